This design comes from an exercise in tuning for small area on the open sky130 flow, not from production work. Only simulation tests tie the RTL to the original design; equivalence was not proved. The runs stand in the order in which they began. Some may have run side by side, so a run need not build on the results above it, and the first need not be the original design. Some runs may be left out. An edit can pass the tests and still lose a function that they never use. No activity file was given, so power comes from the tool's default toggle rates.

[flow/design.v]
package csr_pkg;
    typedef logic [63:0] xlen_t;
    typedef logic [11:0] csr_addr_t;
    typedef logic [2:0] reg_sel_t;
    typedef logic [1:0] redir_t;
    typedef enum logic [1:0] {
        PRIV_U = 2'b00,
        PRIV_S = 2'b01,
        PRIV_M = 2'b11
    } priv_e;
    typedef struct packed {
        logic  valid;
        xlen_t cause;
        xlen_t epc;
        xlen_t tval;
    } except_t;
    typedef struct packed {
        logic     trap;
        xlen_t    epc;
        xlen_t    cause;
        xlen_t    tval;
        reg_sel_t wr_sel;
        logic     wr_en;
        xlen_t    wr_data;
    } bank_upd_t;
    typedef struct packed {
        xlen_t tvec;
        xlen_t scratch;
        xlen_t epc;
        xlen_t cause;
        xlen_t tval;
    } bank_regs_t;
    typedef struct packed {
        logic [1:0] mpp;
        logic       spp;
        logic       mpie;
        logic       spie;
        logic       mie;
        logic       sie;
    } status_t;
    localparam int NUM_BANKS = 2;
    localparam int BANK_S    = 0;
    localparam int BANK_M    = 1;
    localparam reg_sel_t BANK_TVEC    = 3'd0;
    localparam reg_sel_t BANK_SCRATCH = 3'd1;
    localparam reg_sel_t BANK_EPC     = 3'd2;
    localparam reg_sel_t BANK_CAUSE   = 3'd3;
    localparam reg_sel_t BANK_TVAL    = 3'd4;
    localparam redir_t REDIR_NONE = 2'd0;
    localparam redir_t REDIR_TRAP = 2'd1;
    localparam redir_t REDIR_RET  = 2'd2;
    localparam csr_addr_t CSR_SSTATUS  = 12'h100;
    localparam csr_addr_t CSR_STVEC    = 12'h105;
    localparam csr_addr_t CSR_SSCRATCH = 12'h140;
    localparam csr_addr_t CSR_SEPC     = 12'h141;
    localparam csr_addr_t CSR_SCAUSE   = 12'h142;
    localparam csr_addr_t CSR_STVAL    = 12'h143;
    localparam csr_addr_t CSR_MSTATUS  = 12'h300;
    localparam csr_addr_t CSR_MEDELEG  = 12'h302;
    localparam csr_addr_t CSR_MTVEC    = 12'h305;
    localparam csr_addr_t CSR_MSCRATCH = 12'h340;
    localparam csr_addr_t CSR_MEPC     = 12'h341;
    localparam csr_addr_t CSR_MCAUSE   = 12'h342;
    localparam csr_addr_t CSR_MTVAL    = 12'h343;
endpackage
module trap_ctrl (
    input  logic               clk,
    input  logic               rst,
    input  logic               valid_wb,
    input  logic               csr_we_wb,
    input  csr_pkg::csr_addr_t csr_addr_wb,
    input  csr_pkg::xlen_t     csr_val_wb,
    input  csr_pkg::xlen_t     pc_wb,
    input  logic [1:0]         csr_ret_wb,
    input  csr_pkg::except_t   except_wb,
    output csr_pkg::bank_upd_t bank_upd_s,
    output csr_pkg::bank_upd_t bank_upd_m,
    output csr_pkg::status_t   status,
    output csr_pkg::xlen_t     medeleg,
    output csr_pkg::priv_e     priv,
    output logic               switch_mode,
    output csr_pkg::redir_t    redir_kind,
    output logic               redir_bank
);
    logic     exc;
    logic     deleg;
    logic     s_trap;
    logic     m_trap;
    logic     s_ret;
    logic     m_ret;
    logic     we;
    logic     wr_hit;
    csr_pkg::reg_sel_t wr_sel;
    csr_pkg::xlen_t    trap_epc;
    assign exc = except_wb.valid & valid_wb;
    assign we  = valid_wb & csr_we_wb;
    assign deleg  = (except_wb.cause[63:6] == '0) & medeleg[except_wb.cause[5:0]];
    assign s_trap = exc & (priv == csr_pkg::PRIV_S) & deleg;
    assign m_trap = exc & ~s_trap;
    assign s_ret = csr_ret_wb[0] & ~exc;
    assign m_ret = csr_ret_wb[1] & ~exc;
    assign switch_mode = s_trap | m_trap | s_ret | m_ret;
    always_comb begin
        if (exc) begin
            redir_kind = csr_pkg::REDIR_TRAP;
            redir_bank = m_trap;
        end else if (m_ret) begin
            redir_kind = csr_pkg::REDIR_RET;
            redir_bank = 1'b1;
        end else if (s_ret) begin
            redir_kind = csr_pkg::REDIR_RET;
            redir_bank = 1'b0;
        end else begin
            redir_kind = csr_pkg::REDIR_NONE;
            redir_bank = 1'b0;
        end
    end
    always_comb begin
        wr_hit = 1'b1;
        wr_sel = csr_pkg::BANK_TVEC;
        case (csr_addr_wb)
            csr_pkg::CSR_STVEC, csr_pkg::CSR_MTVEC:       wr_sel = csr_pkg::BANK_TVEC;
            csr_pkg::CSR_SSCRATCH, csr_pkg::CSR_MSCRATCH: wr_sel = csr_pkg::BANK_SCRATCH;
            csr_pkg::CSR_SEPC, csr_pkg::CSR_MEPC:         wr_sel = csr_pkg::BANK_EPC;
            csr_pkg::CSR_SCAUSE, csr_pkg::CSR_MCAUSE:     wr_sel = csr_pkg::BANK_CAUSE;
            csr_pkg::CSR_STVAL, csr_pkg::CSR_MTVAL:       wr_sel = csr_pkg::BANK_TVAL;
            default:                    wr_hit = 1'b0;
        endcase
    end
    assign trap_epc = except_wb.valid ? except_wb.epc : pc_wb;
    always_comb begin
        bank_upd_s.trap    = s_trap;
        bank_upd_s.epc     = trap_epc;
        bank_upd_s.cause   = except_wb.cause;
        bank_upd_s.tval    = except_wb.tval;
        bank_upd_s.wr_sel  = wr_sel;
        bank_upd_s.wr_en   = we & wr_hit & ~csr_addr_wb[9];
        bank_upd_s.wr_data = csr_val_wb;
        bank_upd_m.trap    = m_trap;
        bank_upd_m.epc     = trap_epc;
        bank_upd_m.cause   = except_wb.cause;
        bank_upd_m.tval    = except_wb.tval;
        bank_upd_m.wr_sel  = wr_sel;
        bank_upd_m.wr_en   = we & wr_hit & csr_addr_wb[9];
        bank_upd_m.wr_data = csr_val_wb;
    end
    always_ff @(posedge clk) begin
        if (rst) begin
            priv   <= csr_pkg::PRIV_M;
            status <= '0;
        end else if (m_trap) begin
            priv        <= csr_pkg::PRIV_M;
            status.mpie <= status.mie;
            status.mie  <= 1'b0;
            status.mpp  <= priv;
        end else if (s_trap) begin
            priv        <= csr_pkg::PRIV_S;
            status.spie <= status.sie;
            status.sie  <= 1'b0;
            status.spp  <= priv[0];
        end else if (m_ret) begin
            priv        <= csr_pkg::priv_e'(status.mpp);
            status.mie  <= status.mpie;
            status.mpie <= 1'b1;
            status.mpp  <= 2'b00;
        end else if (s_ret) begin
            priv        <= status.spp ? csr_pkg::PRIV_S : csr_pkg::PRIV_U;
            status.sie  <= status.spie;
            status.spie <= 1'b1;
            status.spp  <= 1'b0;
        end else if (we && csr_addr_wb == csr_pkg::CSR_MSTATUS) begin
            status.sie  <= csr_val_wb[1];
            status.mie  <= csr_val_wb[3];
            status.spie <= csr_val_wb[5];
            status.mpie <= csr_val_wb[7];
            status.spp  <= csr_val_wb[8];
            status.mpp  <= csr_val_wb[12:11];
        end else if (we && csr_addr_wb == csr_pkg::CSR_SSTATUS) begin
            status.sie  <= csr_val_wb[1];
            status.spie <= csr_val_wb[5];
            status.spp  <= csr_val_wb[8];
        end
    end
    always_ff @(posedge clk) begin
        if (rst) begin
            medeleg <= '0;
        end else if (we && csr_addr_wb == csr_pkg::CSR_MEDELEG) begin
            medeleg <= csr_val_wb;
        end
    end
endmodule
module trap_bank (
    input  logic                clk,
    input  logic                rst,
    input  csr_pkg::bank_upd_t  upd,
    output csr_pkg::bank_regs_t regs
);
    csr_pkg::bank_regs_t regs_q;
    assign regs = regs_q;
    always_ff @(posedge clk) begin
        if (rst) begin
            regs_q <= '0;
        end else begin
            if (upd.wr_en) begin
                case (upd.wr_sel)
                    csr_pkg::BANK_TVEC: begin
                        regs_q.tvec <= upd.wr_data;
                    end
                    csr_pkg::BANK_SCRATCH: begin
                        regs_q.scratch <= upd.wr_data;
                    end
                    csr_pkg::BANK_EPC: begin
                        regs_q.epc <= upd.wr_data;
                    end
                    csr_pkg::BANK_CAUSE: begin
                        regs_q.cause <= upd.wr_data;
                    end
                    csr_pkg::BANK_TVAL: begin
                        regs_q.tval <= upd.wr_data;
                    end
                    default: begin
                        regs_q.tvec <= regs_q.tvec;
                    end
                endcase
            end
            if (upd.trap) begin
                regs_q.epc   <= upd.epc;
                regs_q.cause <= upd.cause;
                regs_q.tval  <= upd.tval;
            end
        end
    end
endmodule
module csr_read_mux (
    input  csr_pkg::csr_addr_t  csr_addr_id,
    input  csr_pkg::bank_regs_t s_regs,
    input  csr_pkg::bank_regs_t m_regs,
    input  csr_pkg::status_t    status,
    input  csr_pkg::xlen_t      medeleg,
    input  csr_pkg::redir_t     redir_kind,
    input  logic                redir_bank,
    output csr_pkg::xlen_t      csr_val_id,
    output csr_pkg::xlen_t      pc_csr
);
    csr_pkg::xlen_t      mstatus_view;
    csr_pkg::xlen_t      sstatus_view;
    always_comb begin
        mstatus_view        = '0;
        mstatus_view[1]     = status.sie;
        mstatus_view[3]     = status.mie;
        mstatus_view[5]     = status.spie;
        mstatus_view[7]     = status.mpie;
        mstatus_view[8]     = status.spp;
        mstatus_view[12:11] = status.mpp;
    end
    always_comb begin
        sstatus_view    = '0;
        sstatus_view[1] = status.sie;
        sstatus_view[5] = status.spie;
        sstatus_view[8] = status.spp;
    end
    always_comb begin
        case (csr_addr_id)
            csr_pkg::CSR_SSTATUS:  csr_val_id = sstatus_view;
            csr_pkg::CSR_STVEC:    csr_val_id = s_regs.tvec;
            csr_pkg::CSR_SSCRATCH: csr_val_id = s_regs.scratch;
            csr_pkg::CSR_SEPC:     csr_val_id = s_regs.epc;
            csr_pkg::CSR_SCAUSE:   csr_val_id = s_regs.cause;
            csr_pkg::CSR_STVAL:    csr_val_id = s_regs.tval;
            csr_pkg::CSR_MSTATUS:  csr_val_id = mstatus_view;
            csr_pkg::CSR_MEDELEG:  csr_val_id = medeleg;
            csr_pkg::CSR_MTVEC:    csr_val_id = m_regs.tvec;
            csr_pkg::CSR_MSCRATCH: csr_val_id = m_regs.scratch;
            csr_pkg::CSR_MEPC:     csr_val_id = m_regs.epc;
            csr_pkg::CSR_MCAUSE:   csr_val_id = m_regs.cause;
            csr_pkg::CSR_MTVAL:    csr_val_id = m_regs.tval;
            default:      csr_val_id = '0;
        endcase
    end
    always_comb begin
        case (redir_kind)
            csr_pkg::REDIR_TRAP: pc_csr = redir_bank ? m_regs.tvec : s_regs.tvec;
            csr_pkg::REDIR_RET:  pc_csr = redir_bank ? m_regs.epc : s_regs.epc;
            default:    pc_csr = '0;
        endcase
    end
endmodule
module csr_unit (
    input  logic               clk,
    input  logic               rst,
    input  logic               valid_wb,
    input  logic               csr_we_wb,
    input  csr_pkg::csr_addr_t csr_addr_wb,
    input  csr_pkg::xlen_t     csr_val_wb,
    input  csr_pkg::csr_addr_t csr_addr_id,
    input  csr_pkg::xlen_t     pc_wb,
    input  logic [1:0]         csr_ret_wb,
    input  csr_pkg::except_t   except_wb,
    output csr_pkg::xlen_t     csr_val_id,
    output csr_pkg::xlen_t     pc_csr,
    output csr_pkg::priv_e     priv,
    output logic               switch_mode
);
    csr_pkg::bank_upd_t  bank_upd_s;
    csr_pkg::bank_upd_t  bank_upd_m;
    csr_pkg::bank_regs_t s_regs;
    csr_pkg::bank_regs_t m_regs;
    csr_pkg::status_t    status;
    csr_pkg::xlen_t      medeleg;
    csr_pkg::redir_t     redir_kind;
    logic       redir_bank;
    trap_ctrl trap_ctrl_inst (
        .clk        (clk),
        .rst        (rst),
        .valid_wb   (valid_wb),
        .csr_we_wb  (csr_we_wb),
        .csr_addr_wb(csr_addr_wb),
        .csr_val_wb (csr_val_wb),
        .pc_wb      (pc_wb),
        .csr_ret_wb (csr_ret_wb),
        .except_wb  (except_wb),
        .bank_upd_s (bank_upd_s),
        .bank_upd_m (bank_upd_m),
        .status     (status),
        .medeleg    (medeleg),
        .priv       (priv),
        .switch_mode(switch_mode),
        .redir_kind (redir_kind),
        .redir_bank (redir_bank)
    );
    trap_bank trap_bank_s (
        .clk (clk),
        .rst (rst),
        .upd (bank_upd_s),
        .regs(s_regs)
    );
    trap_bank trap_bank_m (
        .clk (clk),
        .rst (rst),
        .upd (bank_upd_m),
        .regs(m_regs)
    );
    csr_read_mux csr_read_mux_inst (
        .csr_addr_id(csr_addr_id),
        .s_regs     (s_regs),
        .m_regs     (m_regs),
        .status     (status),
        .medeleg    (medeleg),
        .redir_kind (redir_kind),
        .redir_bank (redir_bank),
        .csr_val_id (csr_val_id),
        .pc_csr     (pc_csr)
    );
endmodule
[flow/run.sh]
#!/bin/bash
# synth_recipe.tcl (not shown) runs the flow's synth.tcl, then flattens the netlist and writes it again
# the make line also repeats each setting of config.mk as NAME=value (left out here)
make -C /OpenROAD-flow-scripts/flow DESIGN_CONFIG=/design/flow/config.mk WORK_HOME=/design/flow/orfs CLKGATE_MAP_FILE= SYNTH_SCRIPT=/design/flow/synth_recipe.tcl finish
[flow/config.mk]
export PLATFORM = sky130hd
export DESIGN_NAME = csr_unit
export DESIGN_NICKNAME = csr_unit
export VERILOG_FILES = /design/flow/design.v
export SDC_FILE = /design/flow/constraint.sdc
export NUM_CORES = 4
export LEC_CHECK = 0
export CAP_MARGIN = 20
export CORE_MARGIN = 2
export CORE_UTILIZATION = 40
export SLEW_MARGIN = 20
[flow/constraint.sdc]
create_clock -name core_clock -period 7.0 [get_ports {clk}]
set_input_delay 1.4000 -clock core_clock [delete_from_list [all_inputs] [get_ports {clk}]]
set_output_delay 1.4000 -clock core_clock [all_outputs]
set_load 0.01 [all_outputs]
==> out/metrics.cfg, run 1 <==
[clocking]
cts-root-buf=clkbuf_16
cts_buffers=82
cts_sinks=713
cts_tree=built
clk_latency_ns=0.66
postCtsHoldBufs=0
h-tree-depth=3
clk_path_buf_depth=3
path_clk_slew_ns=0.06
cts_setup_buffers=0

[floorplanning]
io_pins=482
die_w_um=301
core_area_mm2=0.0872
die_area_mm2=0.0907
die_h_um=301
initial_core_util_pct=40.5
rows=108

[global_routing]
grt_pass1_wl_mm=224
grt_max_degree=197
grtUsageTotal_pct=32.7
antenna_found_initial=16
grt_pass1_vias=34114
grt_overflow_total=0

[run_status]
status=complete, no violations

[worst_setup_path]
reg2reg_depth=11
cp_data_arrival_time_ns=5.35
criticalPathCategory=primary input to output pin
required_ns=5.60
endpoint_kind=output pin
critical_path.max_fanout=34
start_kind=primary input

[logic_synthesis]
netlist.area_leader.share_pct=40.4
synthTopCellsByArea=dfxtp_1 (40%), mux2i_1 (10%), nand2_1 (9.6%), a21oi_1 (7.1%), a211oi_1 (5.6%)
yosys.area.top_type=dfxtp_1
avgSynthCellArea_um2=8.01
syn_inst=4408
ys_warn_count=3
ys_ff_latch=713
synth_edf_count=0
yosys-top-cells-count=nand2_1 (907), dfxtp_1 (713), a21oi_1 (501)
seq_area_frac_synth_pct=40.4
synth_ff_type=dfxtp_1
synth.distinct_cells=49
synthArstFlopShare_pct=0
syn-cell-area_mm2=0.0353
synthMostInstantiatedCell=nand2_1
synthesis.nets=4759

[timing]
clock.fmax_mhz=148
finalMaxSlewViolations=0
finalCritPeriodShare_pct=96.5
relSlewSlack_pct=20.2
fin_worst_skew_ns=0.0331
finalHoldViolCount=0
grt_setup_unrepaired=no
fin_setup_tns_ns=0
period_needed_ns=6.75
tightest_slew_ns=1.20
whs_ns=0.450
finalSetupViolCount=0

[detailed_routing]
vias_per_cell=6.07
drcViolationCount=0
first_pass_iters=6
drt_iter0_markers=4123
num_vias=35545
detail-route-antenna-nets=0
drt-total-wl_mm=154
drt-wirelength-per-cell_um=26.3

[hold_path]
worstHoldPathCells=2
hold_class=register to register

[place]
dp.cells=5692
dp_hpwl_mm=95.1
portBuffers=481
gp_congestion=0.838

[cells_and_area]
final_nets=4974
syn_to_final_growth_pct=24.8
fin_cells=5853
drive_gt1_share_pct=7.70

[pwr]
max-vdd-ir-drop_mv=0.184
p_leak_nw=15.6
power_density_mw_per_mm2=215
total_power_mw=9.46

[run]
drv_cap=0

## stage by stage
stage	util [%]	worst slack, ns	cell area [um2]
floorplan	-	2.23	35300
global placement	47.3	0.107	41200
detailed placement	47.3	0.0328	41200
CTS	50.5	0.00540	44000
global route	50.6	0.147	44100
finish	50.6	0.247	44100
## placed cells by master, fill, tap and decap left out, types with 6 or more instances in the layout
cell / count
nor2_4: 7
clkbuf_8: 21
nor3_1: 67
buf_4: 74
nand2b_1: 7
a221o_1: 64
mux2_2: 68
clkinv_2: 10
buf_12: 43
dfxtp_1: 713
diode_2: 12
mux2i_1: 362
a222oi_1: 60
clkbuf_1: 20
a221oi_1: 15
a21oi_1: 501
o21ai_0: 8
clkbuf_16: 84
a211oi_1: 265
bufinv_16: 7
nand4_1: 14
nor4_1: 20
a21o_1: 63
nand3_1: 186
nand2_1: 902
nor2_1: 338
and2_4: 6
a22oi_1: 196
a22o_1: 12
clkdlybuf4s50_1: 477
## sequential cells by signal, summed over array words and instances (netlist names)
register / cells
trap_ctrl_inst.medeleg: 64
trap_bank_s.regs_q: 320
trap_ctrl_inst.priv: 2
trap_bank_m.regs_q: 320
trap_ctrl_inst.status: 7
## logic make-up after synthesis
kind of cell	after synthesis	share of synthesized area [%]
and+or+nand+nor	1594	18.6
AOI/OAI and AO/OA	1200	22.9
DFF	713	40.4
buffers and inverters	471	5.59
muxes	430	12.4
## layout make-up
cell class / count / area (um2)
inverter: 6 / 22.5
multi-input combinational: 3224 / 19300
clock inverter: 22 / 327
clock buffer: 125 / 2470
timing repair buffer: 596 / 6210
tap: 1155 / 1450
antenna: 12 / 30.0
sequential: 713 / 14300
fill: 8282 / 43100
## path summary, 6_finish.rpt
check,startpoint,endpoint,slack [ns]
setup / recovery,except_wb[129],pc_csr[7],0.25
hold / removal,trap_bank_s.regs_q[118]$_SDFFE_PP0P_,trap_bank_s.regs_q[118]$_SDFFE_PP0P_,0.45
setup reg to reg,trap_ctrl_inst.priv[1]$_SDFFE_PP1P_,trap_bank_m.regs_q[38]$_SDFFE_PP0P_,3.38
hold reg to reg,trap_bank_s.regs_q[118]$_SDFFE_PP0P_,trap_bank_s.regs_q[118]$_SDFFE_PP0P_,0.45
## critical path: stages
cell and delay, ns:
clkdlybuf4s50_1 0.69, nor2b_2 0.78, a22oi_1 0.23, nand3_1 0.20
o21ai_1 0.13, nor3_2 0.42, nor3_4 0.10, buf_12 0.20
buf_12 0.18, buf_4 0.15, a221o_1 0.34, clkdlybuf4s50_1 0.48
## routing by layer
metal	part of all wire, %	global-route usage, %	vias up	wire length (um)
met5	0.031	0	-	47
met4	3.9	13.5	8	5950
met3	8.9	6.06	320	13700
met2	46	52.9	1819	70800
met1	41	42.7	17148	63300
li1	-	-	16250	-
## what timing repair did
item                                   CTS  global route
resized for setup                        0             1
setup endpoints to repair                0             3
endpoints found under the hold margin    0             0
## power breakdown
part           internal, mW  switching (mW)  total (mW)
clock network          2.69            1.82        4.50
logic                 0.337           0.445       0.782
registers              4.13          0.0490        4.18
==> run 2: changes to the inputs <==
==> flow/design.v (replaced) <==
package csr_pkg;
    typedef logic [63:0] xlen_t;
    typedef logic [11:0] csr_addr_t;
    typedef logic [2:0] reg_sel_t;
    typedef logic [1:0] redir_t;
    typedef enum logic [1:0] {
        PRIV_U = 2'b00,
        PRIV_S = 2'b01,
        PRIV_M = 2'b11
    } priv_e;
    typedef struct packed {
        logic  valid;
        xlen_t cause;
        xlen_t epc;
        xlen_t tval;
    } except_t;
    typedef struct packed {
        logic     trap;
        xlen_t    epc;
        xlen_t    cause;
        xlen_t    tval;
        reg_sel_t wr_sel;
        logic     wr_en;
        xlen_t    wr_data;
    } bank_upd_t;
    typedef struct packed {
        xlen_t tvec;
        xlen_t scratch;
        xlen_t epc;
        xlen_t cause;
        xlen_t tval;
    } bank_regs_t;
    typedef struct packed {
        logic [1:0] mpp;
        logic       spp;
        logic       mpie;
        logic       spie;
        logic       mie;
        logic       sie;
    } status_t;
    localparam int NUM_BANKS = 2;
    localparam int BANK_S    = 0;
    localparam int BANK_M    = 1;
    localparam reg_sel_t BANK_TVEC    = 3'd0;
    localparam reg_sel_t BANK_SCRATCH = 3'd1;
    localparam reg_sel_t BANK_EPC     = 3'd2;
    localparam reg_sel_t BANK_CAUSE   = 3'd3;
    localparam reg_sel_t BANK_TVAL    = 3'd4;
    localparam redir_t REDIR_NONE = 2'd0;
    localparam redir_t REDIR_TRAP = 2'd1;
    localparam redir_t REDIR_RET  = 2'd2;
    localparam csr_addr_t CSR_SSTATUS  = 12'h100;
    localparam csr_addr_t CSR_STVEC    = 12'h105;
    localparam csr_addr_t CSR_SSCRATCH = 12'h140;
    localparam csr_addr_t CSR_SEPC     = 12'h141;
    localparam csr_addr_t CSR_SCAUSE   = 12'h142;
    localparam csr_addr_t CSR_STVAL    = 12'h143;
    localparam csr_addr_t CSR_MSTATUS  = 12'h300;
    localparam csr_addr_t CSR_MEDELEG  = 12'h302;
    localparam csr_addr_t CSR_MTVEC    = 12'h305;
    localparam csr_addr_t CSR_MSCRATCH = 12'h340;
    localparam csr_addr_t CSR_MEPC     = 12'h341;
    localparam csr_addr_t CSR_MCAUSE   = 12'h342;
    localparam csr_addr_t CSR_MTVAL    = 12'h343;
endpackage
module trap_ctrl (
    input  logic               clk,
    input  logic               rst,
    input  logic               valid_wb,
    input  logic               csr_we_wb,
    input  csr_pkg::csr_addr_t csr_addr_wb,
    input  csr_pkg::xlen_t     csr_val_wb,
    input  csr_pkg::csr_addr_t csr_addr_id,
    input  logic [1:0]         csr_ret_wb,
    input  logic               exc_valid,
    input  csr_pkg::xlen_t     cause,
    input  csr_pkg::xlen_t     medeleg,
    output logic [4:0]         plain_en,    
    output logic [5:0]         trap_t,      
    output logic [5:0]         trap_w,
    output logic [5:0]         trap_h,
    output logic [10:0]        rd_sel,
    output logic [3:0]         pc_sel,
    output logic [6:0]         status_rd,   
    output csr_pkg::priv_e     priv,
    output logic               switch_mode
);
    logic exc;
    logic we;
    logic deleg;
    logic s_trap;
    logic m_trap;
    logic s_ret;
    logic m_ret;
    csr_pkg::status_t status;
    logic [4:0] plain_v;
    assign exc = exc_valid & valid_wb;
    assign we  = valid_wb & csr_we_wb;
    assign deleg  = (cause[63:6] == '0) & medeleg[cause[5:0]] & plain_v[4];
    assign s_trap = exc & (priv == csr_pkg::PRIV_S) & deleg;
    assign m_trap = exc & ~s_trap;
    assign s_ret  = csr_ret_wb[0] & ~exc;
    assign m_ret  = csr_ret_wb[1] & ~exc;
    assign switch_mode = exc | s_ret | m_ret;
    logic w_sstatus, w_mstatus;
    logic [4:0] w_plain;
    logic [5:0] w_trap;
    assign w_sstatus  = we & (csr_addr_wb == csr_pkg::CSR_SSTATUS);
    assign w_mstatus  = we & (csr_addr_wb == csr_pkg::CSR_MSTATUS);
    assign w_plain[0] = we & (csr_addr_wb == csr_pkg::CSR_STVEC);
    assign w_plain[1] = we & (csr_addr_wb == csr_pkg::CSR_SSCRATCH);
    assign w_plain[2] = we & (csr_addr_wb == csr_pkg::CSR_MTVEC);
    assign w_plain[3] = we & (csr_addr_wb == csr_pkg::CSR_MSCRATCH);
    assign w_plain[4] = we & (csr_addr_wb == csr_pkg::CSR_MEDELEG);
    assign w_trap[0]  = we & (csr_addr_wb == csr_pkg::CSR_SEPC);
    assign w_trap[1]  = we & (csr_addr_wb == csr_pkg::CSR_SCAUSE);
    assign w_trap[2]  = we & (csr_addr_wb == csr_pkg::CSR_STVAL);
    assign w_trap[3]  = we & (csr_addr_wb == csr_pkg::CSR_MEPC);
    assign w_trap[4]  = we & (csr_addr_wb == csr_pkg::CSR_MCAUSE);
    assign w_trap[5]  = we & (csr_addr_wb == csr_pkg::CSR_MTVAL);
    assign plain_en = w_plain;
    logic [5:0] tr;
    assign tr     = {{3{m_trap}}, {3{s_trap}}};
    assign trap_t = tr & {6{~rst}};
    assign trap_w = w_trap & ~tr & {6{~rst}};
    assign trap_h = ~w_trap & ~tr & {6{~rst}};
    always_ff @(posedge clk) begin
        if (rst) plain_v <= '0;
        else     plain_v <= plain_v | w_plain;
    end
    assign rd_sel[0]  = (csr_addr_id == csr_pkg::CSR_STVEC)    & plain_v[0];
    assign rd_sel[1]  = (csr_addr_id == csr_pkg::CSR_SSCRATCH) & plain_v[1];
    assign rd_sel[2]  = (csr_addr_id == csr_pkg::CSR_SEPC);
    assign rd_sel[3]  = (csr_addr_id == csr_pkg::CSR_SCAUSE);
    assign rd_sel[4]  = (csr_addr_id == csr_pkg::CSR_STVAL);
    assign rd_sel[5]  = (csr_addr_id == csr_pkg::CSR_MTVEC)    & plain_v[2];
    assign rd_sel[6]  = (csr_addr_id == csr_pkg::CSR_MSCRATCH) & plain_v[3];
    assign rd_sel[7]  = (csr_addr_id == csr_pkg::CSR_MEPC);
    assign rd_sel[8]  = (csr_addr_id == csr_pkg::CSR_MCAUSE);
    assign rd_sel[9]  = (csr_addr_id == csr_pkg::CSR_MTVAL);
    assign rd_sel[10] = (csr_addr_id == csr_pkg::CSR_MEDELEG)  & plain_v[4];
    logic r_sstatus, r_mstatus;
    assign r_sstatus = (csr_addr_id == csr_pkg::CSR_SSTATUS);
    assign r_mstatus = (csr_addr_id == csr_pkg::CSR_MSTATUS);
    always_comb begin
        status_rd[0]     = (r_sstatus | r_mstatus) & status.sie;
        status_rd[1]     = r_mstatus & status.mie;
        status_rd[2]     = (r_sstatus | r_mstatus) & status.spie;
        status_rd[3]     = r_mstatus & status.mpie;
        status_rd[4]     = (r_sstatus | r_mstatus) & status.spp;
        status_rd[6:5]   = {2{r_mstatus}} & status.mpp;
    end
    assign pc_sel[0] = m_trap & plain_v[2];
    assign pc_sel[1] = s_trap & plain_v[0];
    assign pc_sel[2] = m_ret;
    assign pc_sel[3] = s_ret & ~csr_ret_wb[1];
    always_ff @(posedge clk) begin
        if (rst) begin
            priv   <= csr_pkg::PRIV_M;
            status <= '0;
        end else if (m_trap) begin
            priv        <= csr_pkg::PRIV_M;
            status.mpie <= status.mie;
            status.mie  <= 1'b0;
            status.mpp  <= priv;
        end else if (s_trap) begin
            priv        <= csr_pkg::PRIV_S;
            status.spie <= status.sie;
            status.sie  <= 1'b0;
            status.spp  <= priv[0];
        end else if (m_ret) begin
            priv        <= csr_pkg::priv_e'(status.mpp);
            status.mie  <= status.mpie;
            status.mpie <= 1'b1;
            status.mpp  <= 2'b00;
        end else if (s_ret) begin
            priv        <= status.spp ? csr_pkg::PRIV_S : csr_pkg::PRIV_U;
            status.sie  <= status.spie;
            status.spie <= 1'b1;
            status.spp  <= 1'b0;
        end else if (w_mstatus) begin
            status.sie  <= csr_val_wb[1];
            status.mie  <= csr_val_wb[3];
            status.spie <= csr_val_wb[5];
            status.mpie <= csr_val_wb[7];
            status.spp  <= csr_val_wb[8];
            status.mpp  <= csr_val_wb[12:11];
        end else if (w_sstatus) begin
            status.sie  <= csr_val_wb[1];
            status.spie <= csr_val_wb[5];
            status.spp  <= csr_val_wb[8];
        end
    end
endmodule
module csr_reg64 (
    input  logic           clk,
    input  logic           en,
    input  csr_pkg::xlen_t d,
    output csr_pkg::xlen_t q
);
    always_ff @(posedge clk) begin
        if (en) q <= d;
    end
endmodule
module csr_trap_reg64 (
    input  logic           clk,
    input  logic           t,
    input  logic           w,
    input  logic           h,
    input  csr_pkg::xlen_t e,
    input  csr_pkg::xlen_t d,
    output csr_pkg::xlen_t q
);
    always_ff @(posedge clk) begin
        q <= ({64{t}} & e) | ({64{w}} & d) | ({64{h}} & q);
    end
endmodule
module csr_aoi222_64 (
    input  logic [2:0]     s,
    input  csr_pkg::xlen_t a,
    input  csr_pkg::xlen_t b,
    input  csr_pkg::xlen_t c,
    output csr_pkg::xlen_t y
);
    assign y = ~(({64{s[0]}} & a) | ({64{s[1]}} & b) | ({64{s[2]}} & c));
endmodule
module csr_aoi22_64 (
    input  logic [1:0]     s,
    input  csr_pkg::xlen_t a,
    input  csr_pkg::xlen_t b,
    output csr_pkg::xlen_t y
);
    assign y = ~(({64{s[0]}} & a) | ({64{s[1]}} & b));
endmodule
module csr_nand4_64 (
    input  csr_pkg::xlen_t a,
    input  csr_pkg::xlen_t b,
    input  csr_pkg::xlen_t c,
    input  csr_pkg::xlen_t d,
    output csr_pkg::xlen_t y
);
    assign y = ~(a & b & c & d);
endmodule
module csr_nand2_64 (
    input  csr_pkg::xlen_t a,
    input  csr_pkg::xlen_t b,
    output csr_pkg::xlen_t y
);
    assign y = ~(a & b);
endmodule
module csr_read_mux (
    input  logic [10:0]    sel,      
    input  csr_pkg::xlen_t stvec,
    input  csr_pkg::xlen_t sscratch,
    input  csr_pkg::xlen_t sepc,
    input  csr_pkg::xlen_t scause,
    input  csr_pkg::xlen_t stval,
    input  csr_pkg::xlen_t mtvec,
    input  csr_pkg::xlen_t mscratch,
    input  csr_pkg::xlen_t mepc,
    input  csr_pkg::xlen_t mcause,
    input  csr_pkg::xlen_t mtval,
    input  csr_pkg::xlen_t medeleg,
    output csr_pkg::xlen_t csr_val_id
);
    csr_pkg::xlen_t g0, g1, g2, g3;
    csr_aoi222_64 u_g0 (.s(sel[2:0]), .a(stvec),    .b(sscratch), .c(sepc),   .y(g0));
    csr_aoi222_64 u_g1 (.s(sel[5:3]), .a(scause),   .b(stval),    .c(mtvec),  .y(g1));
    csr_aoi222_64 u_g2 (.s(sel[8:6]), .a(mscratch), .b(mepc),     .c(mcause), .y(g2));
    csr_aoi22_64  u_g3 (.s(sel[10:9]), .a(mtval),   .b(medeleg),  .y(g3));
    csr_nand4_64  u_or (.a(g0), .b(g1), .c(g2), .d(g3), .y(csr_val_id));
endmodule
module csr_pc_mux (
    input  logic [3:0]     sel,      
    input  csr_pkg::xlen_t mtvec,
    input  csr_pkg::xlen_t stvec,
    input  csr_pkg::xlen_t mepc,
    input  csr_pkg::xlen_t sepc,
    output csr_pkg::xlen_t pc_csr
);
    csr_pkg::xlen_t g0, g1;
    csr_aoi22_64 u_g0 (.s(sel[1:0]), .a(mtvec), .b(stvec), .y(g0));
    csr_aoi22_64 u_g1 (.s(sel[3:2]), .a(mepc),  .b(sepc),  .y(g1));
    csr_nand2_64 u_or (.a(g0), .b(g1), .y(pc_csr));
endmodule
module csr_unit (
    input  logic               clk,
    input  logic               rst,
    input  logic               valid_wb,
    input  logic               csr_we_wb,
    input  csr_pkg::csr_addr_t csr_addr_wb,
    input  csr_pkg::xlen_t     csr_val_wb,
    input  csr_pkg::csr_addr_t csr_addr_id,
    input  csr_pkg::xlen_t     pc_wb,
    input  logic [1:0]         csr_ret_wb,
    input  csr_pkg::except_t   except_wb,
    output csr_pkg::xlen_t     csr_val_id,
    output csr_pkg::xlen_t     pc_csr,
    output csr_pkg::priv_e     priv,
    output logic               switch_mode
);
    logic [4:0]  plain_en;
    logic [5:0]  trap_t;
    logic [5:0]  trap_w;
    logic [5:0]  trap_h;
    logic [10:0] rd_sel;
    logic [3:0]  pc_sel;
    logic [6:0]  status_rd;
    csr_pkg::xlen_t rd_val;
    csr_pkg::xlen_t stvec, sscratch, sepc, scause, stval;
    csr_pkg::xlen_t mtvec, mscratch, mepc, mcause, mtval;
    csr_pkg::xlen_t medeleg;
    trap_ctrl trap_ctrl_inst (
        .clk        (clk),
        .rst        (rst),
        .valid_wb   (valid_wb),
        .csr_we_wb  (csr_we_wb),
        .csr_addr_wb(csr_addr_wb),
        .csr_val_wb (csr_val_wb),
        .csr_addr_id(csr_addr_id),
        .csr_ret_wb (csr_ret_wb),
        .exc_valid  (except_wb.valid),
        .cause      (except_wb.cause),
        .medeleg    (medeleg),
        .plain_en   (plain_en),
        .trap_t     (trap_t),
        .trap_w     (trap_w),
        .trap_h     (trap_h),
        .rd_sel     (rd_sel),
        .pc_sel     (pc_sel),
        .status_rd  (status_rd),
        .priv       (priv),
        .switch_mode(switch_mode)
    );
    csr_reg64 stvec_r    (.clk(clk), .en(plain_en[0]), .d(csr_val_wb), .q(stvec));
    csr_reg64 sscratch_r (.clk(clk), .en(plain_en[1]), .d(csr_val_wb), .q(sscratch));
    csr_reg64 mtvec_r    (.clk(clk), .en(plain_en[2]), .d(csr_val_wb), .q(mtvec));
    csr_reg64 mscratch_r (.clk(clk), .en(plain_en[3]), .d(csr_val_wb), .q(mscratch));
    csr_reg64 medeleg_r  (.clk(clk), .en(plain_en[4]), .d(csr_val_wb), .q(medeleg));
    csr_trap_reg64 sepc_r   (.clk(clk), .t(trap_t[0]), .w(trap_w[0]), .h(trap_h[0]),
                             .e(except_wb.epc),   .d(csr_val_wb), .q(sepc));
    csr_trap_reg64 scause_r (.clk(clk), .t(trap_t[1]), .w(trap_w[1]), .h(trap_h[1]),
                             .e(except_wb.cause), .d(csr_val_wb), .q(scause));
    csr_trap_reg64 stval_r  (.clk(clk), .t(trap_t[2]), .w(trap_w[2]), .h(trap_h[2]),
                             .e(except_wb.tval),  .d(csr_val_wb), .q(stval));
    csr_trap_reg64 mepc_r   (.clk(clk), .t(trap_t[3]), .w(trap_w[3]), .h(trap_h[3]),
                             .e(except_wb.epc),   .d(csr_val_wb), .q(mepc));
    csr_trap_reg64 mcause_r (.clk(clk), .t(trap_t[4]), .w(trap_w[4]), .h(trap_h[4]),
                             .e(except_wb.cause), .d(csr_val_wb), .q(mcause));
    csr_trap_reg64 mtval_r  (.clk(clk), .t(trap_t[5]), .w(trap_w[5]), .h(trap_h[5]),
                             .e(except_wb.tval),  .d(csr_val_wb), .q(mtval));
    csr_read_mux csr_read_mux_inst (
        .sel       (rd_sel),
        .stvec     (stvec),
        .sscratch  (sscratch),
        .sepc      (sepc),
        .scause    (scause),
        .stval     (stval),
        .mtvec     (mtvec),
        .mscratch  (mscratch),
        .mepc      (mepc),
        .mcause    (mcause),
        .mtval     (mtval),
        .medeleg   (medeleg),
        .csr_val_id(rd_val)
    );
    always_comb begin
        csr_val_id        = rd_val;
        csr_val_id[1]     = rd_val[1]  | status_rd[0];
        csr_val_id[3]     = rd_val[3]  | status_rd[1];
        csr_val_id[5]     = rd_val[5]  | status_rd[2];
        csr_val_id[7]     = rd_val[7]  | status_rd[3];
        csr_val_id[8]     = rd_val[8]  | status_rd[4];
        csr_val_id[12:11] = rd_val[12:11] | status_rd[6:5];
    end
    csr_pc_mux csr_pc_mux_inst (
        .sel   (pc_sel),
        .mtvec (mtvec),
        .stvec (stvec),
        .mepc  (mepc),
        .sepc  (sepc),
        .pc_csr(pc_csr)
    );
endmodule
--- a/flow/config.mk
+++ b/flow/config.mk
@@ -10,2 +10,3 @@
 export CORE_UTILIZATION = 40
 export SLEW_MARGIN = 20
+export SYNTH_HIERARCHICAL = 1
==> out/metrics.cfg, run 2 <==
[worst_setup_path]
rrSetupSlack_ns=2.54  ; -0.84 ns
reg2reg_depth=9  ; -2
criticalPathCategory=primary input to output pin
start_kind=primary input
path_delay_family=buffers and inverters
critical_path.max_fanout=38  ; +12%
crit_cells=12  ; unchanged
cp_data_arrival_time_ns=5.33  ; -0.02 ns
required_ns=5.60  ; about the same
cp_num_buf_inv=5  ; unchanged
slowest_stage=nor4_1
max_stage_delay_ns=0.70  ; -0.08 ns
timing.critical_path.cells=clkdlybuf4s50_1, nor4_1, buf_4, nand4_1, or4_1, a311oi_1, buf_4, nor3_2, buf_12, a22oi_1, nand2_1, clkdlybuf4s50_1
endpoint_kind=output pin

[global_routing]
grt_pass1_wl_mm=183  ; -18%
grt.busiest_layer=met2
grt_overflow_total=0  ; unchanged
antenna_found_initial=16  ; unchanged
grt_max_degree=125  ; -37%
gr-usage-met2_pct=51.1  ; -1.8 points
grt_use_met3_pct=6.95  ; +0.89 points
groute.layer.met1.usage_pct=39.7  ; -3.0 points
grtUsageTotal_pct=31.6  ; -1.0 points
grt_pass1_vias=26620  ; -22%

[logic_synthesis]
synth.distinct_cells=51  ; +4.1%
synthArstFlopShare_pct=0  ; unchanged
synth_edf_count=320  ; +320
ys_warn_count=10  ; +7
synthTopCellsByArea=edfxtp_1 (31%), dfxtp_1 (26%), a222oi_1 (19%), buf_6 (6.2%), inv_1 (4.8%)
synthMostInstantiatedCell=a222oi_1
netlist.area_leader.share_pct=31.1  ; -9.3 points
syn-cell-area_mm2=0.0309  ; -12%
synth_ff_type=dfxtp_1
syn_inst=2472  ; -44%
avgSynthCellArea_um2=12.5  ; +56%
yosys.area.top_type=edfxtp_1
ys_ff_latch=718  ; +0.70%
yosys-top-cells-count=a222oi_1 (576), dfxtp_1 (398), inv_1 (394)
synthesis.nets=2823  ; -41%
seq_area_frac_synth_pct=56.8  ; +16 points

[floorplanning]
core_area_mm2=0.0762  ; -13%
die_w_um=282  ; -6.3%
initial_core_util_pct=40.6  ; +0.059 points
die_h_um=282  ; -6.3%
die_area_mm2=0.0795  ; -12%
rows=101  ; -6.5%
io_pins=482  ; unchanged

[place]
gp_congestion=0.874  ; +4.2%
portBuffers=417  ; -13%
dp_hpwl_mm=77.4  ; -19%
pre_cts_ws_ns=0.208  ; +0.175 ns
dp.cells=3760  ; -34%

[clocking]
cts_tree=built
cts_buffers=77  ; -6.1%
clk_path_buf_depth=3  ; unchanged
cts_sinks=718  ; +0.70%
cts-resized-gates=0  ; unchanged
h-tree-depth=3  ; unchanged
cts_setup_buffers=0  ; unchanged
postCtsHoldBufs=0  ; unchanged
cts-root-buf=clkbuf_16
path_clk_slew_ns=0.06  ; about the same
clk_latency_ns=0.63  ; -0.03 ns

[detailed_routing]
num_vias=27079  ; -24%
vias_per_cell=6.92  ; +14%
drt-wirelength-per-cell_um=33.6  ; +28%
drt_iter0_markers=6341  ; +54%
first_pass_iters=15  ; +9
drcViolationCount=0  ; unchanged
detail-route-antenna-nets=0  ; unchanged
drt-total-wl_mm=131  ; -15%

[cells_and_area]
layout_commonest_cell=a222oi_1
final_nets=3160  ; -36%
syn_to_final_growth_pct=22.5
drive_gt1_share_pct=10.1  ; +2.4 points
layout_common_cells=a222oi_1 (576), clkdlybuf4s50_1 (416), dfxtp_1 (398)
fin_cells=3911  ; -33%
fill_cells=6665  ; -20%

[pwr]
max-vdd-ir-drop_mv=0.173  ; -5.7%
power_density_mw_per_mm2=240  ; +12%
p_leak_nw=15.5  ; -0.90%
total_power_mw=9.10  ; -3.9%

[timing]
fin_worst_skew_ns=0.0270  ; -0.00611 ns
finalSetupViolCount=0  ; unchanged
finalCritPeriodShare_pct=96.2  ; -0.30 points
relSlewSlack_pct=18.5  ; -1.7 points
tightest_slew_ns=1.22  ; +0.0251 ns
grt_setup_unrepaired=no
finalMaxSlewViolations=0  ; unchanged
finalHoldViolCount=0  ; unchanged
fin_setup_tns_ns=0  ; unchanged
clock.fmax_mhz=149  ; +0.31%
period_needed_ns=6.73  ; -0.0209 ns
postLayoutSetupSlackWorst_ns=0.268  ; +0.0209 ns

[run]
drv_cap=0  ; unchanged

[run_status]
status=complete, no violations

[hold_path]
hold_class=register to register
worstHoldPathCells=2  ; unchanged

## run 2: cell count changes after synthesis, sizes merged, moves of 178 or more
cell    change
a211oi    -264
a21oi     -488
a222oi    +516
clkbuf    -329
dfxtp     -315
edfxtp    +320
inv       +388
mux2i     -348
nand2     -828
nand3     -178
nor2      -315
## run 2: modules after synthesis (local to each module, per instance), a selection
module / area [um2] / copies in the design
csr_trap_reg64: 2350 / 6
csr_reg64: 1920 / 5
trap_ctrl: 1900 / 1
csr_aoi222_64: 833 / 3
csr_aoi22_64: 698 / 3
csr_nand4_64: 400 / 1
csr_nand2_64: 240 / 1
csr_unit: 43.8 / 1
## run 2: metal layers
layer  share of wire [%]  wire length (um)  vias up
met5               0.062                81        -
met2                  47             61200     2423
met4                 5.2              6840       12
li1                    -                 -    10955
met1                  35             45400    13259
met3                  14             17800      430
## run 2: worst paths after layout
check | from | endpoint
worst max-delay path | except_wb[134] | pc_csr[28]
worst min-delay path | mtval_r.q[32]$_DFF_P_ | mtval_r.q[32]$_DFF_P_
worst max register to register | medeleg_r.q[16]$_DFFE_PP_ | stval_r.q[27]$_DFF_P_
worst min register to register | mtval_r.q[32]$_DFF_P_ | mtval_r.q[32]$_DFF_P_
## run 2: cell type report
type	count	area, um2	area share [%]
Timing Repair Buffer	506	5250	13.9
Tap cell	1030	1290	3.40
Clock buffer	119	2300	6.08
Multi-Input combinational cell	1112	9770	25.8
Inverter	394	1480	3.90
Clock inverter	24	188	0.496
Antenna cell	8	20.0	0.0529
Sequential cell	718	17600	46.4
## run 2: kinds of logic after synthesis
logic type	synth area share (%)
AOI/OAI and AO/OA	24.8
DFF	56.8
buffers and inverters	12.3
and+or+nand+nor	4.72
muxes	1.33
## run 2: where the power goes
group          internal (mW)  switching, mW
clock network           2.35           1.69
registers               4.43         0.0414
logic                  0.246          0.341
## run 2: metrics by stage
stage / instance area [um2] / hold WS (ns) / util [%]
3_3_place_gp: 35300 / 0.442 / 46.4
4_1_cts: 37900 / 0.464 / 49.7
5_1_grt: 37900 / 0.472 / 49.7
3_5_place_dp: 35400 / 0.447 / 46.4
2_1_floorplan: 30900 / 0.432 / -
6_report: 37900 / 0.462 / 49.7
## run 2: worst reg2reg max path: cells and delay by family, from the launching register on
family / cells / cell delay [ns]
AO/OA/AOI/OAI: 3 / 1.21
AND/OR/NAND/NOR: 3 / 1.12
flip-flops: 1 / 0.48
buffers and inverters: 2 / 1.02
multiplexers: 1 / 0.57
==> run 3: changes to the inputs <==
==> flow/flow/run.sh (new file) <==
#!/bin/bash
# The standard ORFS layout (standard.sh), with two changes:
#  - port buffers use the smallest buffer, sky130_fd_sc_hd__buf_1, instead of
#    the resizer's default pick (clkdlybuf4s50_1);
#  - CTS clusters more flip-flops per leaf buffer and adds no dummy loads.
# Every tool's output goes to a log in this folder; ORFS's own per-step logs
# stay under orfs/logs/.
set -euo pipefail
export BUFFER_PORTS_ARGS="-buffer_cell sky130_fd_sc_hd__buf_1"
export CTS_ARGS="-sink_clustering_enable -repair_clock_nets -dont_use_dummy_load -sink_clustering_size 24 -sink_clustering_max_diameter 70 -buf_list {sky130_fd_sc_hd__clkbuf_4 sky130_fd_sc_hd__clkbuf_8 sky130_fd_sc_hd__clkbuf_16}"
bash standard.sh > standard.log 2>&1
==> flow/standard.sh (new file) <==
#!/bin/bash
# synth_recipe.tcl (not shown) runs the flow's synth.tcl, then flattens the netlist and writes it again
# the make line also repeats each setting of config.mk as NAME=value (left out here)
make -C /OpenROAD-flow-scripts/flow DESIGN_CONFIG=/design/flow/config.mk WORK_HOME=/design/flow/orfs CLKGATE_MAP_FILE= SYNTH_SCRIPT=/design/flow/synth_recipe.tcl "${@:-finish}"
--- a/flow/config.mk
+++ b/flow/config.mk
@@ -8,5 +8,6 @@
 export CAP_MARGIN = 20
 export CORE_MARGIN = 2
-export CORE_UTILIZATION = 40
+export CORE_UTILIZATION = 50
+export PLACE_DENSITY = 0.65
 export SLEW_MARGIN = 20
 export SYNTH_HIERARCHICAL = 1
removed: flow/run.sh
==> out/metrics.cfg, run 3 <==
[hold_path]
worstHoldPathCells=2  ; unchanged
hold_class=register to register
min_from=mcause_r.q[30]$_DFF_P_

[clocking]
postCtsHoldBufs=0  ; unchanged
cts_tree=built
clk_latency_ns=0.63  ; about the same
cts-resized-gates=0  ; unchanged
cts_setup_buffers=0  ; unchanged
clk_path_buf_depth=3  ; unchanged
cts-root-buf=clkbuf_16
cts_buffers=43  ; -44%
cts_sinks=718  ; unchanged
h-tree-depth=2  ; -1
path_clk_slew_ns=0.08  ; +0.02 ns

[cells_and_area]
final-seq-area_mm2=0.0176  ; unchanged
syn_to_final_growth_pct=8.24
layout_common_cells=a222oi_1 (576), buf_1 (416), dfxtp_1 (398)
stdcell_area_mm2=0.0335  ; -12%
fill_cells=5214  ; -22%
layout_commonest_cell=a222oi_1
final_nets=3125  ; -1.1%
multi_input_area_mm2=0.00976  ; about the same
drive_gt1_share_pct=7.97  ; -2.1 points

[detailed_routing]
detail-route-antenna-nets=0  ; unchanged
num_vias=26769  ; -1.1%
drt-wirelength-per-cell_um=34.4  ; +2.5%
drt_iter0_markers=7070  ; +11%
first_pass_iters=15  ; unchanged
vias_per_cell=7.49  ; +8.2%
drcViolationCount=0  ; unchanged
drt-total-wl_mm=123  ; -6.4%

[worst_setup_path]
cp_data_arrival_time_ns=4.70  ; -0.63 ns
criticalPathCategory=primary input to output pin
max_stage_delay_ns=0.90  ; +0.20 ns
start_kind=primary input
crit_top_cell=buf_1
reg2reg_depth=11  ; +2
required_ns=5.60  ; about the same
slowest_stage=nor2_4
critical_path.max_fanout=22  ; -42%
r2r_start=trap_ctrl_inst.priv[0]$_SDFFE_PP1P_
endpoint_kind=output pin
critPathLaunch=csr_addr_id[3]
timing.critical_path.cells=buf_1, nor4_1, nand4b_1, nor2_4, buf_4, a222oi_1, nand4_1, buf_1

[floorplanning]
initial_core_util_pct=50.4  ; +9.8 points
core_area_mm2=0.0614  ; -19%
rows=91  ; -9.9%
io_pins=482  ; unchanged
die_h_um=253  ; -10%
die_area_mm2=0.0638  ; -20%
die_w_um=253  ; -10%

[timing]
finalHoldViolCount=0  ; unchanged
clock.fmax_mhz=164  ; +10%
finalMaxSlewViolations=0  ; unchanged
fin_worst_skew_ns=0.0757  ; +0.0487 ns
period_needed_ns=6.10  ; -0.631 ns
postLayoutSetupSlackWorst_ns=0.900  ; +0.631 ns
grt_setup_unrepaired=no
finalCritPeriodShare_pct=87.1  ; -9.0 points
tightest_slew_ns=1.20  ; -0.0253 ns
relSlewSlack_pct=20.2  ; +1.7 points
finalSetupViolCount=0  ; unchanged
fin_setup_tns_ns=0  ; unchanged

[place]
pre_cts_ws_ns=1.05  ; +0.839 ns
portBuffers=417  ; unchanged
gp_congestion=0.875  ; +0.13%
place_area_mm2=0.0324  ; -8.5%
dp_hpwl_mm=73.6  ; -4.9%

[global_routing]
grt_max_degree=193  ; +54%
groute.layer.met1.usage_pct=46.9  ; +7.3 points
grt_pass1_vias=25653  ; -3.6%
grt_overflow_total=0  ; unchanged
gr-usage-met2_pct=58.1  ; +7.0 points
grtUsageTotal_pct=36.8  ; +5.1 points
grt_pass1_wl_mm=173  ; -5.5%
antenna_found_initial=27  ; +11
grt_use_met3_pct=9.32  ; +2.4 points
grt.busiest_layer=met2

[pwr]
p_leak_nw=13.7  ; -12%
max-vdd-ir-drop_mv=0.178  ; +2.4%
power_density_mw_per_mm2=221  ; -8.1%
total_power_mw=7.39  ; -19%

[logic_synthesis]
synthTopCellsByArea=edfxtp_1 (31%), dfxtp_1 (26%), a222oi_1 (19%), buf_6 (6.2%), inv_1 (4.8%)
ys_ff_latch=718  ; unchanged
synth_edf_count=320  ; unchanged
synth.distinct_cells=51  ; unchanged
syn-cell-area_mm2=0.0309  ; unchanged
netlist.area_leader.share_pct=31.1  ; unchanged
synth_ff_type=dfxtp_1
avgSynthCellArea_um2=12.5  ; unchanged
synthArstFlopShare_pct=0  ; unchanged
yosys-top-cells-count=a222oi_1 (576), dfxtp_1 (398), inv_1 (394)
yosys.area.top_type=edfxtp_1
ys_warn_count=10  ; unchanged
seq_area_frac_synth_pct=56.8  ; unchanged
synthMostInstantiatedCell=a222oi_1
syn_inst=2472  ; unchanged
synthesis.nets=2823  ; unchanged

[run_status]
status=complete, no violations

[run]
drv_cap=0  ; unchanged

[run 3: changes by cell type in the layout (fill, tap and decap cells not counted), moves of 3 or more]
cell	change
buf_1	+416
buf_12	-7
buf_4	+6
clkbuf_1	-26
clkbuf_16	-39
clkbuf_8	-11
clkdlybuf4s50_1	-416
clkinv_1	-8
clkinv_2	-9
diode_2	+4
inv_6	-3
[run 3: cells by family (layout without fill, tap and decap cells)]
logic type | count (synthesis) | in the layout | synth area share, %
AO/OA/AOI/OAI | 808 | 808 | 24.8
buffers and inverters | 642 | 942 | 12.3
flip-flops | 718 | 718 | 56.8
multiplexers | 27 | 27 | 1.33
other | 0 | 12 | 0
AND/OR/NAND/NOR | 277 | 277 | 4.72
[run 3: Yosys stat by module (local to each module, per instance), excerpt]
module          copies in the design  cell area (um2)
csr_trap_reg64                     6             2350
trap_ctrl                          1             1900
csr_reg64                          5             1920
csr_nand2_64                       1              240
csr_aoi22_64                       3              698
csr_aoi222_64                      3              833
csr_unit                           1             43.8
csr_nand4_64                       1              400
[run 3: worst paths after layout]
check / slack [ns] / endpoint
setup reg to reg: 2.87 / mepc_r.q[32]$_DFF_P_
setup / recovery: 0.90 / csr_val_id[49]
hold / removal: 0.47 / mcause_r.q[30]$_DFF_P_
hold reg to reg: 0.47 / mcause_r.q[30]$_DFF_P_
[run 3: final cells by class]
class                      count  share of cell area (%)
sequential                   718                    52.5
multi-input combinational   1112                    29.2
timing repair buffer         505                    7.63
inverter                     394                    4.42
clock buffer                  43                    3.22
tap                          790                    2.95
antenna                       12                  0.0897
[run 3: worst max-delay path, delay by kind of cell]
kind,cells,cell delay [ns]
AO/OA/AOI/OAI,1,0.17
buffers and inverters,3,0.71
AND/OR/NAND/NOR,4,2.41
[run 3: metal layers]
layer / routed length, um / part of all wire, % / up-vias
li1: - / - / 10819
met1: 41800 / 34 / 12941
met2: 55500 / 45 / 2511
met3: 19000 / 15 / 470
met4: 6530 / 5.3 / 28
met5: 181 / 0.15 / -
[run 3: metrics by stage]
stage / utilization, % / hold WS (ns) / std cells
finish: 54.5 / 0.469 / 3574
global route: 54.5 / 0.490 / 3568
CTS: 54.5 / 0.468 / 3562
detailed placement: 52.7 / 0.447 / 3519
global placement: 52.7 / 0.443 / 3519
floorplan: - / 0.432 / 2472
[run 3: where the power goes]
| part | total [mW] | leakage [nW] | internal, mW | switching [mW] |
|---|---|---|---|---|
| registers | 4.47 | 6.11 | 4.42 | 0.0417 |
| clock network | 2.46 | 0.530 | 1.09 | 1.37 |
| logic | 0.466 | 7.04 | 0.130 | 0.336 |
| total | 7.39 | 13.7 | 5.65 | 1.74 |
==> run 4: changes to the inputs <==
==> flow/flow/run.sh (replaced) <==
#!/bin/bash
# The standard ORFS layout (standard.sh), with these changes:
#  - after floorplan, logic gates that synthesis upsized go back to their
#    smallest drive strength (downsize.tcl); later repair re-sizes as needed;
#  - port buffers use the smallest buffer, sky130_fd_sc_hd__buf_1, instead of
#    the resizer's default pick (clkdlybuf4s50_1);
#  - CTS uses clkbuf_8, clusters more flip-flops per leaf buffer and adds no
#    dummy loads.
# Every tool's output goes to a log in this folder; ORFS's own per-step logs
# stay under orfs/logs/.
set -euo pipefail
export POST_FLOORPLAN_TCL="$(pwd)/flow/downsize.tcl"
export BUFFER_PORTS_ARGS="-buffer_cell sky130_fd_sc_hd__buf_1"
export CTS_ARGS="-sink_clustering_enable -repair_clock_nets -dont_use_dummy_load -sink_clustering_size 14 -sink_clustering_max_diameter 45 -buf_list {sky130_fd_sc_hd__clkbuf_8}"
bash standard.sh > standard.log 2>&1
==> flow/flow/downsize.tcl (new file) <==
# Synthesis (ABC) upsizes some logic gates for loads it cannot see across
# module boundaries. Put every multi-drive logic gate back to its smallest
# drive strength (same function and pins); the later repair steps upsize or
# buffer again wherever slew, capacitance or timing needs it.
set n 0
foreach inst [get_cells *] {
  set ref [get_property $inst ref_name]
  if { ![regexp {^sky130_fd_sc_hd__([a-z0-9]+)_([0-9]+)$} $ref -> base drive] } { continue }
  if { $drive <= 1 } { continue }
  if { [regexp {^(df|edf|sdf|sedf|dl|clk|buf|conb|tap|fill|decap|diode)} $base] } { continue }
  foreach d {1 0} {
    set cand [get_lib_cells -quiet */sky130_fd_sc_hd__${base}_$d]
    if { [llength $cand] > 0 } {
      replace_cell [get_property $inst full_name] [get_property [lindex $cand 0] name]
      incr n
      break
    }
  }
}
puts "downsize.tcl: resized $n instances to their smallest drive strength"
--- a/flow/config.mk
+++ b/flow/config.mk
@@ -8,6 +8,6 @@
 export CAP_MARGIN = 20
 export CORE_MARGIN = 2
-export CORE_UTILIZATION = 50
-export PLACE_DENSITY = 0.65
+export CORE_UTILIZATION = 45
+export PLACE_DENSITY = 0.6
 export SLEW_MARGIN = 20
 export SYNTH_HIERARCHICAL = 1
==> out/metrics.cfg, run 4 <==
[logic_synthesis]
synth_comb_area_leader=compound AO/OA/AOI/OAI gates
synthMostInstantiatedCell=a222oi_1
synthArstFlopShare_pct=0  ; unchanged
post_synth_xor_area_fraction_pct=0  ; unchanged
synth_ff_type=dfxtp_1
yosys-top-cells-count=a222oi_1 (576), dfxtp_1 (398), inv_1 (394)
synthMuxAreaShare_pct=1.33  ; unchanged
ys_warn_count=10  ; unchanged
synth_edf_count=320  ; unchanged
synthTopCellsByArea=edfxtp_1 (31%), dfxtp_1 (26%), a222oi_1 (19%), buf_6 (6.2%), inv_1 (4.8%)
yosys.area.top_type=edfxtp_1
syn_inst=2472  ; unchanged
netlist.area_leader.share_pct=31.1  ; unchanged
seq_area_frac_synth_pct=56.8  ; unchanged
avgSynthCellArea_um2=12.5  ; unchanged
synth_adder_area_share_pct=0  ; unchanged
synth_compound_area_share_pct=24.8  ; unchanged
synthesis.nets=2823  ; unchanged
synth.distinct_cells=51  ; unchanged
ys_ff_latch=718  ; unchanged
syn-cell-area_mm2=0.0309  ; unchanged
synth_simple_gate_area_share_pct=4.72  ; unchanged

[cells_and_area]
fill_cells=6152  ; +18%
fin_cells=3706  ; +3.7%
final_nets=3165  ; +1.3%
drive_gt1_share_pct=7.33  ; -0.65 points
layout_common_cells=a222oi_1 (576), buf_1 (416), dfxtp_1 (398)
syn_to_final_growth_pct=8.28  ; about the same
layout_commonest_cell=a222oi_1

[clocking]
cts-root-buf=clkbuf_8
cts_sinks=718  ; unchanged
cts-resized-gates=0  ; unchanged
postCtsHoldBufs=0  ; unchanged
cts_tree=built
h-tree-depth=3  ; +1
cts_setup_buffers=0  ; unchanged
clk_path_buf_depth=3  ; unchanged
clk_latency_ns=0.73  ; +0.10 ns
cts_buffers=89  ; +110%
path_clk_slew_ns=0.06  ; -0.02 ns

[timing]
period_needed_ns=6.38  ; +0.282 ns
fin_worst_skew_ns=0.0860  ; +0.0103 ns
finalSetupViolCount=0  ; unchanged
finalCritPeriodShare_pct=91.2  ; +4.0 points
relSlewSlack_pct=27.7  ; +7.5 points
clock.fmax_mhz=157  ; -4.4%
finalHoldViolCount=0  ; unchanged
grt_setup_unrepaired=no
finalMaxSlewViolations=0  ; unchanged
whs_ns=0.459  ; -0.0101 ns
tightest_slew_ns=1.08  ; -0.112 ns
fin_setup_tns_ns=0  ; unchanged

[worst_setup_path]
r2r_start=trap_ctrl_inst.priv[0]$_SDFFE_PP1P_
cp_data_arrival_time_ns=4.98  ; +0.28 ns
crit_path_end=pc_csr[37]
reg2reg_depth=10  ; -1
required_ns=5.60  ; about the same
r2r_end=mepc_r.q[25]$_DFF_P_
start_kind=primary input
critPathLaunch=except_wb[178]
critical_path.max_fanout=37  ; +68%
criticalPathCategory=primary input to output pin
endpoint_kind=output pin
rrSetupSlack_ns=2.21  ; -0.66 ns

[detailed_routing]
first_pass_iters=14  ; -1
detail-route-antenna-nets=0  ; unchanged
drt-wirelength-per-cell_um=33.8  ; -1.7%
vias_per_cell=7.23  ; -3.5%
num_vias=26789  ; +0.075%
drcViolationCount=0  ; unchanged
drt-total-wl_mm=125  ; +1.9%
drt_iter0_markers=7310  ; +3.4%

[pwr]
power_switching_share_pct=24.2  ; +0.60 points
p_int_mw=5.68  ; +0.52%
max-vdd-ir-drop_mv=0.177  ; -0.46%
power_density_mw_per_mm2=224  ; +1.3%
power.switching_mw=1.81  ; +3.9%
p_leak_nw=13.8  ; +0.80%
p_seq_share_pct=59.7  ; -0.7 points
combPwrFrac_pct=6.1  ; -0.2 points
power_frac_clock_pct=34.2  ; +0.9 points

[floorplanning]
die_h_um=266  ; +5.3%
io_pins=482  ; unchanged
die_w_um=266  ; +5.3%
rows=96  ; +5.5%
core_area_mm2=0.0683  ; +11%
die_area_mm2=0.0708  ; +11%
initial_core_util_pct=45.2  ; -5.1 points

[global_routing]
antenna_found_initial=25  ; -7.4%
grtUsageTotal_pct=33.8  ; -3.0 points
grt_overflow_total=0  ; unchanged
grt_pass1_vias=26000  ; +1.4%
grt_max_degree=112  ; -42%
grt_pass1_wl_mm=177  ; +2.1%

[place]
dp_hpwl_mm=76.2  ; +3.5%
gp_congestion=0.868  ; -0.74%
portBuffers=417  ; unchanged
dp.cells=3605  ; +2.4%

[run]
drv_cap=0  ; unchanged

[run_status]
status=complete, no violations

[hold_path]
hold_class=register to register

-- run 4: changes by cell type in the layout (fill, tap and decap cells not counted), moves of 11 or more --
| cell | before | now |
|---|---|---|
| a22oi_1 | 157 | 193 |
| a22oi_2 | 36 | 0 |
| clkbuf_16 | 43 | 0 |
| clkbuf_8 | 0 | 89 |
| mux4_1 | 0 | 11 |
| mux4_2 | 11 | 0 |
-- run 4: per-layer routing --
layer	routed length (um)	share of wire [%]	global-route usage (%)
met5	244	0.19	0
met4	6610	5.3	17.1
met3	16500	13	7.75
met2	58000	46	54.7
met1	43900	35	42.5
-- run 4: logic make-up (layout without fill, tap and decap cells) --
group / count (synthesis) / after routing
buffers and inverters: 642 / 982
and+or+nand+nor: 277 / 277
muxes: 27 / 27
AOI/OAI and AO/OA: 808 / 808
other: 0 / 12
DFF: 718 / 718
-- run 4: worst min path at each step --
stage | startpoint | to | depth (start not counted)
final | mcause_r.q[49]$_DFF_P_ | mcause_r.q[49]$_DFF_P_ | 2
after global placement | stval_r.q[21]$_DFF_P_ | stval_r.q[21]$_DFF_P_ | 2
after CTS | scause_r.q[57]$_DFF_P_ | scause_r.q[57]$_DFF_P_ | 2
after floorplan | trap_ctrl_inst.plain_v[1]$_SDFF_PP0_ | trap_ctrl_inst.plain_v[1]$_SDFF_PP0_ | 2
after global routing | scause_r.q[33]$_DFF_P_ | scause_r.q[33]$_DFF_P_ | 2
after detailed placement | scause_r.q[38]$_DFF_P_ | scause_r.q[38]$_DFF_P_ | 2
-- run 4: power by group through the flow --
stage                     logic (mW)  registers, mW  clock network, mW
after detailed placement       0.443           4.56                  0
after CTS                      0.444           4.47               2.58
after global routing           0.477           4.47               2.74
after global placement         0.430           4.56                  0
final                          0.458           4.47               2.56
after floorplan                0.195           4.55                  0
-- run 4: stage by stage --
step / total power [mW] / cell area [um2] / utilization (%) / setup WS (ns)
after CTS: 7.49 / 33400 / 48.9 / 0.661
after floorplan: 4.74 / 30900 / - / 0.0730
after global placement: 4.99 / 32200 / 47.1 / 0.671
after detailed placement: 5.00 / 32200 / 47.1 / 0.673
after global routing: 7.68 / 33500 / 49.0 / 0.518
final: 7.49 / 33500 / 49.0 / 0.618
-- run 4: per-module statistics from Yosys, one instance, submodules excluded, excerpt --
| module | times used | flops+latches | cell area (um2) |
|---|---|---|---|
| csr_aoi22_64 | 3 | 0 | 698 |
| csr_nand4_64 | 1 | 0 | 400 |
| trap_ctrl | 1 | 14 | 1900 |
| csr_nand2_64 | 1 | 0 | 240 |
| csr_unit | 1 | 0 | 43.8 |
| csr_trap_reg64 | 6 | 64 | 2350 |
| csr_aoi222_64 | 3 | 0 | 833 |
| csr_reg64 | 5 | 64 | 1920 |
-- run 4: worst max-delay path: stages --
cell and delay [ns]:
buf_1 0.14, nor4_1 0.80, buf_4 0.27, nand4_1 0.24
or4_1 0.60, a311oi_1 0.28, buf_4 0.21, and2_2 0.21
buf_12 0.28, a22oi_1 0.13, nand2_1 0.21, buf_1 0.18
-- run 4: area by class of cell --
type	instances	area, um2	area share, %
Clock buffer	89	1220	3.66
Tap cell	882	1100	3.30
Antenna cell	12	30.0	0.0897
Sequential cell	718	17600	52.5
Inverter	394	1480	4.42
Timing Repair Buffer	499	2460	7.34
Multi-Input combinational cell	1112	9610	28.7
==> run 5: changes to the inputs <==
--- a/flow/flow/run.sh
+++ b/flow/flow/run.sh
@@ -12,4 +12,4 @@
 export POST_FLOORPLAN_TCL="$(pwd)/flow/downsize.tcl"
 export BUFFER_PORTS_ARGS="-buffer_cell sky130_fd_sc_hd__buf_1"
-export CTS_ARGS="-sink_clustering_enable -repair_clock_nets -dont_use_dummy_load -sink_clustering_size 14 -sink_clustering_max_diameter 45 -buf_list {sky130_fd_sc_hd__clkbuf_8}"
+export CTS_ARGS="-sink_clustering_enable -repair_clock_nets -dont_use_dummy_load -sink_clustering_size 17 -sink_clustering_max_diameter 50 -buf_list {sky130_fd_sc_hd__clkbuf_8}"
 bash standard.sh > standard.log 2>&1
==> out/metrics.cfg, run 5 <==
[logic_synthesis]
synthTopCellsByArea=edfxtp_1 (31%), dfxtp_1 (26%), a222oi_1 (19%), buf_6 (6.2%), inv_1 (4.8%)
synthArstFlopShare_pct=0  ; unchanged
syn-cell-area_mm2=0.0309  ; unchanged
yosys-top-cells-count=a222oi_1 (576), dfxtp_1 (398), inv_1 (394)
avgSynthCellArea_um2=12.5  ; unchanged
synth.distinct_cells=51  ; unchanged
synth_edf_count=320  ; unchanged
netlist.area_leader.share_pct=31.1  ; unchanged
seq_area_frac_synth_pct=56.8  ; unchanged
synthMostInstantiatedCell=a222oi_1
ys_warn_count=10  ; unchanged
synthesis.nets=2823  ; unchanged
synth_ff_type=dfxtp_1
syn_inst=2472  ; unchanged
ys_ff_latch=718  ; unchanged
yosys.area.top_type=edfxtp_1

[place]
pre_cts_ws_ns=0.673  ; unchanged
gp_congestion=0.868  ; unchanged
portBuffers=417  ; unchanged
dp_hpwl_mm=76.2  ; unchanged
place_area_mm2=0.0322  ; unchanged

[global_routing]
grt_pass1_wl_mm=177  ; about the same
grt_pass1_vias=25947  ; -0.20%
antenna_found_initial=24  ; -4.0%
grt_overflow_total=0  ; unchanged
grt_max_degree=112  ; unchanged
grtUsageTotal_pct=33.9  ; +0.048 points

[clocking]
cts_tree=built
path_clk_slew_ns=0.06  ; about the same
clk_latency_ns=0.74  ; about the same
cts_sinks=718  ; unchanged
clk_path_buf_depth=3  ; unchanged
cts_setup_buffers=0  ; unchanged
postCtsHoldBufs=0  ; unchanged
h-tree-depth=3  ; unchanged
cts_buffers=80  ; -10%
cts-root-buf=clkbuf_8
cts-resized-gates=0  ; unchanged

[worst_setup_path]
reg2reg_depth=10  ; unchanged
timing.critical_path.cells=buf_1, nor4_1, buf_4, nand4_1, or4_1, a311oi_1, buf_4, nor3_2, buf_4, a22oi_1, nand2_1, buf_1
max_stage_delay_ns=0.86  ; +0.06 ns
r2r_end=mepc_r.q[42]$_DFF_P_
slowest_stage=nor4_1
endpoint_kind=output pin
path_delay_family=simple AND/OR/NAND/NOR gates
required_ns=5.60  ; about the same
start_kind=primary input
r2r_start=trap_ctrl_inst.priv[0]$_SDFFE_PP1P_
crit_top_cell=buf_4
cp_data_arrival_time_ns=5.02  ; +0.04 ns
cp_num_buf_inv=5  ; unchanged
criticalPathCategory=primary input to output pin
critical_path.max_fanout=29  ; -22%
rrSetupSlack_ns=2.15  ; -0.06 ns

[timing]
finalCritPeriodShare_pct=91.7  ; +0.54 points
postLayoutSetupSlackWorst_ns=0.580  ; -0.0378 ns
fin_worst_skew_ns=0.0928  ; +0.00678 ns
finalHoldViolCount=0  ; unchanged
period_needed_ns=6.42  ; +0.0378 ns
clock.fmax_mhz=156  ; -0.59%
finalMaxSlewViolations=0  ; unchanged
relSlewSlack_pct=28.1  ; +0.45 points
fin_setup_tns_ns=0  ; unchanged
grt_setup_unrepaired=no
tightest_slew_ns=1.08  ; -0.00673 ns
finalSetupViolCount=0  ; unchanged

[detailed_routing]
first_pass_iters=17  ; +3
m1WireLength_mm=44.1  ; +0.44%
num_vias=26701  ; -0.33%
drt-wirelength-per-cell_um=33.9  ; +0.25%
drt_iter0_markers=7250  ; -0.82%
top_layer_used=met5
drt-total-wl_mm=125  ; about the same
vias_per_cell=7.23  ; about the same
wl_met2_mm=58.4  ; +0.67%
dr_wl_met3_mm=16.4  ; -1.0%
drcViolationCount=0  ; unchanged
detail-route-antenna-nets=0  ; unchanged

[floorplanning]
core_area_mm2=0.0683  ; unchanged
initial_core_util_pct=45.2  ; unchanged
rows=96  ; unchanged
io_pins=482  ; unchanged
die_h_um=266  ; unchanged
die_w_um=266  ; unchanged
die_area_mm2=0.0708  ; unchanged

[run_status]
status=complete, no violations

[cells_and_area]
drive_gt1_share_pct=7.03  ; -0.30 points
final_nets=3156  ; -0.28%
syn_to_final_growth_pct=7.86
layout_commonest_cell=a222oi_1
final_util_pct=48.8  ; -0.19 points
stdcell_area_mm2=0.0333  ; -0.39%
layout_common_cells=a222oi_1 (576), buf_1 (416), dfxtp_1 (398)

[pwr]
power_switching_share_pct=24.4  ; +0.17 points
power_frac_clock_pct=33.1  ; -1.1 points
total_power_mw=7.36  ; -1.7%
power_density_mw_per_mm2=221  ; -1.3%
p_int_mw=5.57  ; -1.9%
max-vdd-ir-drop_mv=0.189  ; +7.1%
p_leak_nw=13.7  ; -0.47%
power.switching_mw=1.79  ; -0.99%
combPwrFrac_pct=6.2  ; about the same
p_seq_share_pct=60.7  ; +1.0 points

[hold_path]
worstHoldPathCells=2  ; unchanged
min_from=mcause_r.q[49]$_DFF_P_
hold_class=register to register
whs_endpoint=mcause_r.q[49]$_DFF_P_

[run]
drv_cap=0  ; unchanged

run 5: logic make-up (layout without fill, tap and decap cells):
group,count (synthesis),after routing,synth area share (%)
compound gates,808,808,24.8
flops,718,718,56.8
buf+inv,642,973,12.3
simple gates,277,277,4.72
mux,27,27,1.33
other cells,0,10,0
run 5: cell type report:
cell class                      instances  area, um2
Fill cell                            6146      35000
Inverter                              394       1480
Sequential cell                       718      17600
Timing Repair Buffer                  499       2460
Tap cell                              882       1100
Antenna cell                           10       25.0
Multi-Input combinational cell       1112       9610
Clock buffer                           80       1100
run 5: power groups by stage:
stage / Clock, mW / Combinational, mW / Sequential, mW
2_1_floorplan: 0 / 0.195 / 4.55
3_3_place_gp: 0 / 0.430 / 4.56
3_5_place_dp: 0 / 0.443 / 4.56
4_1_cts: 2.45 / 0.444 / 4.47
5_1_grt: 2.60 / 0.477 / 4.47
6_report: 2.43 / 0.458 / 4.47
run 5: per-module statistics from Yosys, one instance, submodules excluded, excerpt:
module | copies in the design | flops+latches | cell area, um2
csr_nand4_64 | 1 | 0 | 400
csr_reg64 | 5 | 64 | 1920
csr_unit | 1 | 0 | 43.8
csr_nand2_64 | 1 | 0 | 240
csr_aoi222_64 | 3 | 0 | 833
csr_trap_reg64 | 6 | 64 | 2350
csr_aoi22_64 | 3 | 0 | 698
trap_ctrl | 1 | 14 | 1900
run 5: tightest hold or removal path: cells and delay by family (launching register included):
family	cells	cell delay, ns
DFF	1	0.32
AOI/OAI and AO/OA	1	0.06
buffers and inverters	1	0.05
run 5: worst max-delay path by stage:
stage	slack [ns]	from	endpoint	cells past startpoint
after detailed placement	0.67	except_wb[178]	pc_csr[37]	12
after CTS	0.66	except_wb[178]	pc_csr[62]	12
final	0.58	except_wb[178]	pc_csr[2]	12
after global placement	0.67	except_wb[178]	pc_csr[37]	12
after floorplan	0.07	csr_addr_wb[7]	mscratch_r.q[0]$_DFFE_PP_	3
after global routing	0.47	except_wb[178]	pc_csr[62]	12
run 5: per-stage QoR:
step	hold WS [ns]	cells
floorplan	0.432	2472
global placement	0.442	3605
detailed placement	0.446	3605
CTS	0.462	3685
global route	0.482	3692
finish	0.459	3695
run 5: metal layers:
layer	vias up	GRT usage, %
met2	2260	54.9
met4	32	16.9
li1	10894	-
met3	403	8.26
met1	13112	42.2
met5	-	0
==> run 6: changes to the inputs <==
==> flow/flow/run.sh (replaced) <==
#!/bin/bash
# The standard ORFS layout (standard.sh), with these changes:
#  - after floorplan, logic gates that synthesis upsized go back to their
#    smallest drive strength (downsize.tcl); later repair re-sizes as needed;
#  - port buffers use the smallest buffer, sky130_fd_sc_hd__buf_1, instead of
#    the resizer's default pick (clkdlybuf4s50_1);
#  - CTS uses clkbuf_16, clusters more flip-flops per leaf buffer and adds no
#    dummy loads.
# Every tool's output goes to a log in this folder; ORFS's own per-step logs
# stay under orfs/logs/.
set -euo pipefail
export POST_FLOORPLAN_TCL="$(pwd)/flow/downsize.tcl"
export BUFFER_PORTS_ARGS="-buffer_cell sky130_fd_sc_hd__buf_1"
export CTS_ARGS="-sink_clustering_enable -repair_clock_nets -dont_use_dummy_load -sink_clustering_size 28 -sink_clustering_max_diameter 65 -buf_list {sky130_fd_sc_hd__clkbuf_16}"
bash standard.sh > standard.log 2>&1
==> out/metrics.cfg, run 6 <==
[run_status]
status=complete, no violations

[timing]
whs_ns=0.467  ; +0.00841 ns
finalMaxSlewViolations=0  ; unchanged
finalSetupViolCount=0  ; unchanged
clock.fmax_mhz=153  ; -1.6%
relSlewSlack_pct=26.9  ; -1.2 points
grt_setup_unrepaired=no
period_needed_ns=6.52  ; +0.102 ns
finalCritPeriodShare_pct=93.2  ; +1.5 points
tightest_slew_ns=1.10  ; +0.0183 ns
finalHoldViolCount=0  ; unchanged
fin_setup_tns_ns=0  ; unchanged
fin_worst_skew_ns=0.0897  ; -0.00302 ns

[global_routing]
antenna_found_initial=20  ; -17%
grt_pass1_wl_mm=176  ; -0.46%
grt_overflow_total=0  ; unchanged
grt_max_degree=112  ; unchanged
grt_pass1_vias=25676  ; -1.0%
grtUsageTotal_pct=33.6  ; -0.25 points

[logic_synthesis]
synthMostInstantiatedCell=a222oi_1
synthArstFlopShare_pct=0  ; unchanged
synthTopCellsByArea=edfxtp_1 (31%), dfxtp_1 (26%), a222oi_1 (19%), buf_6 (6.2%), inv_1 (4.8%)
ys_ff_latch=718  ; unchanged
ys_warn_count=10  ; unchanged
yosys-top-cells-count=a222oi_1 (576), dfxtp_1 (398), inv_1 (394)
synth_compound_area_share_pct=24.8  ; unchanged
yosys.area.top_type=edfxtp_1
synth_simple_gate_area_share_pct=4.72  ; unchanged
synthMuxAreaShare_pct=1.33  ; unchanged
seq_area_frac_synth_pct=56.8  ; unchanged
synthesis.nets=2823  ; unchanged
synth_adder_area_share_pct=0  ; unchanged
synth.distinct_cells=51  ; unchanged
synth_comb_area_leader=compound AO/OA/AOI/OAI gates
synth_edf_count=320  ; unchanged
netlist.area_leader.share_pct=31.1  ; unchanged
syn-cell-area_mm2=0.0309  ; unchanged
avgSynthCellArea_um2=12.5  ; unchanged
syn_inst=2472  ; unchanged
post_synth_xor_area_fraction_pct=0  ; unchanged
synth_ff_type=dfxtp_1

[cells_and_area]
fill_cells=6134  ; -0.20%
fin_cells=3657  ; -1.0%
layout_commonest_cell=a222oi_1
syn_to_final_growth_pct=7.77  ; about the same
drive_gt1_share_pct=5.78  ; -1.2 points
final-seq-area_mm2=0.0176  ; unchanged
multi_input_area_mm2=0.00961  ; unchanged
final_nets=3119  ; -1.2%
layout_common_cells=a222oi_1 (576), buf_1 (416), dfxtp_1 (398)

[floorplanning]
core_area_mm2=0.0683  ; unchanged
initial_core_util_pct=45.2  ; unchanged
die_h_um=266  ; unchanged
die_w_um=266  ; unchanged
rows=96  ; unchanged
die_area_mm2=0.0708  ; unchanged
io_pins=482  ; unchanged

[place]
portBuffers=417  ; unchanged
dp_hpwl_mm=76.2  ; unchanged
dp.cells=3605  ; unchanged
gp_congestion=0.868  ; unchanged

[pwr]
power_switching_share_pct=23.6  ; -0.74 points
total_power_mw=7.39  ; +0.41%
power_frac_clock_pct=33.4  ; +0.3 points
power_density_mw_per_mm2=222  ; +0.49%
p_seq_share_pct=60.4  ; -0.3 points
max-vdd-ir-drop_mv=0.195  ; +2.9%
p_leak_nw=13.7  ; -0.33%
p_int_mw=5.64  ; +1.4%
combPwrFrac_pct=6.2  ; about the same
power.switching_mw=1.75  ; -2.6%

[clocking]
cts_setup_buffers=0  ; unchanged
cts-root-buf=clkbuf_16
cts-resized-gates=0  ; unchanged
path_clk_slew_ns=0.07  ; about the same
cts_buffers=43  ; -46%
h-tree-depth=2  ; -1
cts_sinks=718  ; unchanged
clk_path_buf_depth=3  ; unchanged
cts_tree=built
clk_latency_ns=0.64  ; -0.10 ns
postCtsHoldBufs=0  ; unchanged

[detailed_routing]
top_layer_used=met5
first_pass_iters=15  ; -2
dr_wl_met3_mm=16.9  ; +3.4%
drt_iter0_markers=7346  ; +1.3%
num_vias=26543  ; -0.59%
m1WireLength_mm=43.7  ; -0.83%
drt-wirelength-per-cell_um=34.1  ; +0.68%
vias_per_cell=7.26  ; +0.44%
drcViolationCount=0  ; unchanged
drt-total-wl_mm=125  ; -0.36%
detail-route-antenna-nets=0  ; unchanged
wl_met2_mm=58.3  ; -0.20%

[hold_path]
hold_class=register to register

[worst_setup_path]
cp_data_arrival_time_ns=5.12  ; +0.10 ns
criticalPathCategory=primary input to output pin
start_kind=primary input
endpoint_kind=output pin
critical_path.max_fanout=37  ; +28%
required_ns=5.60  ; about the same

[run]
drv_cap=0  ; unchanged

==> run 6: final timing paths <==
check | from | endpoint | slack [ns] | cells past startpoint
setup / recovery | except_wb[178] | pc_csr[62] | 0.48 | 12
setup reg to reg | trap_ctrl_inst.priv[0]$_SDFFE_PP1P_ | mepc_r.q[31]$_DFF_P_ | 2.03 | 10
hold / removal | mcause_r.q[11]$_DFF_P_ | mcause_r.q[11]$_DFF_P_ | 0.47 | 2
hold reg to reg | mcause_r.q[11]$_DFF_P_ | mcause_r.q[11]$_DFF_P_ | 0.47 | 2
==> run 6: through the flow <==
| step | utilization (%) | worst slack, ns | cell area [um2] |
|---|---|---|---|
| floorplan | - | 0.0730 | 30900 |
| finish | 48.8 | 0.478 | 33300 |
| detailed placement | 47.1 | 0.673 | 32200 |
| CTS | 48.7 | 0.660 | 33300 |
| global placement | 47.1 | 0.671 | 32200 |
| global route | 48.7 | 0.498 | 33300 |
==> run 6: cell families after synthesis <==
kind of cell / count (synthesis)
AO/OA/AOI/OAI: 808
buffers and inverters: 642
flip-flops: 718
multiplexers: 27
AND/OR/NAND/NOR: 277
==> run 6: per-layer routing <==
layer | up-vias | track usage, %
li1 | 10822 | -
met5 | - | 0
met4 | 28 | 15.7
met3 | 339 | 7.46
met1 | 13054 | 42.4
met2 | 2300 | 55.0
==> run 6: power groups by stage <==
stage / logic [mW] / registers, mW / clock network [mW]
floorplan: 0.195 / 4.55 / 0
global placement: 0.430 / 4.56 / 0
detailed placement: 0.443 / 4.56 / 0
CTS: 0.445 / 4.46 / 2.48
global route: 0.477 / 4.47 / 2.61
finish: 0.458 / 4.47 / 2.47
==> run 6: Yosys stat by module, one instance, submodules excluded, a selection <==
| module | flip-flops and latches | times used | cells | area, um2 |
|---|---|---|---|---|
| csr_aoi22_64 | 0 | 3 | 78 | 698 |
| trap_ctrl | 14 | 1 | 250 | 1900 |
| csr_nand4_64 | 0 | 1 | 64 | 400 |
| csr_unit | 0 | 1 | 7 | 43.8 |
| csr_reg64 | 64 | 5 | 64 | 1920 |
| csr_trap_reg64 | 64 | 6 | 213 | 2350 |
| csr_aoi222_64 | 0 | 3 | 85 | 833 |
| csr_nand2_64 | 0 | 1 | 64 | 240 |
==> run 6: cell type report <==
cell class                      count  area share [%]
Sequential cell                   718            52.8
Inverter                          394            4.44
Timing Repair Buffer              499            7.37
Multi-Input combinational cell   1112            28.8
Clock buffer                       43            3.23
Tap cell                          882            3.31
Antenna cell                        9          0.0676
==> run 6: worst max-delay path: stages <==
cell and delay, ns:
buf_1 0.13, nor4_1 0.92, buf_4 0.28, nand4_1 0.25
or4_1 0.61, a311oi_1 0.28, buf_4 0.21, and2_2 0.21
buf_12 0.28, a22oi_1 0.11, nand2_1 0.22, buf_1 0.19

==> what the ideal ports hide <==
In the flow no input, the clock included, has a driving cell. The finished layouts below were timed again as built, in two steps. Step 1 (the two cells are an assumption about what drives the block):
set clk [get_ports {clk}]
set_driving_cell -lib_cell sky130_fd_sc_hd__clkbuf_16 $clk
set_driving_cell -lib_cell sky130_fd_sc_hd__buf_2 [delete_from_list [all_inputs] $clk]
Step 2 times the ports against the registers' clock, not the clock port: input delays grow and output delays shrink by t, the midpoint of the rising clock arrivals with the driver on. Slacks: ideal / step 1 / step 2; pairs: ideal / step 1.
run	t, ns	setup slack, ns	hold slack, ns
run 1	0.716	0.247 / 0.223 / 0.223	0.450 / 0.450 / 0.450
run 2	0.685	0.268 / 0.246 / 0.246	0.462 / 0.462 / 0.462
run 3	0.648	0.900 / 0.878 / 0.878	0.469 / 0.469 / 0.469
run 4	0.748	0.618 / 0.596 / 0.596	0.459 / 0.459 / 0.459
run 5	0.754	0.580 / 0.558 / 0.558	0.459 / 0.459 / 0.459
run 6	0.664	0.478 / 0.456 / 0.456	0.467 / 0.467 / 0.467
After both steps setup and hold are still met in every run listed. The setup slack of run 1, which loses most, moves by -0.024 ns with the drivers and by -0.024 ns with both steps.
